This design comes from an exercise in tuning for small area on the open sky130 flow, not from production work.
Where RTL was checked, it was by simulation tests only, not by an equivalence proof against the original.
Runs are listed by start time; runs that overlapped did not see each other's results, and the first one shown may already differ from the original design.
Not every run is shown, and edits may drop behaviour that the tests do not exercise.
Function not checked in run 9: the RTL went through the layout flow alone.
No activity file was given, so power comes from the tool's default toggle rates. The flow treats the clock pin as an ideal source, which a real chip does not have.

**design/flow/run.sh**
```bash
#!/bin/bash
# synth_recipe.tcl (not shown) runs the flow's synth.tcl, then flattens the netlist and writes it again
# the make line also repeats each setting of config.mk as NAME=value (left out here)
make -C /OpenROAD-flow-scripts/flow DESIGN_CONFIG=/design/flow/config.mk WORK_HOME=/design/flow/orfs CLKGATE_MAP_FILE= SYNTH_SCRIPT=/design/flow/synth_recipe.tcl finish
```
**design/flow/config.mk**
```make
export PLATFORM = sky130hd
export DESIGN_NAME = rv32i_core
export DESIGN_NICKNAME = rv32i_core
export VERILOG_FILES = /design/flow/design.v
export SDC_FILE = /design/flow/constraint.sdc
export NUM_CORES = 8
export LEC_CHECK = 0
export CAP_MARGIN = 20
export CORE_MARGIN = 2
export CORE_UTILIZATION = 40
export PLACE_DENSITY = 0.6
export SLEW_MARGIN = 20
```
**design/flow/constraint.sdc**
```tcl
create_clock -name core_clock -period 13.0 [get_ports {clock}]
set_input_delay 2.6000 -clock core_clock [delete_from_list [all_inputs] [get_ports {clock}]]
set_output_delay 2.6000 -clock core_clock [all_outputs]
set_load 0.01 [all_outputs]
```
**design/flow/design.v**
```verilog
package rv_pkg;
   typedef logic [31:0] word_t;
   typedef logic [31:0] addr_t;
   typedef logic [4:0]  reg_index_t;
   typedef logic [6:0]  opcode_t;
   typedef struct packed {
      logic branch;
      logic jalr;
      logic jal;
      logic lui;
      logic auipc;
      logic reg_imm;
      logic reg_reg;
      logic load;
      logic store;
      logic fence;
   } op_class_t;
   typedef struct packed {
      op_class_t  op_class;
      reg_index_t rd;
      reg_index_t rs1;
      reg_index_t rs2;
      logic [2:0] funct3;
      logic       alt;
      word_t      imm;
      logic       legal;
   } decoded_t;
   typedef struct packed {
      addr_t      pc;
      reg_index_t rd;
      word_t      rd_value;
      logic       rd_write;
   } retire_t;
   typedef enum logic [1:0] {
      SEQ_FETCH,
      SEQ_DECODE,
      SEQ_EXECUTE,
      SEQ_HALT
   } seq_state_t;
endpackage
`timescale 1ns/1ns
module instr_fetch (
   input  logic       clock,
   input  logic       rst_n,
   output logic       wb_cyc,
   output logic       wb_stb,
   output rv_pkg::addr_t wb_adr,
   input  rv_pkg::word_t wb_dat,
   input  logic       wb_ack,
   input  rv_pkg::addr_t next_pc,
   input  logic       legal,
   output rv_pkg::word_t instruction,
   output rv_pkg::addr_t pc,
   output rv_pkg::seq_state_t state
);
   rv_pkg::seq_state_t state_next;
   logic       bus_active;
   logic       fetch_done;
   assign fetch_done = (state == rv_pkg::SEQ_FETCH) && bus_active && wb_ack;
   always_comb begin
      state_next = state;
      case (state)
         rv_pkg::SEQ_FETCH: begin
            if (fetch_done) begin
               state_next = rv_pkg::SEQ_DECODE;
            end
         end
         rv_pkg::SEQ_DECODE:  state_next = rv_pkg::SEQ_EXECUTE;
         rv_pkg::SEQ_EXECUTE: state_next = legal ? rv_pkg::SEQ_FETCH : rv_pkg::SEQ_HALT;
         default:     state_next = rv_pkg::SEQ_HALT;
      endcase
   end
   always_ff @(posedge clock or negedge rst_n) begin
      if (!rst_n) begin
         state      <= rv_pkg::SEQ_FETCH;
         pc         <= 32'h0000_0000;
         bus_active <= 1'b0;
      end else begin
         state      <= state_next;
         bus_active <= (state_next == rv_pkg::SEQ_FETCH);
         if (state == rv_pkg::SEQ_EXECUTE && legal) begin
            pc <= next_pc;
         end
      end
   end
   always_ff @(posedge clock) begin
      if (fetch_done) begin
         instruction <= wb_dat;
      end
   end
   assign wb_cyc = bus_active;
   assign wb_stb = bus_active;
   assign wb_adr = pc;
endmodule
`timescale 1ns/1ns
module decode (
   input  logic     clock,
   input  logic     rst_n,
   input  rv_pkg::word_t instruction,
   output rv_pkg::decoded_t decoded
);
   rv_pkg::opcode_t    opcode;
   rv_pkg::op_class_t  class_d;
   rv_pkg::op_class_t  class_q;
   rv_pkg::word_t      imm_d;
   rv_pkg::word_t      imm_q;
   rv_pkg::reg_index_t rd_q;
   rv_pkg::reg_index_t rs1_q;
   rv_pkg::reg_index_t rs2_q;
   logic [2:0] funct3_q;
   logic       alt_q;
   logic       legal;
   assign opcode = instruction[6:0];
   always_comb begin
      class_d.branch  = (opcode == 7'h63);
      class_d.jalr    = (opcode == 7'h67);
      class_d.jal     = (opcode == 7'h6f);
      class_d.lui     = (opcode == 7'h37);
      class_d.auipc   = (opcode == 7'h17);
      class_d.reg_imm = (opcode == 7'h13);
      class_d.reg_reg = (opcode == 7'h33);
      class_d.load    = (opcode == 7'h03);
      class_d.store   = (opcode == 7'h23);
      class_d.fence   = (opcode == 7'h0f);
   end
   always_comb begin
      if (class_d.store) begin
         imm_d = {{20{instruction[31]}}, instruction[31:25], instruction[11:7]};
      end else if (class_d.branch) begin
         imm_d = {{19{instruction[31]}}, instruction[31], instruction[7],
                  instruction[30:25], instruction[11:8], 1'b0};
      end else if (class_d.lui || class_d.auipc) begin
         imm_d = {instruction[31:12], 12'b0};
      end else if (class_d.jal) begin
         imm_d = {{11{instruction[31]}}, instruction[31], instruction[19:12],
                  instruction[20], instruction[30:21], 1'b0};
      end else begin
         imm_d = {{20{instruction[31]}}, instruction[31:20]};
      end
   end
   always_ff @(posedge clock or negedge rst_n) begin
      if (!rst_n) begin
         class_q <= '0;
      end else begin
         class_q <= class_d;
      end
   end
   always_ff @(posedge clock) begin
      rd_q     <= instruction[11:7];
      rs1_q    <= instruction[19:15];
      rs2_q    <= instruction[24:20];
      funct3_q <= instruction[14:12];
      alt_q    <= (instruction[31:25] == 7'b0100000);
      imm_q    <= imm_d;
   end
   assign legal = class_q.branch | class_q.jalr | class_q.jal | class_q.lui |
                  class_q.auipc | class_q.reg_imm | class_q.reg_reg | class_q.fence;
   assign decoded = {class_q, rd_q, rs1_q, rs2_q, funct3_q, alt_q, imm_q, legal};
endmodule
`timescale 1ns/1ns
module register_file (
   input  logic       clock,
   input  logic       rst_n,
   input  rv_pkg::reg_index_t rs1,
   input  rv_pkg::reg_index_t rs2,
   output rv_pkg::word_t rs1_value,
   output rv_pkg::word_t rs2_value,
   input  logic       write_enable,
   input  rv_pkg::reg_index_t write_index,
   input  rv_pkg::word_t write_value
);
   rv_pkg::word_t regs [1:31];
   always_ff @(posedge clock or negedge rst_n) begin
      if (!rst_n) begin
         for (int i = 1; i < 32; i++) begin
            regs[i] <= '0;
         end
      end else if (write_enable && write_index != '0) begin
         regs[write_index] <= write_value;
      end
   end
   assign rs1_value = (rs1 == '0) ? '0 : regs[rs1];
   assign rs2_value = (rs2 == '0) ? '0 : regs[rs2];
endmodule
`timescale 1ns/1ns
module execute (
   input  rv_pkg::decoded_t decoded,
   input  rv_pkg::addr_t pc,
   input  rv_pkg::seq_state_t state,
   input  rv_pkg::word_t rs1_value,
   input  rv_pkg::word_t rs2_value,
   output rv_pkg::addr_t next_pc,
   output logic       write_enable,
   output rv_pkg::word_t write_value,
   output logic       retire_valid,
   output rv_pkg::retire_t retire
);
   rv_pkg::word_t      operand_b;
   rv_pkg::word_t      alu_result;
   logic [4:0] shamt;
   logic       is_sub;
   logic       branch_taken;
   logic       writes_rd;
   logic       rd_written;
   logic       in_execute;
   rv_pkg::addr_t      pc_plus4;
   rv_pkg::addr_t      pc_target;
   assign operand_b = decoded.op_class.reg_reg ? rs2_value : decoded.imm;
   assign shamt     = operand_b[4:0];
   assign is_sub    = decoded.op_class.reg_reg && decoded.alt;
   always_comb begin
      case (decoded.funct3)
         3'b000: alu_result = is_sub ? rs1_value - operand_b
                                              : rs1_value + operand_b;
         3'b001:     alu_result = rs1_value << shamt;
         3'b010:     alu_result = {31'b0, $signed(rs1_value) < $signed(operand_b)};
         3'b011:    alu_result = {31'b0, rs1_value < operand_b};
         3'b100:     alu_result = rs1_value ^ operand_b;
         3'b101: alu_result = decoded.alt ? rv_pkg::word_t'($signed(rs1_value) >>> shamt)
                                                   : rs1_value >> shamt;
         3'b110:      alu_result = rs1_value | operand_b;
         default:         alu_result = rs1_value & operand_b;
      endcase
   end
   always_comb begin
      case (decoded.funct3)
         3'b000:  branch_taken = (rs1_value == rs2_value);
         3'b001:  branch_taken = (rs1_value != rs2_value);
         3'b100:  branch_taken = ($signed(rs1_value) < $signed(rs2_value));
         3'b101:  branch_taken = ($signed(rs1_value) >= $signed(rs2_value));
         3'b110: branch_taken = (rs1_value < rs2_value);
         3'b111: branch_taken = (rs1_value >= rs2_value);
         default:      branch_taken = 1'b0;
      endcase
   end
   assign pc_plus4  = pc + 32'd4;
   assign pc_target = pc + decoded.imm;
   always_comb begin
      if (decoded.op_class.jalr) begin
         next_pc = (rs1_value + decoded.imm) & ~32'd1;
      end else if (decoded.op_class.jal || (decoded.op_class.branch && branch_taken)) begin
         next_pc = pc_target;
      end else begin
         next_pc = pc_plus4;
      end
   end
   always_comb begin
      if (decoded.op_class.lui) begin
         write_value = decoded.imm;
      end else if (decoded.op_class.auipc) begin
         write_value = pc_target;
      end else if (decoded.op_class.jal || decoded.op_class.jalr) begin
         write_value = pc_plus4;
      end else begin
         write_value = alu_result;
      end
   end
   assign writes_rd = decoded.op_class.lui | decoded.op_class.auipc | decoded.op_class.jal |
                      decoded.op_class.jalr | decoded.op_class.reg_imm |
                      decoded.op_class.reg_reg;
   assign rd_written   = writes_rd && (decoded.rd != '0);
   assign in_execute   = (state == rv_pkg::SEQ_EXECUTE) && decoded.legal;
   assign write_enable = in_execute && rd_written;
   assign retire_valid = in_execute;
   assign retire = {pc, decoded.rd, write_value, rd_written};
endmodule
`timescale 1ns/1ns
module core_top (
   input  logic    clock,
   input  logic    rst_n,
   output logic    wb_cyc,
   output logic    wb_stb,
   output rv_pkg::addr_t wb_adr,
   input  rv_pkg::word_t wb_dat,
   input  logic    wb_ack,
   output logic    retire_valid,
   output rv_pkg::retire_t retire,
   output logic    halted
);
   rv_pkg::seq_state_t state;
   rv_pkg::word_t      instruction;
   rv_pkg::addr_t      pc;
   rv_pkg::addr_t      next_pc;
   rv_pkg::decoded_t   decoded;
   rv_pkg::word_t      rs1_value;
   rv_pkg::word_t      rs2_value;
   logic       write_enable;
   rv_pkg::word_t      write_value;
   instr_fetch i_fetch (
      .clock       (clock),
      .rst_n       (rst_n),
      .wb_cyc      (wb_cyc),
      .wb_stb      (wb_stb),
      .wb_adr      (wb_adr),
      .wb_dat      (wb_dat),
      .wb_ack      (wb_ack),
      .next_pc     (next_pc),
      .legal       (decoded.legal),
      .instruction (instruction),
      .pc          (pc),
      .state       (state)
   );
   decode i_decode (
      .clock       (clock),
      .rst_n       (rst_n),
      .instruction (instruction),
      .decoded     (decoded)
   );
   register_file i_regs (
      .clock        (clock),
      .rst_n        (rst_n),
      .rs1          (decoded.rs1),
      .rs2          (decoded.rs2),
      .rs1_value    (rs1_value),
      .rs2_value    (rs2_value),
      .write_enable (write_enable),
      .write_index  (retire.rd),
      .write_value  (write_value)
   );
   execute i_execute (
      .decoded      (decoded),
      .pc           (pc),
      .state        (state),
      .rs1_value    (rs1_value),
      .rs2_value    (rs2_value),
      .next_pc      (next_pc),
      .write_enable (write_enable),
      .write_value  (write_value),
      .retire_valid (retire_valid),
      .retire       (retire)
   );
   assign halted = (state == rv_pkg::SEQ_HALT);
endmodule
`timescale 1ns/1ns
module rv32i_core (
   input  logic        clock,
   input  logic        rst_n,
   output logic        wb_cyc,
   output logic        wb_stb,
   output logic [31:0] wb_adr,
   input  logic [31:0] wb_dat,
   input  logic        wb_ack,
   output logic        retire_valid,
   output logic [31:0] retire_pc,
   output logic [4:0]  retire_rd,
   output logic [31:0] retire_rd_value,
   output logic        retire_rd_write,
   output logic        halted
);
   rv_pkg::retire_t retire;
   core_top i_core (.clock(clock), .rst_n(rst_n), .wb_cyc(wb_cyc), .wb_stb(wb_stb), .wb_adr(wb_adr),
      .wb_dat(wb_dat), .wb_ack(wb_ack), .retire_valid(retire_valid), .retire(retire), .halted(halted));
   assign retire_pc = retire.pc;
   assign retire_rd = retire.rd;
   assign retire_rd_value = retire.rd_value;
   assign retire_rd_write = retire.rd_write;
endmodule
```
==> results.json, run 1 <==
{
  "hold_viol_final": 0,
  "finClkSkew_ns": 0.0954,
  "finalCriticalPeriod_ns": 12.39,
  "antenna_found_initial": 41,
  "critPathKind": "flip-flop to primary output",
  "ys_ff_latch": 1118,
  "cts_hold_buffers": 0,
  "fmax_mhz": 80.7,
  "fin_crit_sh_pct": 95.3,
  "routed.top_layer": "met5",
  "cp-end-kind": "primary output",
  "syn_inst": 8284,
  "vias": 75893,
  "required_ns": 10.40,
  "rsz0062_at_grt": "no",
  "synth_nets": 8514,
  "hold_path.class": "flip-flop to flip-flop",
  "pin_count": 141,
  "crit_fanout": 26,
  "status": "complete, no violations",
  "yosysWarnings": 5,
  "start_util_pct": 40.4,
  "root_buffer": "clkbuf_16",
  "cts_buffer_depth": 3,
  "grtUsageTotal_pct": 50.7,
  "worstMarginPinSlew_ns": 1.34,
  "finalSetupViolations": 0,
  "synthFlopType": "dfrtp_1",
  "post-cts-setup-buffers": 0,
  "cts_num_sinks": 1118,
  "numCtsBuffers": 120,
  "async_flop_share_pct": 92.6,
  "area_growth_syn_to_layout_pct": 12.7,
  "synth_area_um2": 68500,
  "gp_congestion": 1.08,
  "final_cell_mix": "1048 x nand2_1, 1033 x dfrtp_1, 937 x o21ai_0, 610 x nand3_1, 520 x a21oi_1",
  "dr.pass1.iters": 10,
  "drt-met1-wl_um": 158000,
  "route.met3.wl_um": 62700,
  "final_max_slew_viol_count": 0,
  "antenna_left": 0,
  "core_um2": 170000,
  "cts_max_level": 3,
  "ys_seq_area_share_pct": 40.7,
  "clk_pin_slew_worst_paths_ns": 0.07,
  "multi_input_area_um2": 37100,
  "synth_edf_count": 32,
  "avgSynthCellArea_um2": 8.27,
  "n_fill_cell": 16696,
  "viasPerCell": 7.23,
  "layout.nets": 8371,
  "slew_headroom_pct": 10.7,
  "die_y_um": 418,
  "std_cell_rows": 151,
  "grt_pass1_vias": 70534,
  "hpwlAfterDp_um": 310000,
  "final_common_cell": "nand2_1",
  "grt_first_pass_wirelength_um": 611000,
  "drt_iter0_drc": 13496,
  "io_buffers": 140,
  "grt_max_degree": 170,
  "register_area_um2": 27900,
  "die_x_um": 418,
  "grt_overflow_total": 0,
  "die-area_um2": 175000,
  "drcViolationCount": 0,
  "clock_latency_ns": 0.84,
  "start_kind": "flip-flop",
  "wire_per_inst_um": 43.2,
  "cp.arrival_ns": 9.79,
  "cts_tree": "built",
  "cap_violations": 0,
  "cts_resized": 0,
  "yosys.cell_types.count": 112,
  "tns_ns": 0,
  "drt-total-wl_um": 453000,
  "drive_gt1_share_pct": 9.63,
  "route.met2.wl_um": 185000
}
## worst max-delay path, cell delays in order (launching register included)
cell	delay, ns
dfxtp_2	0.89
nor3b_4	0.73
and2_1	1.01
buf_4	0.39
a22oi_1	0.12
and4_1	0.20
a31oi_1	0.58
buf_4	0.32
ha_1	0.32
nand3_1	0.12
o211ai_1	0.18
or3_1	0.35
a21oi_1	0.38
nor4b_1	0.19
o31ai_1	0.68
o22ai_1	0.24
o311ai_0	0.40
o311ai_0	0.33
a211oi_1	0.29
a211o_1	0.54
inv_1	0.13
clkdlybuf4s50_1	0.52
## logic make-up after synthesis
kind of cell    after synthesis  synth area share, %
compound gates             2820                 26.2
xor+xnor                    101                 1.29
fa+ha+maj                   195                 3.61
buf+inv                     972                 6.21
flops                      1118                 40.7
mux                          88                 1.53
simple gates               2990                 20.5
## stage by stage
step	area, um2	utilization [%]	worst slack (ns)	cells	hold slack, ns
2_1_floorplan	68500	-	4.32	8284	0.341
3_3_place_gp	72700	42.8	1.96	10229	0.349
3_5_place_dp	72700	42.8	1.96	10230	0.351
4_1_cts	77000	45.4	1.06	10452	0.363
5_1_grt	77100	45.4	0.760	10459	0.383
6_report	77200	45.5	0.611	10497	0.366
## synth_stat cells (24+ instances only)
cell	number	area [um2]
buf_2	122	611
nand2b_1	43	269
nand3_1	618	3090
buf_1	43	161
and4_1	24	210
buf_6	25	282
a32oi_1	25	219
dfrtp_1	1035	25900
xor2_1	33	289
clkbuf_1	505	1900
o22ai_1	27	169
edfxtp_1	32	961
a222oi_1	46	460
a31oi_1	68	425
a22o_1	96	841
a211oi_1	57	428
a221oi_1	84	736
nor2b_1	30	188
o21ai_0	944	4720
nand4_1	167	1040
o21ai_1	107	536
nor2_1	550	2060
a22oi_1	413	3100
a2111oi_0	44	385
a21oi_1	525	2630
a21o_1	63	473
xnor2_1	68	596
mux2i_1	64	641
o31ai_1	29	218
buf_4	67	503
and3_1	162	1010
nor4_1	53	332
inv_1	202	758
and2_1	47	294
ha_1	191	2390
o211ai_1	60	450
dfxtp_1	51	1020
nand2_1	1071	4020
nor3_1	111	556
## layout make-up
cell class                      count  share of cell area (%)
Sequential cell                  1118                    36.1
Clock inverter                     63                    1.18
Inverter                          209                    1.02
Clock buffer                      159                    4.34
Multi-Input combinational cell   6194                    48.1
Antenna cell                       38                   0.123
Timing Repair Buffer              498                    5.47
Tap cell                         2218                    3.60
## registers in the layout, summed over array words and instances (netlist names)
register	cells
i_core.i_fetch.state	2
i_core.i_fetch.instruction	32
i_core.i_decode.rs1_q	5
i_core.i_decode.class_q	8
i_core.i_decode.funct3_q	3
i_core.i_fetch.pc	32
i_core.i_regs.regs	992
i_core.i_decode.alt_q	1
i_core.i_decode.imm_q	32
i_core.i_decode.rd_q	5
i_core.i_decode.rs2_q	5
i_core.i_fetch.bus_active	1
## metal layers
layer,up-vias,track usage (%)
met5,-,0.250
met4,30,42.0
met3,2220,21.6
met2,6581,71.9
met1,36965,59.2
li1,30097,-
## final timing paths
check | cells past startpoint | start | slack, ns | to
setup / recovery | 21 | i_core.i_decode.rs1_q[3] | 0.61 | retire_rd_value[30]
hold / removal | 0 | i_core.i_fetch.instruction[12] | 0.37 | i_core.i_decode.funct3_q[0]
setup reg to reg | 22 | i_core.i_decode.rs1_q[3] | 2.84 | i_core.i_fetch.pc[21]
hold reg to reg | 0 | i_core.i_fetch.instruction[12] | 0.37 | i_core.i_decode.funct3_q[0]
max in group asynchronous | 3 | rst_n | 8.66 | i_core.i_regs.regs[23][27]
min in group asynchronous | 1 | rst_n | 1.82 | i_core.i_regs.regs[14][4]
Power of run 1 is not shown: the default activity estimate is doubtful for this run.
==> inputs of run 2 (changes only) <==
==> design/flow/design.v (replaced) <==
`timescale 1ns/1ns
module rv32i_core (
   input  logic        clock,
   input  logic        rst_n,
   output logic        wb_cyc,
   output logic        wb_stb,
   output logic [31:0] wb_adr,
   input  logic [31:0] wb_dat,
   input  logic        wb_ack,
   output logic        retire_valid,
   output logic [31:0] retire_pc,
   output logic [4:0]  retire_rd,
   output logic [31:0] retire_rd_value,
   output logic        retire_rd_write,
   output logic        halted
);
   logic [4:0] ph;
   logic       sA;      
   logic       sB;      
   logic       sF;      
   logic       sH;      
   logic       clr;     
   wire ph0  = (ph == 5'd0);
   wire ph31 = (ph == 5'd31);
   wire req = sF | (sB & ph31);
   wire ack = req & wb_ack;
   localparam logic [2:0] C_OP = 3'd0, C_OPIMM = 3'd1, C_LUI = 3'd2, C_AUIPC = 3'd3,
                          C_BR = 3'd4, C_JAL = 3'd5, C_JALR = 3'd6, C_FENCE = 3'd7;
   logic [2:0] dcls;
   logic       dlegal;
   always_comb begin
      dlegal = 1'b1;
      case (wb_dat[6:0])
         7'h33:   dcls = C_OP;
         7'h13:   dcls = C_OPIMM;
         7'h37:   dcls = C_LUI;
         7'h17:   dcls = C_AUIPC;
         7'h63:   dcls = C_BR;
         7'h6f:   dcls = C_JAL;
         7'h67:   dcls = C_JALR;
         7'h0f:   dcls = C_FENCE;
         default: begin dcls = C_FENCE; dlegal = 1'b0; end
      endcase
   end
   wire waiting = ~sA & ~sB & ~sF & ~sH;
   always_ff @(posedge clock or negedge rst_n) begin
      if (!rst_n) begin
         ph  <= 5'd0;
         sA  <= 1'b0;
         sB  <= 1'b1;
         sF  <= 1'b0;
         sH  <= 1'b0;
         clr <= 1'b1;
      end else begin
         ph  <= ph + 5'd1;
         clr <= clr & ~ph31;
         sH  <= sH | (ack & ~dlegal);
         sF  <= req & ~ack;
         if (ph31) begin
            sB <= sA;
            sA <= (ack & dlegal) | waiting;
         end
      end
   end
   logic [31:7] ins;
   logic [2:0]  cls;
   always_ff @(posedge clock) begin
      if (ack) begin
         ins <= wb_dat[31:7];
         cls <= dcls;
      end
   end
   wire isOP    = (cls == C_OP);
   wire isOPIMM = (cls == C_OPIMM);
   wire isLUI   = (cls == C_LUI);
   wire isAUIPC = (cls == C_AUIPC);
   wire isBR    = (cls == C_BR);
   wire isJAL   = (cls == C_JAL);
   wire isJALR  = (cls == C_JALR);
   wire isALU   = isOP | isOPIMM;
   wire jump    = isJAL | isJALR;
   wire writes  = isALU | isLUI | isAUIPC | jump;
   wire [2:0] f3  = ins[14:12];
   wire [4:0] rd  = ins[11:7];
   wire [4:0] rs1 = ins[19:15];
   wire [4:0] rs2 = ins[24:20];
   wire       alt = (ins[31:25] == 7'b0100000);
   wire isSLL = isALU & (f3 == 3'b001);
   wire isSR  = isALU & (f3 == 3'b101);
   wire isSLT = isALU & (f3[2:1] == 2'b01);
   wire sub   = isOP & alt & (f3 == 3'b000);
   wire isI = isJALR | isOPIMM;
   wire isU = isLUI | isAUIPC;
   wire isB = isBR;
   wire isJ = isJAL;
   logic imm;
   always_comb begin
      case (ph)
         5'd0:                          imm = isI & ins[20];
         5'd1, 5'd2, 5'd3, 5'd4:        imm = isB ? ins[5'd7 + ph] : ((isI | isJ) & ins[5'd20 + ph]);
         5'd5, 5'd6, 5'd7, 5'd8, 5'd9,
         5'd10:                         imm = ~isU & ins[5'd20 + ph];
         5'd11:                         imm = isI ? ins[31] : isB ? ins[7] : isJ ? ins[20] : 1'b0;
         5'd12, 5'd13, 5'd14, 5'd15, 5'd16,
         5'd17, 5'd18, 5'd19:           imm = (isU | isJ) ? ins[ph] : ins[31];
         default:                       imm = isU ? ins[ph] : ins[31];
      endcase
   end
   logic [31:0] rbit;
   logic        wd;
   wire         wdr = wd & ~clr;
   wire         wen = sB & (clr | writes);
   wire [3:0]   we_hi = {4{wen}} & (clr ? 4'hf : (4'b0001 << rd[4:3]));
   wire [7:0]   we_lo = clr ? 8'hff : (8'b0000_0001 << rd[2:0]);
   assign rbit[0] = 1'b0;
   genvar r;
   generate
      for (r = 1; r < 32; r++) begin : g_x
         logic [31:0] q;
         wire we = we_hi[r / 8] & we_lo[r % 8];
         always_ff @(posedge clock) q <= {we ? wdr : q[0], q[31:1]};
         assign rbit[r] = q[0];
      end
   endgenerate
   wire rs1v = rbit[rs1];
   wire rs2v = rbit[rs2];
   logic [31:0] F;       
   logic [31:0] P;       
   logic [31:0] R;       
   logic        npc;
   logic        ra;
   wire pcA = ~ph0 & F[0];
   always_ff @(posedge clock) begin
      if (sA | (sB & ~ph31)) F <= {sA ? rs1v : npc, F[31:1]};
      P <= {sA ? pcA : P[0], P[31:1]};
      R <= {sA ? ra : wd, R[31:1]};
   end
   assign wb_cyc = req;
   assign wb_stb = req;
   assign wb_adr = {F[31:1], 1'b0};
   logic cy;
   wire bop    = isOP ? rs2v : imm;
   wire cmpb   = (isOP | isBR) ? rs2v : imm;
   wire inject = jump ? (ph == 5'd2) : (ph == 5'd1);
   wire a_in   = sA ? ((isAUIPC | isJAL | isBR) ? pcA : (~isLUI & rs1v))
                    : (jump ? P[0] : P[1]);
   wire b_in   = sA & (bop ^ sub);
   wire cin    = ph0 ? (sA & sub) : (cy | (sB & inject));
   wire sum    = a_in ^ b_in ^ cin;
   always_ff @(posedge clock) cy <= (a_in & b_in) | (a_in & cin) | (b_in & cin);
   logic lt, eq;
   wire dif = rs1v ^ cmpb;
   wire sgn = isBR ? ~f3[1] : ~f3[0];
   always_ff @(posedge clock) begin
      if (sA) begin
         lt <= dif ? ((ph31 & sgn) ? rs1v : cmpb) : (~ph0 & lt);
         eq <= (ph0 | eq) & ~dif;
      end
   end
   wire taken = isBR & (f3[2] ? (lt ^ f3[0]) : (~f3[1] & (eq ^ f3[0])));
   logic [4:0] S;
   logic [4:0] sx;
   always_ff @(posedge clock) begin
      for (int j = 0; j < 5; j++)
         if (sA & (ph == j)) S[j] <= bop;
   end
   always_comb begin
      for (int j = 0; j < 5; j++)
         sx[j] = (sB | (ph > j)) ? S[j] : ((ph == j) & bop);
   end
   wire [4:0]  t    = sx ^ {5{isSLL}};
   wire [4:0]  k    = t + {4'd0, isSLL};
   wire [5:0]  csum = {1'b0, ph} + {1'b0, t} + {5'd0, isSLL};
   wire        cond = csum[5];
   wire [31:0] T    = {F[31:1], rs1v};
   wire        tap  = T[k];
   always_comb begin
      if (!isALU) ra = sum;
      else begin
         case (f3)
            3'b000:  ra = sum;
            3'b001:  ra = cond & tap;
            3'b010,
            3'b011:  ra = 1'b0;
            3'b100:  ra = rs1v ^ bop;
            3'b101:  ra = rs1v;
            3'b110:  ra = rs1v | bop;
            default: ra = rs1v & bop;
         endcase
      end
   end
   always_comb begin
      if (jump)       wd = sum;
      else if (isSR)  wd = cond ? (alt & R[31]) : tap;
      else if (isSLL) wd = R[0] & cond;
      else if (isSLT) wd = ph0 ? lt : R[0];
      else            wd = R[0];
   end
   assign npc = ~clr & ((jump | taken) ? R[1] : sum);
   assign retire_valid    = sB & ph31 & ~clr;
   assign retire_pc       = {P[0], P[31:1]};
   assign retire_rd       = rd;
   assign retire_rd_value = {wd, R[31:1]};
   assign retire_rd_write = writes & (rd != 5'd0);
   assign halted          = sH;
endmodule
==> run 2 against run 1 <==
Still clean. Clock skew fell by 0.053 ns. Final cell count fell by 72%. Synthesized cell count fell by 78%. Die area fell by 58%. Area after synthesis fell by 59%. Cell area fell by 57%. First-iteration DRC count fell by 94%. Fmax rose by 13%. Critical endpoint is now retire_rd_value[31].
==> results.json, run 2 <==
{
  "wire_per_inst_um": 15.5,
  "antenna_found_initial": 1,
  "placed_cells": 2758,
  "finClkSkew_ns": 0.0420,
  "cts_hold_buffers": 0,
  "crit_family": "simple AND/OR/NAND/NOR gates",
  "vias": 12875,
  "cp.depth": 21,
  "finalSetupViolations": 0,
  "status": "complete, no violations",
  "clk_pin_slew_worst_paths_ns": 0.06,
  "final_common_cell": "dfxtp_1",
  "cp.arrival_ns": 8.32,
  "hpwlAfterDp_um": 28600,
  "area_growth_syn_to_layout_pct": 18.6,
  "crit_fanout": 30,
  "numCtsBuffers": 98,
  "grtUsageTotal_pct": 12.6,
  "synth_top_area_share_pct": 75.0,
  "crit_start": "ph[0]",
  "grt_overflow_total": 0,
  "final_cell_mix": "1057 x dfxtp_1, 139 x clkdlybuf4s50_1, 99 x clkbuf_16, 67 x edfxtp_1, 64 x nand2_1",
  "rrSetupSlack_ns": 5.02,
  "hold_viol_final": 0,
  "drcViolationCount": 0,
  "ff2ff_path_depth": 21,
  "start_util_pct": 40.4,
  "slowest_delay_ns": 0.99,
  "grt_max_degree": 33,
  "cts_resized": 0,
  "hold_path.class": "flip-flop to flip-flop",
  "avgSynthCellArea_um2": 15.8,
  "crit_path_frequent_cell": "ha_1",
  "synth_top_area_cell": "dfxtp_1",
  "cp_slowest_cell": "ha_1",
  "cap_violations": 0,
  "final_max_slew_viol_count": 0,
  "crit_end": "retire_rd_value[31]",
  "yosysWarnings": 1,
  "critPathBufInv": 3,
  "root_buffer": "clkbuf_16",
  "path_cells": "buf_4, inv_1, ha_1, nand2b_1, a211oi_1, or3_1, and4_1, o31ai_1, nand4_2, a31o_2, mux2i_2, ha_1, xnor2_2, mux4_2, nand2_1, nor4_1, or4_1, o221a_2, a21oi_2, a31oi_1, clkdlybuf4s50_1",
  "synth_area_um2": 28200,
  "pre_cts_ws_ns": 2.70,
  "post-cts-setup-buffers": 0,
  "ys_ff_latch": 1134,
  "start_kind": "flip-flop",
  "r2r-start": "ph[0]",
  "std_cell_rows": 97,
  "io_buffers": 139,
  "r2r-end": "g_x[21].q[31]",
  "ys_seq_area_share_pct": 83.0,
  "die_y_um": 270,
  "layout_setup_ws_ns": 2.08,
  "synth_edf_count": 67,
  "synth_nets": 1841,
  "drt-total-wl_um": 45600,
  "instances_no_fill": 2940,
  "synthFlopType": "dfxtp_1",
  "pin_count": 141,
  "die-area_um2": 72700,
  "cts_tree": "built",
  "cp-end-kind": "primary output",
  "dr.pass1.iters": 6,
  "antenna_left": 0,
  "required_ns": 10.40,
  "ys_top_cells_by_count": "1057 x dfxtp_1, 70 x buf_4, 67 x edfxtp_1, 64 x nand2_1, 60 x o21ai_0",
  "slew_headroom_pct": 37.8,
  "tns_ns": 0,
  "cts_buffer_depth": 3,
  "yosys.cell_types.count": 86,
  "syn_inst": 1786,
  "grt_first_pass_wirelength_um": 72600,
  "viasPerCell": 4.38,
  "largest_reg_flops": 992,
  "async_flop_share_pct": 0.882,
  "clock_latency_ns": 0.66,
  "cts_num_sinks": 1134,
  "synth_most_common_cell": "dfxtp_1",
  "die_x_um": 270,
  "grt_pass1_vias": 12823,
  "fin_crit_sh_pct": 84.0,
  "finalCriticalPeriod_ns": 10.92,
  "drt_iter0_drc": 755,
  "gp_congestion": 0.862,
  "synth_area_leaders": "dfxtp_1 75%, edfxtp_1 7.1%, mux4_2 2.6%",
  "fmax_mhz": 91.6,
  "layout.nets": 1973,
  "worstMarginPinSlew_ns": 0.933,
  "drive_gt1_share_pct": 11.4,
  "cts_max_level": 3,
  "critPathKind": "flip-flop to primary output",
  "core_um2": 69900,
  "max_flop_register": "g_x.q",
  "rsz0062_at_grt": "no"
}
==> run 2: stage by stage <==
step / area (um2) / utilization, % / hold slack [ns]
after global routing: 33500 / 47.9 / 0.317
after floorplan: 28200 / - / 0.310
final: 33500 / 47.9 / 0.299
after CTS: 33500 / 47.9 / 0.302
after global placement: 30100 / 43.1 / 0.310
after detailed placement: 30100 / 43.1 / 0.312
==> run 2: cell type report <==
type	instances	area, um2
clock inverter	47	556
inverter	25	93.8
fill	5938	36400
clock buffer	134	2800
tap	940	1180
sequential	1134	23400
timing repair buffer	145	1440
multi-input combinational	514	3990
antenna	1	2.50
==> run 2: worst reg2reg max path: cells and delay by family, from the launching register on <==
| kind | cells | cell delay, ns |
|---|---|---|
| buffers and inverters | 2 | 0.66 |
| adder cells (fa/ha/maj) | 2 | 1.30 |
| flip-flops | 1 | 0.33 |
| AO/OA/AOI/OAI | 7 | 2.17 |
| XOR/XNOR | 1 | 0.64 |
| AND/OR/NAND/NOR | 7 | 1.78 |
| multiplexers | 2 | 0.87 |
==> run 2: how the worst min path moves through the flow <==
stage	startpoint	to	slack [ns]	cells past startpoint
after global routing	g_x[17].q[8]	g_x[17].q[7]	0.32	0
after floorplan	g_x[10].q[1]	g_x[10].q[0]	0.31	0
after detailed placement	g_x[18].q[28]	g_x[18].q[27]	0.31	0
final	g_x[17].q[8]	g_x[17].q[7]	0.30	0
after global placement	g_x[21].q[3]	g_x[21].q[2]	0.31	0
after CTS	g_x[17].q[8]	g_x[17].q[7]	0.30	0
==> run 2: logic make-up after synthesis <==
family | Yosys count | share of synthesized area, %
flops | 1134 | 83.0
simple gates | 225 | 4.26
compound gates | 191 | 4.55
buf+inv | 138 | 2.91
mux | 59 | 3.77
fa+ha+maj | 20 | 0.913
xor+xnor | 18 | 0.612
other cells | 1 | 0.0133
==> run 2: layer usage <==
layer / vias to the layer above / global-route usage, % / share of wire (%)
li1: 6240 / - / -
met1: 6187 / 17.5 / 48
met2: 350 / 18.9 / 43
met3: 98 / 3.35 / 5.6
met4: 0 / 4.90 / 3.0
met5: - / 0 / 0
Power of run 2 is not shown: the default activity estimate is doubtful for this run.
==> inputs of run 3 (changes only) <==
--- a/design/flow/config.mk
+++ b/design/flow/config.mk
@@ -8,5 +8,7 @@
 export CAP_MARGIN = 20
 export CORE_MARGIN = 2
 export CORE_UTILIZATION = 40
+export CTS_CLUSTER_DIAMETER = 100
+export CTS_CLUSTER_SIZE = 30
 export PLACE_DENSITY = 0.6
 export SLEW_MARGIN = 20
==> run 3 against run 2 <==
Area after synthesis unchanged. Setup slack improved by 0.078 ns. Register-to-register slack improved by 0.05 ns. Via count decreased by 3.3%. Sequential share of layout area increased by 4.7 points. Final cell count decreased by 4.2%. Utilization decreased by 3.0 points.
==> results.json, run 3 <==
{
  "grt_max_degree": 33,
  "synth_mux_area_share_pct": 3.77,
  "cap_violations": 0,
  "yosys.cell_types.count": 86,
  "final_cell_mix": "1057 x dfxtp_1, 139 x clkdlybuf4s50_1, 67 x edfxtp_1, 64 x nand2_1, 60 x o21ai_0",
  "busiest_layer": "met2",
  "viasPerCell": 4.42,
  "largest_reg_flops": 992,
  "grt_first_pass_wirelength_um": 69600,
  "slowest_delay_ns": 0.97,
  "start_kind": "flip-flop",
  "instances_no_fill": 2817,
  "area_growth_syn_to_layout_pct": 11.1,
  "drcViolationCount": 0,
  "status": "complete, no violations",
  "n_fill_cell": 6137,
  "crit_fanout": 30,
  "use_met1_pct": 17.5,
  "rrSetupSlack_ns": 5.07,
  "async_flop_share_pct": 0.882,
  "synth_top_area_share_pct": 75.0,
  "synth_edf_count": 67,
  "antenna_left": 0,
  "placed_cells": 2758,
  "core_um2": 69900,
  "clock_latency_ns": 0.61,
  "use_met2_pct": 18.2,
  "antenna_found_initial": 2,
  "yosysWarnings": 1,
  "grt_pass1_vias": 12184,
  "ff2ff_path_depth": 21,
  "drive_gt1_share_pct": 6.45,
  "placed_area_um2": 30100,
  "final_max_slew_viol_count": 0,
  "gp_congestion": 0.862,
  "cts_max_level": 2,
  "ys_ff_latch": 1134,
  "clk_pin_slew_worst_paths_ns": 0.11,
  "cp-end-kind": "primary output",
  "vias": 12447,
  "synth_area_um2": 28200,
  "grt_overflow_total": 0,
  "die_y_um": 270,
  "fmax_mhz": 92.3,
  "final_area_um2": 31400,
  "synth-simple-area-share_pct": 4.26,
  "synth_top_area_cell": "dfxtp_1",
  "max_flop_register": "g_x.q",
  "finalSetupViolations": 0,
  "numCtsBuffers": 44,
  "cp_slowest_cell": "ha_1",
  "rsz0062_at_grt": "no",
  "fin_crit_sh_pct": 83.4,
  "fin_hold_ws_ns": 0.323,
  "cp.arrival_ns": 8.24,
  "critPathKind": "flip-flop to primary output",
  "die_x_um": 270,
  "cts_num_sinks": 1134,
  "io_buffers": 139,
  "required_ns": 10.40,
  "dr.pass1.iters": 4,
  "hold_viol_final": 0,
  "final_common_cell": "dfxtp_1",
  "start_util_pct": 40.4,
  "finalCriticalPeriod_ns": 10.84,
  "drt_iter0_drc": 853,
  "met3_usage_pct": 2.08,
  "worstMarginPinSlew_ns": 0.919,
  "synthFlopType": "dfxtp_1",
  "post-cts-setup-buffers": 0,
  "synth_fa_ha_area_share_pct": 0.913,
  "cts_hold_buffers": 0,
  "hpwlAfterDp_um": 28600,
  "cts_buffer_depth": 3,
  "pin_count": 141,
  "hold_path.class": "flip-flop to flip-flop",
  "root_buffer": "clkbuf_16",
  "cts_tree": "built",
  "wire_per_inst_um": 15.5,
  "ys_seq_area_share_pct": 83.0,
  "die-area_um2": 72700,
  "avgSynthCellArea_um2": 15.8,
  "worstHoldPathCells": 0,
  "layout.nets": 1919,
  "drt-total-wl_um": 43700,
  "slew_headroom_pct": 38.8,
  "crit_path_frequent_cell": "ha_1",
  "synth-compound-area-share_pct": 4.55,
  "synth_nets": 1841,
  "synth_most_common_cell": "dfxtp_1",
  "synth_comb_area_leader": "compound AO/OA/AOI/OAI gates",
  "syn_inst": 1786,
  "grtUsageTotal_pct": 12.0,
  "cts_resized": 0,
  "finClkSkew_ns": 0.0201,
  "path_cells": "buf_4, inv_1, ha_1, nand2b_1, a211oi_1, or3_1, and4_1, o31ai_1, nand4_2, a31o_2, mux2i_2, ha_1, xnor2_2, mux4_2, nand2_1, nor4_1, or4_1, o221a_2, a21oi_2, a31oi_1, clkdlybuf4s50_1",
  "synth_area_leaders": "dfxtp_1 75%, edfxtp_1 7.1%, mux4_2 2.6%",
  "synth-xor-area-share_pct": 0.612,
  "ys_top_cells_by_count": "1057 x dfxtp_1, 70 x buf_4, 67 x edfxtp_1, 64 x nand2_1, 60 x o21ai_0",
  "std_cell_rows": 97,
  "tns_ns": 0
}
run 3: cell counts after synthesis:
Identical to the previous run, type by type.
run 3: path summary, 6_finish.rpt:
path	end	from
worst min-delay path	g_x[14].q[7]	g_x[14].q[8]
worst min register to register	g_x[14].q[7]	g_x[14].q[8]
min in group asynchronous	ph[0]	rst_n
worst max-delay path	retire_rd_value[31]	ph[0]
worst max register to register	g_x[21].q[31]	ph[0]
max in group asynchronous	ph[4]	rst_n
run 3: cells by family (layout without fill, tap and decap cells):
logic type      Yosys count  after routing
other cells               1              2
fa+ha+maj                20             20
compound gates          191            191
mux                      59             59
buf+inv                 138            228
flops                  1134           1134
simple gates            225            225
xor+xnor                 18             18
run 3: layer usage:
metal	routed length, um	part of all wire [%]
met1	21600	49
met2	19000	43
met3	2030	4.6
met4	1110	2.5
met5	0	0
run 3: critical path: cells and delay by family, from the launching register on:
family	cells	cell delay [ns]
mux	2	0.86
compound gates	6	1.53
simple gates	7	1.77
xor+xnor	1	0.64
fa+ha+maj	2	1.28
flops	1	0.34
buf+inv	3	1.19
run 3: layout make-up:
class | count | area [um2] | area share, %
flip-flops and latches | 1134 | 23400 | 74.7
multi-input cells | 514 | 3990 | 12.7
repair buffers | 145 | 1440 | 4.58
well taps | 940 | 1180 | 3.75
clock buffers | 51 | 1150 | 3.66
inverters | 25 | 93.8 | 0.299
clock inverters | 7 | 83.8 | 0.267
diodes | 1 | 2.50 | 0.00798
run 3: stage by stage:
stage / setup slack (ns) / util [%]
4_1_cts: 2.01 / 44.8
3_3_place_gp: 2.94 / 43.1
2_1_floorplan: 4.41 / -
6_report: 2.16 / 44.9
5_1_grt: 1.60 / 44.9
3_5_place_dp: 2.70 / 43.1
Power of run 3 is not shown: the default activity estimate is doubtful for this run.
==> inputs of run 4 (changes only) <==
--- a/design/flow/design.v
+++ b/design/flow/design.v
@@ -93,18 +93,43 @@
    wire isU = isLUI | isAUIPC;
    wire isB = isBR;
    wire isJ = isJAL;
-   logic imm;
-   always_comb begin
-      case (ph)
-         5'd0:                          imm = isI & ins[20];
-         5'd1, 5'd2, 5'd3, 5'd4:        imm = isB ? ins[5'd7 + ph] : ((isI | isJ) & ins[5'd20 + ph]);
-         5'd5, 5'd6, 5'd7, 5'd8, 5'd9,
-         5'd10:                         imm = ~isU & ins[5'd20 + ph];
-         5'd11:                         imm = isI ? ins[31] : isB ? ins[7] : isJ ? ins[20] : 1'b0;
-         5'd12, 5'd13, 5'd14, 5'd15, 5'd16,
-         5'd17, 5'd18, 5'd19:           imm = (isU | isJ) ? ins[ph] : ins[31];
-         default:                       imm = isU ? ins[ph] : ins[31];
+   logic laneA, laneB, laneC, imm;
+   wire [31:0] insU = {ins[31:12], 12'd0};
+   always_comb begin
+      case (ph[3:0])
+         4'd0:  laneA = ins[20];
+         4'd1:  laneA = ins[21];
+         4'd2:  laneA = ins[22];
+         4'd3:  laneA = ins[23];
+         4'd4:  laneA = ins[24];
+         4'd5:  laneA = ins[25];
+         4'd6:  laneA = ins[26];
+         4'd7:  laneA = ins[27];
+         4'd8:  laneA = ins[28];
+         4'd9:  laneA = ins[29];
+         default: laneA = ins[30];
       endcase
+      laneB = insU[ph];
+      case (ph[1:0])
+         2'd1:  laneC = ins[8];
+         2'd2:  laneC = ins[9];
+         2'd3:  laneC = ins[10];
+         default: laneC = ins[11];
+      endcase
+   end
+   wire lo11 = (ph < 5'd11);
+   wire lo5  = (ph < 5'd5);
+   wire lo20 = (ph < 5'd20);
+   always_comb begin
+      if (lo11) begin
+         if (isU | ((isB | isJ) & ph0)) imm = 1'b0;
+         else if (isB & lo5)            imm = laneC;
+         else                           imm = laneA;
+      end else if (ph == 5'd11) begin
+         imm = isB ? ins[7] : isJ ? ins[20] : (isI & ins[31]);
+      end else begin
+         imm = (isU | (isJ & lo20)) ? laneB : ins[31];
+      end
    end
    logic [31:0] rbit;
    logic        wd;
@@ -168,10 +193,9 @@
       for (int j = 0; j < 5; j++)
          sx[j] = (sB | (ph > j)) ? S[j] : ((ph == j) & bop);
    end
-   wire [4:0]  t    = sx ^ {5{isSLL}};
-   wire [4:0]  k    = t + {4'd0, isSLL};
-   wire [5:0]  csum = {1'b0, ph} + {1'b0, t} + {5'd0, isSLL};
-   wire        cond = csum[5];
+   wire [4:0]  k    = isSLL ? (5'd0 - sx) : sx;
+   wire [5:0]  csum = {1'b0, ph} + {1'b0, k};
+   wire        cond = csum[5] | (isSLL & (k == 5'd0));
    wire [31:0] T    = {F[31:1], rs1v};
    wire        tap  = T[k];
    always_comb begin
==> design/flow/flow/run.sh (new file) <==
#!/bin/bash
# Own layout flow: the standard layout (standard.sh), with two changes.
#  - Clock tree: larger sink clusters and no dummy loads, so fewer clock buffers.
#  - Port buffers: the smallest buffer instead of the flow's default cell.
# Every port still gets a buffer, and the clock still reaches the registers
# through a buffered tree. Tool output goes to log files in this folder and
# under orfs/logs.
set -euo pipefail
export CTS_ARGS="-sink_clustering_enable -repair_clock_nets -dont_use_dummy_load -sink_clustering_size 30 -sink_clustering_max_diameter 100"
export BUFFER_PORTS_ARGS="-buffer_cell sky130_fd_sc_hd__buf_1"
bash standard.sh > standard.log 2>&1
==> design/flow/standard.sh (new file) <==
#!/bin/bash
# synth_recipe.tcl (not shown) runs the flow's synth.tcl, then flattens the netlist and writes it again
# the make line also repeats each setting of config.mk as NAME=value (left out here)
make -C /OpenROAD-flow-scripts/flow DESIGN_CONFIG=/design/flow/config.mk WORK_HOME=/design/flow/orfs CLKGATE_MAP_FILE= SYNTH_SCRIPT=/design/flow/synth_recipe.tcl "${@:-finish}"
--- a/design/flow/config.mk
+++ b/design/flow/config.mk
@@ -8,7 +8,5 @@
 export CAP_MARGIN = 20
 export CORE_MARGIN = 2
 export CORE_UTILIZATION = 40
-export CTS_CLUSTER_DIAMETER = 100
-export CTS_CLUSTER_SIZE = 30
 export PLACE_DENSITY = 0.6
 export SLEW_MARGIN = 20
removed: design/flow/run.sh
==> run 4 against run 3 <==
Still clean on timing, DRC and antenna. Die area down 2.7%. Critical path depth unchanged. Register-to-register slack better by 1.2 ns. Sequential share of layout area up 4.6 points. Fmax up 20%. Clock-buffer cell count down 7. Synthesized cell count down 5.0%. Setup slack better by 1.8 ns. Sequential cell count unchanged. Cell area down 5.8%. Critical endpoint unchanged. Largest cell class unchanged. Highest routed layer unchanged.
==> results.json, run 4 <==
{
  "status": "complete, no violations",
  "synth-simple-area-share_pct": 3.80,
  "async_flop_share_pct": 0.882,
  "ys_ff_latch": 1134,
  "grtUsageTotal_pct": 11.9,
  "root_buffer": "clkbuf_16",
  "synth-compound-area-share_pct": 4.26,
  "slew_headroom_pct": 16.1,
  "finalCriticalPeriod_ns": 9.05,
  "grt_pass1_vias": 11430,
  "clk_pin_slew_worst_paths_ns": 0.10,
  "hpwlAfterDp_um": 28300,
  "register_area_um2": 23400,
  "avgSynthCellArea_um2": 16.2,
  "gp_congestion": 0.848,
  "cts_resized": 0,
  "cts_tree": "built",
  "synth_most_common_cell": "dfxtp_1",
  "synthFlopType": "dfxtp_1",
  "die_x_um": 266,
  "final_max_slew_viol_count": 0,
  "area_growth_syn_to_layout_pct": 7.52,
  "required_ns": 10.40,
  "fin_util_pct": 43.2,
  "pre_cts_ws_ns": 4.54,
  "pin_count": 141,
  "cts_buffer_depth": 3,
  "die_y_um": 266,
  "n_fill_cell": 6028,
  "std_cell_rows": 96,
  "cp.arrival_ns": 6.45,
  "synth_edf_count": 67,
  "antenna_found_initial": 0,
  "synth-xor-area-share_pct": 0.478,
  "wire_per_inst_um": 16.0,
  "cts_hold_buffers": 0,
  "synth_fa_ha_area_share_pct": 0.619,
  "grt_max_degree": 52,
  "tns_ns": 0,
  "multi_input_area_um2": 3280,
  "post-cts-setup-buffers": 0,
  "worstMarginPinSlew_ns": 1.24,
  "drt-total-wl_um": 42500,
  "grt_overflow_total": 0,
  "rsz0062_at_grt": "no",
  "max_flop_register": "g_x.q",
  "die-area_um2": 70800,
  "vias": 11697,
  "hold_path.class": "flip-flop to flip-flop",
  "dr.pass1.iters": 5,
  "finClkSkew_ns": 0.0376,
  "synth_area_leaders": "dfxtp_1 77%, edfxtp_1 7.3%, buf_4 2.0%",
  "core_um2": 68300,
  "final_common_cell": "dfxtp_1",
  "yosysWarnings": 1,
  "synth_top_area_cell": "dfxtp_1",
  "synth_area_um2": 27500,
  "fmax_mhz": 111,
  "synth_mux_area_share_pct": 2.76,
  "finalSetupViolations": 0,
  "hold_viol_final": 0,
  "start_kind": "flip-flop",
  "io_buffers": 139,
  "largest_reg_flops": 992,
  "viasPerCell": 4.40,
  "ys_seq_area_share_pct": 85.3,
  "cts_max_level": 2,
  "layout_setup_ws_ns": 3.95,
  "placed_cells": 2614,
  "syn_inst": 1697,
  "crit_fanout": 33,
  "fin_crit_sh_pct": 69.6,
  "synth_top_area_share_pct": 77.0,
  "ys_top_cells_by_count": "1057 x dfxtp_1, 72 x buf_4, 67 x edfxtp_1, 53 x nand2_1, 44 x o21ai_0",
  "drcViolationCount": 0,
  "cp-end-kind": "primary output",
  "cap_violations": 0,
  "synth_comb_area_leader": "compound AO/OA/AOI/OAI gates",
  "numCtsBuffers": 44,
  "grt_first_pass_wirelength_um": 65400,
  "cts_num_sinks": 1134,
  "yosys.cell_types.count": 81,
  "final_cell_mix": "1057 x dfxtp_1, 139 x buf_1, 67 x edfxtp_1, 53 x nand2_1",
  "synth_nets": 1745,
  "antenna_left": 0,
  "critPathKind": "flip-flop to primary output",
  "instances_no_fill": 2661,
  "clock_latency_ns": 0.60,
  "drive_gt1_share_pct": 6.36,
  "drt_iter0_drc": 758,
  "start_util_pct": 40.2,
  "layout.nets": 1826
}
run 4: cell count changes after synthesis, sizes merged, moves of 9 or more:
cell	previous run	this run
inv	23	14
mux4	36	19
nand2	64	53
nor2b	16	7
o31ai	31	2
o41ai	0	12
or4	3	20
run 4: final timing paths:
check | start | to | slack, ns | depth (start not counted)
setup / recovery | ph[0] | retire_rd_value[31] | 3.95 | 21
hold / removal | g_x[3].q[1] | g_x[3].q[0] | 0.31 | 0
setup reg to reg | ph[0] | g_x[31].q[31] | 6.28 | 20
hold reg to reg | g_x[3].q[1] | g_x[3].q[0] | 0.31 | 0
max in group asynchronous | rst_n | ph[0] | 10.34 | 1
min in group asynchronous | rst_n | ph[2] | 2.08 | 1
run 4: final cells by class:
cell class                      count  area share [%]
Multi-Input combinational cell    439            11.1
Clock buffer                       44            3.73
Sequential cell                  1134            79.3
Timing Repair Buffer              145            1.92
Antenna cell                        3          0.0254
Tap cell                          882            3.74
Inverter                           14           0.178
run 4: kinds of logic after synthesis:
family | Yosys count
DFF | 1134
and+or+nand+nor | 199
AOI/OAI and AO/OA | 163
buffers and inverters | 124
muxes | 51
adders and majority gates | 13
xor gates and xnor gates | 12
other | 1
run 4: layer usage:
metal	up-vias	track usage (%)	part of all wire, %
met5	-	0	0
met4	0	3.74	2.3
met3	64	2.29	4.5
met2	230	18.0	43
met1	5696	17.3	51
li1	5707	-	-
run 4: worst max-delay path: stages, from the launching register on:
cell,delay (ns)
dfrtp_1,0.70
inv_1,0.26
ha_1,0.34
nor4b_1,0.71
a21oi_1,0.16
o211a_1,0.15
o21ai_0,0.16
nand3_1,0.37
a32o_2,0.44
xnor2_4,0.31
inv_1,0.08
ha_1,0.30
a21o_1,0.18
a21o_1,0.17
a21oi_1,0.13
o21ai_0,0.17
a31oi_1,0.26
nand4_1,0.17
a21oi_4,0.17
buf_4,0.38
nor2_1,0.09
buf_1,0.16
run 4: metrics by stage:
stage	hold slack (ns)	instance area, um2
floorplan	0.310	27500
finish	0.307	29500
global placement	0.310	28400
global route	0.304	29500
detailed placement	0.312	28400
CTS	0.309	29500
Power of run 4 is not shown: the default activity estimate is doubtful for this run.
==> inputs of run 5 (changes only) <==
==> design/flow/flow/run.sh (replaced) <==
#!/bin/bash
# Own layout flow: the standard layout (standard.sh) with these changes.
#  - Synthesis: the standard flow's synthesis script unchanged, except that ABC maps the
#    logic with an area-oriented script (area.abc). The registers are mapped
#    before ABC runs, so they are the standard synthesis's registers.
#  - Clock tree: larger sink clusters and no dummy loads (fewer clock buffers).
#  - Port buffers: the smallest buffer cell. Every port still gets a buffer.
# Tool output: standard.log here, and ORFS's per-step logs under orfs/logs.
set -euo pipefail
W=$PWD
{ head -n 1 synth_recipe.tcl; cat flow/abc_override.tcl; tail -n +2 synth_recipe.tcl; } > own_synth.tcl
sed "s|SYNTH_SCRIPT=[^ ]*|SYNTH_SCRIPT=$W/own_synth.tcl|" standard.sh > own_standard.sh
grep -q "SYNTH_SCRIPT=$W/own_synth.tcl" own_standard.sh
export OWN_ABC_SCRIPT=$W/flow/area.abc
export CTS_ARGS="-sink_clustering_enable -repair_clock_nets -dont_use_dummy_load -sink_clustering_size 30 -sink_clustering_max_diameter 100"
export BUFFER_PORTS_ARGS="-buffer_cell sky130_fd_sc_hd__buf_1"
bash own_standard.sh > standard.log 2>&1
==> design/flow/flow/abc_override.tcl (new file) <==
# ABC with an area-oriented mapping script in place of ORFS's default one
proc abc {args} {
  set i [lsearch -exact $args -script]
  if {$i >= 0} { set args [lreplace $args [expr {$i + 1}] [expr {$i + 1}] $::env(OWN_ABC_SCRIPT)] }
  set j [lsearch -exact $args -D]
  if {$j >= 0} { set args [lreplace $args $j [expr {$j + 1}]] }
  yosys abc {*}$args
}
==> design/flow/flow/area.abc (new file) <==
strash
dch -f
amap
topo
==> run 5 against run 4 <==
Via count is 0.11% higher. First-iteration DRC count rose by 9.4%. Final cell count is 0.56% higher. Critical path depth increased by 6. Die area fell by 3.0%. Clock-buffer cell count is 2 higher. Routed wire length up 0.79%. Highest routed layer is now met5.
==> results.json, run 5 <==
{
  "p_per_area_nw_per_um2": 180,
  "start_util_pct": 40.4,
  "cts_hold_buffers": 0,
  "ys_seq_area_share_pct": 87.9,
  "required_ns": 10.40,
  "root_buffer": "clkbuf_16",
  "fin_crit_sh_pct": 82.3,
  "synth_nets": 1737,
  "drt-met1-wl_um": 21200,
  "power.switching_mw": 1.00,
  "fmax_mhz": 93.5,
  "route.met3.wl_um": 2520,
  "placed_cells": 2630,
  "drt_iter0_drc": 829,
  "clock_latency_ns": 0.61,
  "synth_top_area_cell": "dfxtp_1",
  "start_kind": "flip-flop",
  "cts_max_level": 2,
  "final_area_um2": 28900,
  "final_cell_mix": "1057 x dfxtp_1, 139 x buf_1, 118 x nor2_1, 67 x edfxtp_1, 60 x clkinv_1",
  "route.met2.wl_um": 17700,
  "tns_ns": 0,
  "vias": 11710,
  "synth_edf_count": 67,
  "seqPwrFrac_pct": 68.6,
  "p_total_mw": 5.21,
  "gp_congestion": 0.888,
  "core_um2": 65900,
  "pin_count": 141,
  "clk_pin_slew_worst_paths_ns": 0.10,
  "crit_path_frequent_cell": "clkinv_1",
  "finClkSkew_ns": 0.0633,
  "viasPerCell": 4.38,
  "drt-total-wl_um": 42900,
  "grt_first_pass_wirelength_um": 65400,
  "dr.pass1.iters": 5,
  "cap_violations": 0,
  "largest_reg_flops": 992,
  "cp_slowest_cell": "dfrtp_1",
  "cp-end-kind": "primary output",
  "worstMarginPinSlew_ns": 0.927,
  "hold_path.class": "flip-flop to flip-flop",
  "slew_headroom_pct": 37.5,
  "fin_util_pct": 43.9,
  "numCtsBuffers": 46,
  "p_int_mw": 4.20,
  "die_x_um": 262,
  "pre_cts_ws_ns": 2.93,
  "drcViolationCount": 0,
  "io_buffers": 139,
  "fin_hold_ws_ns": 0.284,
  "std_cell_rows": 94,
  "synth_top_area_share_pct": 79.4,
  "final_common_cell": "dfxtp_1",
  "grt_overflow_total": 0,
  "async_flop_share_pct": 0.882,
  "wire_per_inst_um": 16.0,
  "slowest_delay_ns": 0.80,
  "die_y_um": 262,
  "placed_area_um2": 27800,
  "antenna_left": 0,
  "cts_tree": "built",
  "critPathKind": "flip-flop to primary output",
  "ys_top_cells_by_count": "1057 x dfxtp_1, 118 x nor2_1, 70 x buf_4, 67 x edfxtp_1, 60 x clkinv_1",
  "n_antenna_cell": 0,
  "layout_setup_ws_ns": 2.30,
  "cts_num_sinks": 1134,
  "antenna_found_initial": 4,
  "pwr-share-clk_pct": 30.1,
  "cp.arrival_ns": 8.10,
  "p_leak_nw": 10.9,
  "rsz0062_at_grt": "no",
  "hpwlAfterDp_um": 28800,
  "power_frac_comb_pct": 1.3,
  "yosysWarnings": 1,
  "crit_fanout": 17,
  "final_max_slew_viol_count": 0,
  "ys_ff_latch": 1134,
  "drive_gt1_share_pct": 3.09,
  "hold_viol_final": 0,
  "post-cts-setup-buffers": 0,
  "synth_area_um2": 26600,
  "switching_share_pct": 19.2,
  "synth_most_common_cell": "dfxtp_1",
  "avgSynthCellArea_um2": 15.8,
  "finalCriticalPeriod_ns": 10.70,
  "synthFlopType": "dfxtp_1",
  "routed.top_layer": "met5",
  "cts_buffer_depth": 3,
  "cts_resized": 0,
  "status": "complete, no violations",
  "layout.nets": 1862,
  "die-area_um2": 68700,
  "max_flop_register": "g_x.q",
  "area_growth_syn_to_layout_pct": 8.58,
  "peakVddDrop_uv": 116,
  "syn_inst": 1689,
  "grt_pass1_vias": 11224,
  "grtUsageTotal_pct": 12.5,
  "finalSetupViolations": 0,
  "instances_no_fill": 2676,
  "grt_max_degree": 33,
  "yosys.cell_types.count": 46,
  "synth_area_leaders": "dfxtp_1 79%, edfxtp_1 7.6%, buf_4 2.0%"
}
[run 5: cell count changes in the layout (fill, tap and decap cells not counted), moves of 13 or more]
cell / change
nor2_1: +78
clkinv_1: +60
a21oi_1: +32
mux2i_1: -24
o22ai_1: +22
nand2_1: -21
mux4_2: -19
o21ai_0: -19
a22oi_1: +18
or4_1: -18
o21ai_1: -17
a221oi_1: +16
inv_1: -14
o22a_1: +13
[run 5: worst paths after layout]
kind	cells after the start	from	slack, ns	endpoint
hold / removal	0	g_x[7].q[12]	0.28	g_x[7].q[11]
max in group asynchronous	1	rst_n	10.34	ph[3]
setup / recovery	27	ph[0]	2.30	retire_rd_value[31]
hold reg to reg	0	g_x[7].q[12]	0.28	g_x[7].q[11]
min in group asynchronous	1	rst_n	2.09	ph[2]
setup reg to reg	29	ph[0]	4.89	g_x[28].q[31]
[run 5: area by class of cell]
type                            instances  area (um2)
Fill cell                            5900       36900
Sequential cell                      1134       23400
Multi-Input combinational cell        425        2460
Clock buffer                           46        1150
Tap cell                              864        1080
Timing Repair Buffer                  147         579
Inverter                               60         225
[run 5: power groups by stage]
stage	sequential (mW)	clock (mW)	combinational [mW]
floorplan	3.64	0	0.0614
global placement	3.65	0	0.0708
detailed placement	3.65	0	0.0706
CTS	3.57	1.64	0.0709
global route	3.58	1.76	0.0778
finish	3.57	1.57	0.0698
[run 5: critical path, delay by kind of cell, from the launching register on]
family	cells	cell delay [ns]
fa+ha+maj	2	0.76
compound gates	9	2.87
buf+inv	7	1.93
flops	1	0.80
simple gates	9	1.15
[run 5: routing by layer]
metal	global-route usage (%)	vias up
met5	0	-
met4	4.85	6
met3	2.41	88
met2	18.5	322
met1	18.0	5518
li1	-	5776
[run 5: logic make-up (layout without fill, tap and decap cells)]
kind of cell / Yosys count / count (layout) / share of synthesized area [%]
buffers and inverters: 130 / 253 / 2.82
adders and majority gates: 13 / 13 / 0.639
DFF: 1134 / 1134 / 87.9
other: 1 / 1 / 0.0141
and+or+nand+nor: 194 / 194 / 3.05
AOI/OAI and AO/OA: 217 / 217 / 5.53
==> inputs of run 6 (changes only) <==
--- a/design/flow/config.mk
+++ b/design/flow/config.mk
@@ -7,6 +7,6 @@
 export LEC_CHECK = 0
 export CAP_MARGIN = 20
 export CORE_MARGIN = 2
-export CORE_UTILIZATION = 40
-export PLACE_DENSITY = 0.6
+export CORE_UTILIZATION = 65
+export PLACE_DENSITY = 0.75
 export SLEW_MARGIN = 20
==> run 6 against run 5 <==
Critical path type unchanged. Area after synthesis unchanged. Sequential share of layout area up 1.4 points. Fmax up 0.11%. Combinational power down 0.7%. Final cell count down 13%. Clock skew down 0.0025 ns. Die area down 38%. Via count up 2.3%.
==> results.json, run 6 <==
{
  "status": "complete, no violations",
  "slowest_delay_ns": 0.75,
  "area_growth_syn_to_layout_pct": 6.72,
  "pre_cts_ws_ns": 3.04,
  "hold_end": "g_x[29].q[2]",
  "antenna_found_initial": 6,
  "core_um2": 40600,
  "avgSynthCellArea_um2": 15.8,
  "post-cts-setup-buffers": 0,
  "vias": 11980,
  "crit_path_frequent_cell": "clkinv_1",
  "synth_most_common_cell": "dfxtp_1",
  "dr.pass1.iters": 5,
  "die_y_um": 206,
  "grt_pass1_vias": 12103,
  "placed_cells": 2297,
  "synth_nets": 1737,
  "ff2ff_path_depth": 29,
  "std_cell_rows": 74,
  "cts_buffer_depth": 3,
  "cp-end-kind": "primary output",
  "yosys.cell_types.count": 46,
  "p_per_area_nw_per_um2": 182,
  "r2r-start": "ph[0]",
  "crit_family": "compound AO/OA/AOI/OAI gates",
  "synth_top_area_cell": "dfxtp_1",
  "cts_tree": "built",
  "synth_top_area_share_pct": 79.4,
  "peakVddDrop_uv": 179,
  "instances_no_fill": 2341,
  "yosysWarnings": 1,
  "syn_inst": 1689,
  "clk_pin_slew_worst_paths_ns": 0.11,
  "largest_reg_flops": 992,
  "finClkSkew_ns": 0.0607,
  "critPathKind": "flip-flop to primary output",
  "hold_viol_final": 0,
  "rsz0062_at_grt": "no",
  "die_x_um": 206,
  "grt_overflow_total": 0,
  "layout.nets": 1858,
  "start_util_pct": 65.5,
  "r2r-end": "g_x[11].q[31]",
  "fin_hold_ws_ns": 0.299,
  "crit_fanout": 17,
  "finalSetupViolations": 0,
  "clock_latency_ns": 0.60,
  "required_ns": 10.40,
  "async_flop_share_pct": 0.882,
  "gp_congestion": 0.885,
  "antenna_left": 0,
  "slew_headroom_pct": 42.6,
  "n_fill_cell": 2483,
  "max_flop_register": "g_x.q",
  "cts_resized": 0,
  "cts_hold_buffers": 0,
  "finalCriticalPeriod_ns": 10.69,
  "synth_edf_count": 67,
  "hp-start": "g_x[29].q[3]",
  "fmax_mhz": 93.6,
  "drt-total-wl_um": 46200,
  "multi_input_area_um2": 2460,
  "grt_first_pass_wirelength_um": 69700,
  "critPathBufInv": 7,
  "cap_violations": 0,
  "rrSetupSlack_ns": 4.82,
  "cts_max_level": 2,
  "pin_count": 141,
  "hpwlAfterDp_um": 28100,
  "root_buffer": "clkbuf_16",
  "fin_crit_sh_pct": 82.2,
  "worstMarginPinSlew_ns": 0.857,
  "worstHoldPathCells": 0,
  "drive_gt1_share_pct": 2.93,
  "drt_iter0_drc": 859,
  "p_leak_nw": 10.9,
  "wire_per_inst_um": 19.7,
  "synthFlopType": "dfxtp_1",
  "die-area_um2": 42600,
  "start_kind": "flip-flop",
  "cp_slowest_cell": "dfrtp_1",
  "ys_top_cells_by_count": "1057 x dfxtp_1, 118 x nor2_1, 70 x buf_4, 67 x edfxtp_1, 60 x clkinv_1",
  "crit_start": "ph[0]",
  "synth_area_leaders": "dfxtp_1 79%, edfxtp_1 7.6%, buf_4 2.0%",
  "viasPerCell": 5.12,
  "register_area_um2": 23400,
  "final_common_cell": "dfxtp_1",
  "hold_path.class": "flip-flop to flip-flop",
  "grtUsageTotal_pct": 22.0,
  "numCtsBuffers": 43,
  "io_buffers": 139,
  "layout_setup_ws_ns": 2.31,
  "final_max_slew_viol_count": 0,
  "grt_max_degree": 33,
  "final_cell_mix": "1057 x dfxtp_1, 139 x buf_1, 118 x nor2_1, 67 x edfxtp_1, 60 x clkinv_1",
  "ys_seq_area_share_pct": 87.9,
  "cp.arrival_ns": 8.09,
  "fin_util_pct": 69.9,
  "ys_ff_latch": 1134,
  "synth_area_um2": 26600,
  "cts_num_sinks": 1134,
  "drcViolationCount": 0,
  "tns_ns": 0
}
==> run 6: cell types whose count changed in the layout (fill, tap and decap cells not counted), sizes merged <==
cell    previous run  this run
buf              147       146
diode              0         1
clkbuf            46        43
==> run 6: layout make-up <==
type                    instances  area share [%]
inverters                      60           0.792
well taps                     532            2.34
repair buffers                146            2.00
clock buffers                  43            3.79
multi-input cells             425            8.66
flip-flops and latches       1134            82.4
diodes                          1         0.00880
==> run 6: cell families after synthesis <==
group                      Yosys count  synth area share [%]
AOI/OAI and AO/OA                  217                  5.53
and+or+nand+nor                    194                  3.05
buffers and inverters              130                  2.82
other                                1                0.0141
adders and majority gates           13                 0.639
DFF                               1134                  87.9
==> run 6: power by group <==
| group | internal [mW] | switching, mW | leakage, nW |
|---|---|---|---|
| logic | 0.0226 | 0.0467 | 1.06 |
| registers | 3.54 | 0.0254 | 9.28 |
| clock network | 0.600 | 0.942 | 0.530 |
| total | 4.17 | 1.01 | 10.9 |
==> run 6: worst max-delay path by stage <==
stage                               end  slack, ns  cells after the start
global route        retire_rd_value[31]       1.46                     27
detailed placement  retire_rd_value[31]       3.04                     24
finish              retire_rd_value[31]       2.31                     27
floorplan           retire_rd_value[31]       4.29                     27
CTS                 retire_rd_value[31]       2.39                     27
global placement    retire_rd_value[31]       2.80                     27
==> run 6: per-stage QoR <==
| step | total power [mW] | cell area [um2] |
|---|---|---|
| after floorplan | 3.70 | 26600 |
| after global placement | 3.72 | 27300 |
| after detailed placement | 3.72 | 27300 |
| after CTS | 5.22 | 28400 |
| after global routing | 5.34 | 28400 |
| final | 5.18 | 28400 |
==> run 6: metal layers <==
layer / track usage [%] / vias to the layer above / routed length, um
met4: 7.09 / 4 / 1330
li1: - / 5779 / -
met2: 37.1 / 347 / 22200
met1: 29.1 / 5761 / 20500
met5: 0 / - / 19
met3: 3.82 / 89 / 2130
==> inputs of run 7 (changes only) <==
--- a/design/flow/design.v
+++ b/design/flow/design.v
@@ -25,7 +25,7 @@
    wire req = sF | (sB & ph31);
    wire ack = req & wb_ack;
    localparam logic [2:0] C_OP = 3'd0, C_OPIMM = 3'd1, C_LUI = 3'd2, C_AUIPC = 3'd3,
-                          C_BR = 3'd4, C_JAL = 3'd5, C_JALR = 3'd6, C_FENCE = 3'd7;
+                          C_BR = 3'd4, C_FENCE = 3'd5, C_JAL = 3'd6, C_JALR = 3'd7;
    logic [2:0] dcls;
    logic       dlegal;
    always_comb begin
@@ -77,9 +77,9 @@
    wire isBR    = (cls == C_BR);
    wire isJAL   = (cls == C_JAL);
    wire isJALR  = (cls == C_JALR);
-   wire isALU   = isOP | isOPIMM;
-   wire jump    = isJAL | isJALR;
-   wire writes  = isALU | isLUI | isAUIPC | jump;
+   wire isALU   = (cls[2:1] == 2'b00);
+   wire jump    = (cls[2:1] == 2'b11);
+   wire writes  = ~cls[2] | cls[1];
    wire [2:0] f3  = ins[14:12];
    wire [4:0] rd  = ins[11:7];
    wire [4:0] rs1 = ins[19:15];
@@ -90,30 +90,17 @@
    wire isSLT = isALU & (f3[2:1] == 2'b01);
    wire sub   = isOP & alt & (f3 == 3'b000);
    wire isI = isJALR | isOPIMM;
-   wire isU = isLUI | isAUIPC;
+   wire isU = (cls[2:1] == 2'b01);
    wire isB = isBR;
    wire isJ = isJAL;
-   logic laneA, laneB, laneC, imm;
-   wire [31:0] insU = {ins[31:12], 12'd0};
-   always_comb begin
-      case (ph[3:0])
-         4'd0:  laneA = ins[20];
-         4'd1:  laneA = ins[21];
-         4'd2:  laneA = ins[22];
-         4'd3:  laneA = ins[23];
-         4'd4:  laneA = ins[24];
-         4'd5:  laneA = ins[25];
-         4'd6:  laneA = ins[26];
-         4'd7:  laneA = ins[27];
-         4'd8:  laneA = ins[28];
-         4'd9:  laneA = ins[29];
-         default: laneA = ins[30];
-      endcase
-      laneB = insU[ph];
+   wire [31:0] V = {ins[31:12], ins[31], ins[30:20]};
+   wire lane = V[ph];
+   logic laneC, imm;
+   always_comb begin
       case (ph[1:0])
-         2'd1:  laneC = ins[8];
-         2'd2:  laneC = ins[9];
-         2'd3:  laneC = ins[10];
+         2'd1:    laneC = ins[8];
+         2'd2:    laneC = ins[9];
+         2'd3:    laneC = ins[10];
          default: laneC = ins[11];
       endcase
    end
@@ -124,11 +111,11 @@
       if (lo11) begin
          if (isU | ((isB | isJ) & ph0)) imm = 1'b0;
          else if (isB & lo5)            imm = laneC;
-         else                           imm = laneA;
+         else                           imm = lane;
       end else if (ph == 5'd11) begin
          imm = isB ? ins[7] : isJ ? ins[20] : (isI & ins[31]);
       end else begin
-         imm = (isU | (isJ & lo20)) ? laneB : ins[31];
+         imm = (isU | (isJ & lo20)) ? lane : ins[31];
       end
    end
    logic [31:0] rbit;
==> run 7 against run 6 <==
Largest cell class unchanged. Sequential cell count unchanged. Still clean. First-iteration DRC count decreased by 19%. Area after synthesis decreased by 0.52%. Final cell count down 1.5%. Global-route usage fell by 0.38 points. Clock power about the same. Highest routed layer unchanged. Utilization grew 0.77 points. Sequential share of layout area increased by 0.41 points. Setup slack better by 0.38 ns. Routed wire length shrank 2.7%.
==> results.json, run 7 <==
{
  "critPathKind": "flip-flop to primary output",
  "hp-start": "g_x[4].q[4]",
  "cp_slowest_cell": "edfxtp_1",
  "peakVddDrop_uv": 151,
  "grtUsageTotal_pct": 21.6,
  "ys_top_cells_by_count": "1057 x dfxtp_1, 117 x nor2_1, 67 x edfxtp_1, 65 x buf_4, 55 x clkinv_1",
  "std_cell_rows": 73,
  "die_y_um": 206,
  "p_leak_nw": 10.8,
  "clock_latency_ns": 0.61,
  "finClkSkew_ns": 0.0559,
  "final_max_slew_viol_count": 0,
  "synthFlopType": "dfxtp_1",
  "async_flop_share_pct": 0.882,
  "pin_count": 141,
  "start_util_pct": 66.2,
  "synth_nets": 1710,
  "cts_max_level": 2,
  "hpwlAfterDp_um": 28100,
  "avgSynthCellArea_um2": 15.9,
  "ff2ff_path_depth": 27,
  "drive_gt1_share_pct": 2.75,
  "slowest_delay_ns": 0.73,
  "cts_buffer_depth": 3,
  "grt_first_pass_wirelength_um": 67600,
  "start_kind": "flip-flop",
  "grt_max_degree": 33,
  "antenna_left": 0,
  "layout_setup_ws_ns": 2.70,
  "p_per_area_nw_per_um2": 183,
  "rrSetupSlack_ns": 5.08,
  "required_ns": 10.40,
  "die_x_um": 206,
  "crit_family": "compound AO/OA/AOI/OAI gates",
  "gp_congestion": 0.826,
  "grt_pass1_vias": 11710,
  "fin_crit_sh_pct": 79.3,
  "viasPerCell": 5.07,
  "core_um2": 40000,
  "drt-total-wl_um": 44900,
  "cp.depth": 26,
  "cp.arrival_ns": 7.70,
  "wire_per_inst_um": 19.5,
  "cts_tree": "built",
  "rsz0062_at_grt": "no",
  "finalCriticalPeriod_ns": 10.30,
  "synth_edf_count": 67,
  "syn_inst": 1662,
  "yosysWarnings": 1,
  "die-area_um2": 42400,
  "r2r-end": "g_x[7].q[31]",
  "fmax_mhz": 97.0,
  "layout.nets": 1831,
  "hold_path.class": "flip-flop to flip-flop",
  "final_cell_mix": "1057 x dfxtp_1, 139 x buf_1, 117 x nor2_1, 67 x edfxtp_1, 55 x clkinv_1",
  "crit_start": "ins[20]",
  "max_flop_register": "g_x.q",
  "dr.pass1.iters": 5,
  "antenna_found_initial": 1,
  "synth_top_area_cell": "dfxtp_1",
  "drcViolationCount": 0,
  "tns_ns": 0,
  "post-cts-setup-buffers": 0,
  "synth_area_um2": 26500,
  "fin_util_pct": 70.7,
  "register_area_um2": 23400,
  "synth_most_common_cell": "dfxtp_1",
  "grt_overflow_total": 0,
  "yosys.cell_types.count": 43,
  "largest_reg_flops": 992,
  "final_common_cell": "dfxtp_1",
  "area_growth_syn_to_layout_pct": 6.75,
  "vias": 11694,
  "cp-end-kind": "primary output",
  "crit_end": "retire_rd_value[31]",
  "finalSetupViolations": 0,
  "ys_seq_area_share_pct": 88.4,
  "p_total_mw": 5.18,
  "hold_viol_final": 0,
  "cts_resized": 0,
  "n_fill_cell": 2447,
  "synth_area_leaders": "dfxtp_1 80%, edfxtp_1 7.6%, buf_4 1.8%",
  "cts_num_sinks": 1134,
  "cap_violations": 0,
  "synth_top_area_share_pct": 79.9,
  "clk_pin_slew_worst_paths_ns": 0.11,
  "status": "complete, no violations",
  "numCtsBuffers": 43,
  "pre_cts_ws_ns": 3.20,
  "ys_ff_latch": 1134,
  "crit_fanout": 17,
  "worstMarginPinSlew_ns": 0.886,
  "r2r-start": "ins[20]",
  "slew_headroom_pct": 40.8,
  "root_buffer": "clkbuf_16",
  "drt_iter0_drc": 699,
  "cts_hold_buffers": 0,
  "multi_input_area_um2": 2380,
  "critPathBufInv": 5,
  "n_antenna_cell": 0,
  "fin_hold_ws_ns": 0.293,
  "io_buffers": 139
}
-- run 7: cell types whose count changed in the layout (fill, tap and decap cells not counted), moves of 3 or more --
cell      change
a221oi_1     -16
a22oi_1      +15
buf_4         -3
clkinv_1      -5
nand2_1       -6
nor2b_1       -3
nor3_1        -3
nor4_1        -5
o21ai_0       -7
o21bai_1      +5
o221ai_1     +12
o22a_1       -10
o32ai_1       +4
-- run 7: worst min-delay path by stage --
stage / slack, ns / end / cells past startpoint
5_1_grt: 0.30 / g_x[13].q[3] / 0
4_1_cts: 0.29 / g_x[4].q[3] / 0
2_1_floorplan: 0.31 / g_x[10].q[0] / 0
3_3_place_gp: 0.31 / g_x[13].q[2] / 0
3_5_place_dp: 0.31 / g_x[18].q[4] / 0
6_report: 0.29 / g_x[4].q[3] / 0
-- run 7: cell type report --
| class | count | share of cell area, % |
|---|---|---|
| multi-input combinational | 408 | 8.43 |
| timing repair buffer | 141 | 1.90 |
| clock buffer | 43 | 3.80 |
| sequential | 1134 | 82.8 |
| tap | 525 | 2.32 |
| inverter | 55 | 0.730 |
-- run 7: power breakdown --
group / switching (mW) / total [mW] / leakage (nW) / internal, mW
Sequential: 0.0245 / 3.57 / 9.28 / 3.55
Clock: 0.937 / 1.54 / 0.530 / 0.599
Combinational: 0.0466 / 0.0691 / 0.979 / 0.0225
Total: 1.01 / 5.18 / 10.8 / 4.17
-- run 7: routing by layer --
| metal | part of all wire (%) | wire length [um] | vias up | GRT usage [%] |
|---|---|---|---|---|
| met3 | 5.7 | 2580 | 83 | 4.73 |
| met5 | 0.029 | 13 | - | 0 |
| met4 | 2.8 | 1250 | 2 | 6.94 |
| li1 | - | - | 5685 | - |
| met1 | 45 | 20300 | 5553 | 29.2 |
| met2 | 46 | 20800 | 371 | 35.1 |
-- run 7: worst reg2reg max path: stages (launching register included) --
cell	delay [ns]
edfxtp_1	0.73
clkinv_1	0.52
o22ai_1	0.30
o22a_1	0.19
a222oi_1	0.08
o22ai_1	0.19
a21oi_1	0.12
a211oi_1	0.23
a21oi_1	0.06
o21a_1	0.20
o22ai_1	0.51
clkinv_1	0.42
o31ai_1	0.52
nor2_1	0.07
nor2_1	0.12
nand2_1	0.06
o21ai_0	0.23
clkinv_1	0.31
ha_1	0.36
a21oi_1	0.13
nor2_1	0.05
a2111oi_1	0.70
nor2_1	0.11
o21a_1	0.20
o32ai_1	0.34
clkinv_1	0.18
nand2_2	0.53
a21oi_1	0.31
-- run 7: stage by stage --
stage          instances  area (um2)
6_report            2306       28300
3_3_place_gp        2263       27200
5_1_grt             2306       28300
4_1_cts             2306       28300
3_5_place_dp        2263       27200
2_1_floorplan       1662       26500
-- run 7: kinds of logic after synthesis --
family | count (synthesis) | share of synthesized area [%]
DFF | 1134 | 88.4
AOI/OAI and AO/OA | 217 | 5.60
other | 1 | 0.0142
buffers and inverters | 120 | 2.62
and+or+nand+nor | 177 | 2.72
adders and majority gates | 13 | 0.642
==> inputs of run 8 (changes only) <==
==> design/flow/flow/run.sh (replaced) <==
#!/bin/bash
# Own layout flow: the standard layout (standard.sh) with these changes.
#  - Synthesis: the standard flow's synthesis script unchanged, except that ABC maps the
#    logic with an area-oriented script (area.abc). The registers are mapped
#    before ABC runs, so they are the standard synthesis's registers.
#  - Clock tree: small leaf buffers under a strong root, no dummy loads.
#  - Port buffers: the smallest buffer cell. Every port still gets a buffer.
# Tool output: standard.log here, and ORFS's per-step logs under orfs/logs.
set -euo pipefail
W=$PWD
{ head -n 1 synth_recipe.tcl; cat flow/abc_override.tcl; tail -n +2 synth_recipe.tcl; } > own_synth.tcl
sed "s|SYNTH_SCRIPT=[^ ]*|SYNTH_SCRIPT=$W/own_synth.tcl|" standard.sh > own_standard.sh
grep -q "SYNTH_SCRIPT=$W/own_synth.tcl" own_standard.sh
export OWN_ABC_SCRIPT=$W/flow/area.abc
export CTS_ARGS="-sink_clustering_enable -repair_clock_nets -dont_use_dummy_load -root_buf sky130_fd_sc_hd__clkbuf_16 -buf_list sky130_fd_sc_hd__clkbuf_4 -sink_clustering_size 10 -sink_clustering_max_diameter 40"
export BUFFER_PORTS_ARGS="-buffer_cell sky130_fd_sc_hd__buf_1"
bash own_standard.sh > standard.log 2>&1
--- a/design/flow/config.mk
+++ b/design/flow/config.mk
@@ -7,6 +7,6 @@
 export LEC_CHECK = 0
 export CAP_MARGIN = 20
 export CORE_MARGIN = 2
-export CORE_UTILIZATION = 65
-export PLACE_DENSITY = 0.75
+export CORE_UTILIZATION = 40
+export PLACE_DENSITY = 0.6
 export SLEW_MARGIN = 20
==> run 8 against run 7 <==
Still clean on timing, DRC and antenna. Non-clock buffer count increased by 3. Cell area increased by 1.6%. First-iteration DRC count decreased by 18%. Die area increased by 61%. Clock-buffer cell count increased by 98. Utilization decreased by 27 points. Worst hold slack got worse by 0.056 ns. Clock skew increased by 0.048 ns. Via count increased by 3.8%. Sequential power about the same. Critical path type unchanged.
==> results.json, run 8 <==
{
  "largest_reg_flops": 992,
  "cts_resized": 0,
  "placed_cells": 2605,
  "hold_path.class": "flip-flop to flip-flop",
  "clock_latency_ns": 0.70,
  "start_util_pct": 40.4,
  "synthFlopType": "dfxtp_1",
  "cp.arrival_ns": 7.57,
  "post-cts-setup-buffers": 0,
  "wire_per_inst_um": 15.7,
  "syn_inst": 1662,
  "die_y_um": 261,
  "finClkSkew_ns": 0.104,
  "cts_max_level": 4,
  "n_fill_cell": 5887,
  "async_flop_share_pct": 0.882,
  "die-area_um2": 68300,
  "synth_area_leaders": "dfxtp_1 80%, edfxtp_1 7.6%, buf_4 1.8%",
  "ys_ff_latch": 1134,
  "dr.pass1.iters": 4,
  "synth_nets": 1710,
  "grt_max_degree": 33,
  "p_per_area_nw_per_um2": 178,
  "fin_crit_sh_pct": 78.2,
  "status": "complete, no violations",
  "tns_ns": 0,
  "max_flop_register": "g_x.q",
  "final_max_slew_viol_count": 0,
  "required_ns": 10.40,
  "area_growth_syn_to_layout_pct": 8.45,
  "instances_no_fill": 2749,
  "std_cell_rows": 94,
  "grt_first_pass_wirelength_um": 66200,
  "cts_buffer_depth": 3,
  "critPathKind": "flip-flop to primary output",
  "viasPerCell": 4.41,
  "finalSetupViolations": 0,
  "cts_tree": "built",
  "synth_most_common_cell": "dfxtp_1",
  "worstMarginPinSlew_ns": 0.880,
  "fin_util_pct": 43.8,
  "register_area_um2": 23400,
  "core_um2": 65600,
  "ys_seq_area_share_pct": 88.4,
  "finalCriticalPeriod_ns": 10.17,
  "die_x_um": 261,
  "yosys.cell_types.count": 43,
  "multi_input_area_um2": 2380,
  "cts_hold_buffers": 0,
  "yosysWarnings": 1,
  "clk_pin_slew_worst_paths_ns": 0.09,
  "vias": 12134,
  "hold_viol_final": 0,
  "synth_edf_count": 67,
  "slew_headroom_pct": 41.0,
  "gp_congestion": 0.839,
  "drive_gt1_share_pct": 7.92,
  "io_buffers": 139,
  "synth_top_area_cell": "dfxtp_1",
  "cap_violations": 0,
  "hpwlAfterDp_um": 27900,
  "final_common_cell": "dfxtp_1",
  "drt_iter0_drc": 576,
  "numCtsBuffers": 141,
  "layout.nets": 1932,
  "avgSynthCellArea_um2": 15.9,
  "rsz0062_at_grt": "no",
  "peakVddDrop_uv": 73.6,
  "rrSetupSlack_ns": 5.43,
  "start_kind": "flip-flop",
  "synth_top_area_share_pct": 79.9,
  "cts_num_sinks": 1134,
  "fmax_mhz": 98.3,
  "grt_overflow_total": 0,
  "grtUsageTotal_pct": 12.8,
  "grt_pass1_vias": 12217,
  "synth_area_um2": 26500,
  "ys_top_cells_by_count": "1057 x dfxtp_1, 117 x nor2_1, 67 x edfxtp_1, 65 x buf_4, 55 x clkinv_1",
  "crit_fanout": 17,
  "antenna_found_initial": 4,
  "p_leak_nw": 10.9,
  "final_cell_mix": "1057 x dfxtp_1, 140 x clkbuf_4, 139 x buf_1, 117 x nor2_1, 67 x edfxtp_1",
  "drcViolationCount": 0,
  "pin_count": 141,
  "drt-total-wl_um": 43100,
  "antenna_left": 0,
  "cp-end-kind": "primary output",
  "root_buffer": "clkbuf_16"
}
run 8: cell counts after synthesis:
Identical to the previous run, type by type.
run 8: through the flow:
step | power, mW | hold slack (ns) | instance area, um2 | setup WS, ns
floorplan | 3.71 | 0.310 | 26500 | 4.20
finish | 5.12 | 0.237 | 28700 | 2.83
global route | 5.37 | 0.213 | 28700 | 1.80
CTS | 5.22 | 0.228 | 28700 | 2.58
global placement | 3.72 | 0.310 | 27700 | 3.41
detailed placement | 3.72 | 0.312 | 27700 | 3.36
run 8: kinds of logic after synthesis:
| kind of cell | share of synthesized area, % |
|---|---|
| DFF | 88.4 |
| AOI/OAI and AO/OA | 5.60 |
| and+or+nand+nor | 2.72 |
| buffers and inverters | 2.62 |
| adders and majority gates | 0.642 |
| other | 0.0142 |
run 8: power by group:
part	internal, mW	total, mW	switching, mW
Combinational	0.0231	0.0710	0.0480
Clock	0.512	1.48	0.971
Sequential	3.54	3.57	0.0250
Total	4.08	5.12	1.04
run 8: cell type report:
class	count	area share (%)
Tap cell	864	3.76
Clock buffer	141	3.74
Antenna cell	3	0.0261
Multi-Input combinational cell	408	8.29
Timing Repair Buffer	144	1.95
Inverter	55	0.718
Sequential cell	1134	81.5
run 8: critical path: stages (launching register included):
cell	delay (ns)
edfxtp_1	0.72
clkinv_1	0.53
o22ai_1	0.30
o22a_1	0.19
a222oi_1	0.08
o22ai_1	0.18
a21oi_1	0.12
a211oi_1	0.22
a21oi_1	0.07
o21a_1	0.20
o22ai_1	0.45
clkinv_1	0.38
o31ai_1	0.49
nor2_1	0.07
nor2_1	0.12
nand2_1	0.06
o21ai_0	0.21
clkinv_1	0.28
ha_1	0.35
a21oi_1	0.14
nor2_1	0.05
a2111oi_1	0.67
nor2_1	0.11
o21a_1	0.19
o32ai_1	0.39
clkinv_1	0.16
buf_1	0.18
run 8: routing by layer:
layer	GRT usage, %	up-vias	share of wire (%)
li1	-	5926	-
met1	16.8	5700	48
met2	18.7	374	41
met3	4.18	130	6.5
met4	7.43	4	4.0
met5	0	-	0.049
run 8: path summary, 6_finish.rpt:
check                              start                   to  cells after the start
min                        g_x[19].q[18]        g_x[19].q[17]                      0
max in group asynchronous          rst_n                ph[2]                      1
min reg2reg                g_x[19].q[18]        g_x[19].q[17]                      0
max reg2reg                      ins[20]         g_x[3].q[31]                     28
min in group asynchronous          rst_n                   sH                      1
max                              ins[20]  retire_rd_value[31]                     26
==> inputs of run 9 (changes only) <==
--- a/design/flow/design.v
+++ b/design/flow/design.v
@@ -19,7 +19,6 @@
    logic       sB;      
    logic       sF;      
    logic       sH;      
-   logic       clr;     
    wire ph0  = (ph == 5'd0);
    wire ph31 = (ph == 5'd31);
    wire req = sF | (sB & ph31);
@@ -42,6 +41,7 @@
          default: begin dcls = C_FENCE; dlegal = 1'b0; end
       endcase
    end
+   wire clr  = sB & sH;
    wire waiting = ~sA & ~sB & ~sF & ~sH;
    always_ff @(posedge clock or negedge rst_n) begin
       if (!rst_n) begin
@@ -49,12 +49,10 @@
          sA  <= 1'b0;
          sB  <= 1'b1;
          sF  <= 1'b0;
-         sH  <= 1'b0;
-         clr <= 1'b1;
+         sH  <= 1'b1;
       end else begin
          ph  <= ph + 5'd1;
-         clr <= clr & ~ph31;
-         sH  <= sH | (ack & ~dlegal);
+         sH  <= (sH & ~(sB & ph31)) | (ack & ~dlegal);
          sF  <= req & ~ack;
          if (ph31) begin
             sB <= sA;
@@ -143,7 +141,8 @@
    logic        ra;
    wire pcA = ~ph0 & F[0];
    always_ff @(posedge clock) begin
-      if (sA | (sB & ~ph31)) F <= {sA ? rs1v : npc, F[31:1]};
+      if (sA | (sB & ~ph31)) F[31:1] <= {sA ? rs1v : npc, F[31:2]};
+      F[0] <= F[1];    
       P <= {sA ? pcA : P[0], P[31:1]};
       R <= {sA ? ra : wd, R[31:1]};
    end
@@ -213,5 +212,5 @@
    assign retire_rd       = rd;
    assign retire_rd_value = {wd, R[31:1]};
    assign retire_rd_write = writes & (rd != 5'd0);
-   assign halted          = sH;
+   assign halted          = sH & ~sB;
 endmodule
--- a/design/flow/config.mk
+++ b/design/flow/config.mk
@@ -7,6 +7,6 @@
 export LEC_CHECK = 0
 export CAP_MARGIN = 20
 export CORE_MARGIN = 2
-export CORE_UTILIZATION = 40
-export PLACE_DENSITY = 0.6
+export CORE_UTILIZATION = 65
+export PLACE_DENSITY = 0.75
 export SLEW_MARGIN = 20
==> run 9 against run 8 <==
Sequential cell count is 1 lower. Register-to-register slack worse by 0.06 ns. Critical endpoint unchanged. Sequential share of layout area rose by 1.2 points. Cell area decreased by 1.6%. First-iteration DRC count fell by 1.7%. Setup slack better by 0.14 ns. Critical path depth decreased by 3.
==> results.json, run 9 <==
{
  "status": "complete, no violations",
  "synth_top_area_share_pct": 80.0,
  "busiest_layer": "met2",
  "synth_area_um2": 26500,
  "cts_tree": "built",
  "grt_pass1_vias": 12430,
  "rrSetupSlack_ns": 5.37,
  "final_common_cell": "dfxtp_1",
  "clk_pin_slew_worst_paths_ns": 0.11,
  "cts_hold_buffers": 0,
  "core_um2": 40000,
  "ys_seq_area_share_pct": 88.3,
  "synth_most_common_cell": "dfxtp_1",
  "cp-end-kind": "primary output",
  "ys_ff_latch": 1133,
  "viasPerCell": 5.01,
  "synth_nets": 1718,
  "vias": 12079,
  "n_antenna_cell": 0,
  "antenna_left": 0,
  "critPathBufInv": 6,
  "required_ns": 10.40,
  "die_x_um": 206,
  "crit_path_frequent_cell": "clkinv_1",
  "n_fill_cell": 2580,
  "start_kind": "flip-flop",
  "ff2ff_path_depth": 24,
  "crit_end": "retire_rd_value[31]",
  "path_cells": "clkinv_1, o22ai_1, a22oi_1, a221oi_1, a31oi_1, nand2_1, o311ai_0, o22ai_1, clkinv_1, a21oi_1, buf_4, a21oi_1, a31oi_1, clkinv_1, a22oi_1, o22a_1, a22oi_1, o22ai_1, o32a_1, a211oi_1, o32ai_1, clkinv_1, buf_1",
  "io_buffers": 139,
  "grt_overflow_total": 0,
  "final_cell_mix": "1058 x dfxtp_1, 139 x buf_1, 135 x clkbuf_4, 121 x nor2_1, 66 x edfxtp_1",
  "yosysWarnings": 1,
  "r2r-end": "g_x[29].q[31]",
  "grt_first_pass_wirelength_um": 65000,
  "cp.arrival_ns": 7.43,
  "hold_path.class": "flip-flop to flip-flop",
  "finalCriticalPeriod_ns": 10.03,
  "wire_per_inst_um": 17.3,
  "std_cell_rows": 73,
  "met3_usage_pct": 5.56,
  "yosys.cell_types.count": 42,
  "dr.pass1.iters": 5,
  "rsz0062_at_grt": "no",
  "cts_buffer_depth": 3,
  "tns_ns": 0,
  "fin_hold_ws_ns": 0.271,
  "async_flop_share_pct": 0.794,
  "antenna_found_initial": 0,
  "gp_congestion": 0.865,
  "die_y_um": 206,
  "hold_viol_final": 0,
  "crit_start": "ins[20]",
  "synth_edf_count": 66,
  "pin_count": 141,
  "die-area_um2": 42400,
  "cts_max_level": 4,
  "drt_iter0_drc": 566,
  "finalSetupViolations": 0,
  "cap_violations": 0,
  "r2r-start": "ins[20]",
  "cp.depth": 23,
  "synth_area_leaders": "dfxtp_1 80%, edfxtp_1 7.5%, buf_4 1.8%",
  "hpwlAfterDp_um": 27600,
  "max_flop_register": "g_x.q",
  "use_met2_pct": 32.6,
  "synthFlopType": "dfxtp_1",
  "drcViolationCount": 0,
  "crit_family": "compound AO/OA/AOI/OAI gates",
  "clock_latency_ns": 0.62,
  "slew_headroom_pct": 35.1,
  "numCtsBuffers": 136,
  "largest_reg_flops": 992,
  "cp_slowest_cell": "edfxtp_1",
  "finClkSkew_ns": 0.0892,
  "fmax_mhz": 99.7,
  "grtUsageTotal_pct": 20.4,
  "drt-total-wl_um": 41700,
  "avgSynthCellArea_um2": 15.9,
  "area_growth_syn_to_layout_pct": 6.76,
  "slowest_delay_ns": 0.76,
  "layout.nets": 1937,
  "cts_resized": 0,
  "syn_inst": 1670,
  "grt_max_degree": 32,
  "ys_top_cells_by_count": "1058 x dfxtp_1, 121 x nor2_1, 66 x edfxtp_1, 65 x buf_4, 58 x clkinv_1",
  "worstMarginPinSlew_ns": 0.969,
  "cts_num_sinks": 1133,
  "synth_top_area_cell": "dfxtp_1",
  "fin_crit_sh_pct": 77.2,
  "crit_fanout": 19,
  "critPathKind": "flip-flop to primary output",
  "final_max_slew_viol_count": 0,
  "drive_gt1_share_pct": 7.74,
  "use_met1_pct": 26.3,
  "start_util_pct": 66.2,
  "root_buffer": "clkbuf_16",
  "post-cts-setup-buffers": 0
}
run 9: kinds of logic after synthesis:
group,synth area share [%]
AOI/OAI and AO/OA,5.42
adders and majority gates,0.643
other,0.0142
DFF,88.3
and+or+nand+nor,2.92
buffers and inverters,2.67
run 9: metal layers:
metal	vias up	part of all wire, %
met3	103	5.5
met5	-	0
li1	5931	-
met2	372	46
met4	0	3.0
met1	5673	45
run 9: worst min path at each step:
stage                   from       endpoint  slack [ns]  depth (start not counted)
6_report        g_x[2].q[30]   g_x[2].q[29]        0.27                          0
5_1_grt         g_x[2].q[30]   g_x[2].q[29]        0.27                          0
4_1_cts         g_x[2].q[30]   g_x[2].q[29]        0.28                          0
3_5_place_dp    g_x[11].q[2]   g_x[11].q[1]        0.31                          0
3_3_place_gp   g_x[26].q[14]  g_x[26].q[13]        0.31                          0
2_1_floorplan   g_x[10].q[1]   g_x[10].q[0]        0.31                          0
run 9: layout make-up:
| cell class | count | area (um2) | share of cell area, % |
|---|---|---|---|
| Sequential cell | 1133 | 23400 | 82.7 |
| Multi-Input combinational cell | 414 | 2380 | 8.44 |
| Clock buffer | 136 | 1040 | 3.67 |
| Tap cell | 525 | 657 | 2.32 |
| Timing Repair Buffer | 146 | 579 | 2.05 |
| Inverter | 58 | 218 | 0.770 |
run 9: metrics by stage:
stage	cells	cell area [um2]	util, %	setup WS, ns
after floorplan	1670	26500	-	4.41
after global placement	2274	27200	68.0	3.74
after detailed placement	2275	27200	68.0	3.64
after CTS	2411	28300	70.6	2.95
after global routing	2412	28300	70.7	2.15
final	2412	28300	70.7	2.97
Power of run 9 is not shown: the default activity estimate is doubtful for this run.
==> inputs of run 10 (changes only) <==
--- a/design/flow/design.v
+++ b/design/flow/design.v
@@ -19,6 +19,7 @@
    logic       sB;      
    logic       sF;      
    logic       sH;      
+   logic       clr;     
    wire ph0  = (ph == 5'd0);
    wire ph31 = (ph == 5'd31);
    wire req = sF | (sB & ph31);
@@ -41,7 +42,6 @@
          default: begin dcls = C_FENCE; dlegal = 1'b0; end
       endcase
    end
-   wire clr  = sB & sH;
    wire waiting = ~sA & ~sB & ~sF & ~sH;
    always_ff @(posedge clock or negedge rst_n) begin
       if (!rst_n) begin
@@ -49,10 +49,12 @@
          sA  <= 1'b0;
          sB  <= 1'b1;
          sF  <= 1'b0;
-         sH  <= 1'b1;
+         sH  <= 1'b0;
+         clr <= 1'b1;
       end else begin
          ph  <= ph + 5'd1;
-         sH  <= (sH & ~(sB & ph31)) | (ack & ~dlegal);
+         clr <= clr & ~ph31;
+         sH  <= sH | (ack & ~dlegal);
          sF  <= req & ~ack;
          if (ph31) begin
             sB <= sA;
@@ -141,8 +143,7 @@
    logic        ra;
    wire pcA = ~ph0 & F[0];
    always_ff @(posedge clock) begin
-      if (sA | (sB & ~ph31)) F[31:1] <= {sA ? rs1v : npc, F[31:2]};
-      F[0] <= F[1];    
+      if (sA | (sB & ~ph31)) F <= {sA ? rs1v : npc, F[31:1]};
       P <= {sA ? pcA : P[0], P[31:1]};
       R <= {sA ? ra : wd, R[31:1]};
    end
@@ -212,5 +213,5 @@
    assign retire_rd       = rd;
    assign retire_rd_value = {wd, R[31:1]};
    assign retire_rd_write = writes & (rd != 5'd0);
-   assign halted          = sH & ~sB;
+   assign halted          = sH;
 endmodule
==> run 10 against run 9 <==
Still clean. Via count down 0.12%. Routed wire length is 2.8% higher. Synthesized cell count decreased by 0.48%. Area after synthesis is essentially flat. Setup slack worse by 0.25 ns. Fmax decreased by 2.4%. Sequential share of layout area increased by 0.16 points. Sequential cell count grew 1. Clock-buffer cell count is the same. Largest cell class unchanged. Highest routed layer is now met5.
==> results.json, run 10 <==
{
  "status": "complete, no violations",
  "layout_setup_ws_ns": 2.72,
  "vias": 12064,
  "core_um2": 40000,
  "avgSynthCellArea_um2": 15.9,
  "cap_violations": 0,
  "area_growth_syn_to_layout_pct": 6.63,
  "final_common_cell": "dfxtp_1",
  "cts_tree": "built",
  "root_buffer": "clkbuf_16",
  "yosysWarnings": 1,
  "tns_ns": 0,
  "async_flop_share_pct": 0.882,
  "ys_top_cells_by_count": "1057 x dfxtp_1, 117 x nor2_1, 67 x edfxtp_1, 65 x buf_4, 55 x clkinv_1",
  "die_x_um": 206,
  "hp-start": "g_x[13].q[1]",
  "synth_nets": 1710,
  "fin_crit_sh_pct": 79.1,
  "grt_first_pass_wirelength_um": 65400,
  "wire_per_inst_um": 17.9,
  "critPathKind": "flip-flop to primary output",
  "synth_area_um2": 26500,
  "n_fill_cell": 2540,
  "drive_gt1_share_pct": 7.58,
  "cts_hold_buffers": 0,
  "pre_cts_ws_ns": 3.20,
  "dr.pass1.iters": 5,
  "cp.arrival_ns": 7.68,
  "grtUsageTotal_pct": 20.8,
  "slew_headroom_pct": 41.9,
  "drt_iter0_drc": 612,
  "final_area_um2": 28300,
  "grt_overflow_total": 0,
  "drcViolationCount": 0,
  "placed_area_um2": 27200,
  "instances_no_fill": 2402,
  "layout.nets": 1924,
  "final_cell_mix": "1057 x dfxtp_1, 139 x buf_1, 135 x clkbuf_4, 117 x nor2_1, 67 x edfxtp_1",
  "cts_resized": 0,
  "start_util_pct": 66.2,
  "placed_cells": 2263,
  "numCtsBuffers": 136,
  "fin_hold_ws_ns": 0.267,
  "cts_buffer_depth": 3,
  "finalCriticalPeriod_ns": 10.28,
  "finClkSkew_ns": 0.0937,
  "worstMarginPinSlew_ns": 0.867,
  "synth_area_leaders": "dfxtp_1 80%, edfxtp_1 7.6%, buf_4 1.8%",
  "viasPerCell": 5.02,
  "ys_ff_latch": 1134,
  "hpwlAfterDp_um": 28100,
  "cts_num_sinks": 1134,
  "crit_start": "ins[20]",
  "r2r-end": "g_x[29].q[31]",
  "grt_pass1_vias": 12092,
  "largest_reg_flops": 992,
  "pin_count": 141,
  "hold_end": "g_x[13].q[0]",
  "clock_latency_ns": 0.62,
  "synth_top_area_share_pct": 79.9,
  "synth_top_area_cell": "dfxtp_1",
  "cp-end-kind": "primary output",
  "multi_input_area_um2": 2380,
  "post-cts-setup-buffers": 0,
  "grt_max_degree": 33,
  "synthFlopType": "dfxtp_1",
  "antenna_found_initial": 2,
  "start_kind": "flip-flop",
  "register_area_um2": 23400,
  "synth_edf_count": 67,
  "p_total_mw": 5.08,
  "ys_seq_area_share_pct": 88.4,
  "r2r-start": "ins[20]",
  "hold_path.class": "flip-flop to flip-flop",
  "crit_fanout": 17,
  "gp_congestion": 0.826,
  "clk_pin_slew_worst_paths_ns": 0.11,
  "p_per_area_nw_per_um2": 180,
  "p_leak_nw": 10.9,
  "die_y_um": 206,
  "fmax_mhz": 97.3,
  "antenna_left": 0,
  "std_cell_rows": 73,
  "syn_inst": 1662,
  "max_flop_register": "g_x.q",
  "peakVddDrop_uv": 134,
  "drt-total-wl_um": 42900,
  "fin_util_pct": 70.6,
  "io_buffers": 139,
  "worstHoldPathCells": 0,
  "ff2ff_path_depth": 27,
  "rsz0062_at_grt": "no",
  "rrSetupSlack_ns": 5.08,
  "final_max_slew_viol_count": 0,
  "yosys.cell_types.count": 43,
  "hold_viol_final": 0,
  "finalSetupViolations": 0,
  "cts_max_level": 4,
  "required_ns": 10.40,
  "die-area_um2": 42400,
  "synth_most_common_cell": "dfxtp_1"
}
==> run 10: cell families (layout without fill, tap and decap cells) <==
group,Yosys count,in the layout,share of synthesized area (%)
DFF,1134,1134,88.4
AOI/OAI and AO/OA,217,217,5.60
and+or+nand+nor,177,177,2.72
buffers and inverters,120,332,2.62
adders and majority gates,13,13,0.642
other,1,4,0.0142
==> run 10: worst max path at each step <==
| stage | slack [ns] | depth (start not counted) | endpoint |
|---|---|---|---|
| 4_1_cts | 2.53 | 26 | retire_rd_value[31] |
| 6_report | 2.72 | 26 | retire_rd_value[31] |
| 3_3_place_gp | 3.41 | 26 | retire_rd_value[31] |
| 3_5_place_dp | 3.20 | 26 | retire_rd_value[31] |
| 2_1_floorplan | 4.20 | 26 | retire_rd_value[31] |
| 5_1_grt | 1.84 | 26 | retire_rd_value[31] |
==> run 10: final cells by class <==
class | instances | share of cell area (%)
timing repair buffer | 141 | 1.90
sequential | 1134 | 82.9
antenna | 3 | 0.0266
inverter | 55 | 0.731
multi-input combinational | 408 | 8.44
tap | 525 | 2.32
clock buffer | 136 | 3.68
==> run 10: report_power, final <==
group / switching, mW / internal, mW / total [mW] / leakage (nW)
logic: 0.0460 / 0.0225 / 0.0685 / 0.979
registers: 0.0237 / 3.54 / 3.57 / 9.28
clock network: 0.945 / 0.496 / 1.44 / 0.633
==> run 10: routing by layer <==
metal	up-vias	GRT usage [%]	part of all wire, %
li1	5894	-	-
met1	5699	27.2	44
met2	402	33.3	47
met3	67	6.07	6.7
met4	2	7.68	2.3
met5	-	0	0.030
==> run 10: worst max-delay path: stages (launching register included) <==
cell	delay [ns]
edfxtp_1	0.73
clkinv_1	0.54
o22ai_1	0.30
o22a_1	0.18
a222oi_1	0.08
o22ai_1	0.19
a21oi_1	0.12
a211oi_1	0.23
a21oi_1	0.06
o21a_1	0.20
o22ai_1	0.50
clkinv_1	0.41
o31ai_1	0.52
nor2_1	0.07
nor2_1	0.12
nand2_1	0.06
o21ai_0	0.23
clkinv_1	0.30
ha_1	0.36
a21oi_1	0.13
nor2_1	0.05
a2111oi_1	0.68
nor2_1	0.10
o21a_1	0.19
o32ai_1	0.34
clkinv_1	0.18
buf_1	0.19
==> inputs of run 11 (changes only) <==
--- a/design/flow/design.v
+++ b/design/flow/design.v
@@ -19,7 +19,6 @@
    logic       sB;      
    logic       sF;      
    logic       sH;      
-   logic       clr;     
    wire ph0  = (ph == 5'd0);
    wire ph31 = (ph == 5'd31);
    wire req = sF | (sB & ph31);
@@ -42,6 +41,7 @@
          default: begin dcls = C_FENCE; dlegal = 1'b0; end
       endcase
    end
+   wire clr  = sB & sH;
    wire waiting = ~sA & ~sB & ~sF & ~sH;
    always_ff @(posedge clock or negedge rst_n) begin
       if (!rst_n) begin
@@ -49,12 +49,10 @@
          sA  <= 1'b0;
          sB  <= 1'b1;
          sF  <= 1'b0;
-         sH  <= 1'b0;
-         clr <= 1'b1;
+         sH  <= 1'b1;
       end else begin
          ph  <= ph + 5'd1;
-         clr <= clr & ~ph31;
-         sH  <= sH | (ack & ~dlegal);
+         sH  <= (sH & ~(sB & ph31)) | (ack & ~dlegal);
          sF  <= req & ~ack;
          if (ph31) begin
             sB <= sA;
@@ -64,12 +62,20 @@
    end
    logic [31:7] ins;
    logic [2:0]  cls;
+   logic        alt;
+   logic [4:0]  S;
+   wire         isShift;
    always_ff @(posedge clock) begin
       if (ack) begin
          ins <= wb_dat[31:7];
          cls <= dcls;
-      end
-   end
+         alt <= (wb_dat[31:25] == 7'b0100000);
+      end else begin
+         for (int j = 0; j < 5; j++)
+            if (sA & isShift & (ph == j)) ins[25 + j] <= bop;
+      end
+   end
+   assign S = ins[29:25];
    wire isOP    = (cls == C_OP);
    wire isOPIMM = (cls == C_OPIMM);
    wire isLUI   = (cls == C_LUI);
@@ -84,9 +90,9 @@
    wire [4:0] rd  = ins[11:7];
    wire [4:0] rs1 = ins[19:15];
    wire [4:0] rs2 = ins[24:20];
-   wire       alt = (ins[31:25] == 7'b0100000);
    wire isSLL = isALU & (f3 == 3'b001);
    wire isSR  = isALU & (f3 == 3'b101);
+   assign isShift = isSLL | isSR;
    wire isSLT = isALU & (f3[2:1] == 2'b01);
    wire sub   = isOP & alt & (f3 == 3'b000);
    wire isI = isJALR | isOPIMM;
@@ -143,7 +149,8 @@
    logic        ra;
    wire pcA = ~ph0 & F[0];
    always_ff @(posedge clock) begin
-      if (sA | (sB & ~ph31)) F <= {sA ? rs1v : npc, F[31:1]};
+      if (sA | (sB & ~ph31)) F[31:1] <= {sA ? rs1v : npc, F[31:2]};
+      F[0] <= F[1];    
       P <= {sA ? pcA : P[0], P[31:1]};
       R <= {sA ? ra : wd, R[31:1]};
    end
@@ -170,12 +177,7 @@
       end
    end
    wire taken = isBR & (f3[2] ? (lt ^ f3[0]) : (~f3[1] & (eq ^ f3[0])));
-   logic [4:0] S;
    logic [4:0] sx;
-   always_ff @(posedge clock) begin
-      for (int j = 0; j < 5; j++)
-         if (sA & (ph == j)) S[j] <= bop;
-   end
    always_comb begin
       for (int j = 0; j < 5; j++)
          sx[j] = (sB | (ph > j)) ? S[j] : ((ph == j) & bop);
@@ -213,5 +215,5 @@
    assign retire_rd       = rd;
    assign retire_rd_value = {wd, R[31:1]};
    assign retire_rd_write = writes & (rd != 5'd0);
-   assign halted          = sH;
+   assign halted          = sH & ~sB;
 endmodule
--- a/design/flow/flow/run.sh
+++ b/design/flow/flow/run.sh
@@ -12,6 +12,6 @@
 sed "s|SYNTH_SCRIPT=[^ ]*|SYNTH_SCRIPT=$W/own_synth.tcl|" standard.sh > own_standard.sh
 grep -q "SYNTH_SCRIPT=$W/own_synth.tcl" own_standard.sh
 export OWN_ABC_SCRIPT=$W/flow/area.abc
-export CTS_ARGS="-sink_clustering_enable -repair_clock_nets -dont_use_dummy_load -root_buf sky130_fd_sc_hd__clkbuf_16 -buf_list sky130_fd_sc_hd__clkbuf_4 -sink_clustering_size 10 -sink_clustering_max_diameter 40"
+export CTS_ARGS="-sink_clustering_enable -repair_clock_nets -dont_use_dummy_load -root_buf sky130_fd_sc_hd__clkbuf_16 -buf_list sky130_fd_sc_hd__clkbuf_4 -sink_clustering_size 12 -sink_clustering_max_diameter 40"
 export BUFFER_PORTS_ARGS="-buffer_cell sky130_fd_sc_hd__buf_1"
 bash own_standard.sh > standard.log 2>&1
==> run 11 against run 10 <==
Die area decreased by 0.12%. Fmax decreased by 11%. Global-route usage decreased by 0.50 points. Routed wire length decreased by 1.5%. Clock-buffer cell count decreased by 26. Sequential cell count decreased by 5. Critical path type unchanged. Highest routed layer unchanged.
==> results.json, run 11 <==
{
  "status": "complete, no violations",
  "n_antenna_cell": 0,
  "fmax_mhz": 86.9,
  "hold_path.class": "flip-flop to flip-flop",
  "synth_area_um2": 26500,
  "yosysWarnings": 1,
  "synth_most_common_cell": "dfxtp_1",
  "slew_headroom_pct": 22.0,
  "cts_max_level": 3,
  "final_max_slew_viol_count": 0,
  "finalCriticalPeriod_ns": 11.51,
  "start_kind": "flip-flop",
  "cp-end-kind": "primary output",
  "drt-total-wl_um": 42300,
  "rsz0062_at_grt": "no",
  "fin_crit_sh_pct": 88.6,
  "ys_seq_area_share_pct": 87.9,
  "crit_fanout": 19,
  "hp-start": "g_x[2].q[27]",
  "drive_gt1_share_pct": 6.34,
  "synthFlopType": "dfxtp_1",
  "worstMarginPinSlew_ns": 1.16,
  "syn_inst": 1688,
  "area_growth_syn_to_layout_pct": 6.52,
  "worstHoldPathCells": 0,
  "synth_edf_count": 62,
  "cp.depth": 27,
  "io_buffers": 139,
  "root_buffer": "clkbuf_16",
  "core_um2": 40000,
  "antenna_found_initial": 3,
  "wire_per_inst_um": 17.6,
  "r2r-start": "ph[0]",
  "max_flop_register": "g_x.q",
  "finalSetupViolations": 0,
  "cts_num_sinks": 1129,
  "grt_first_pass_wirelength_um": 64500,
  "cts_hold_buffers": 0,
  "die_x_um": 206,
  "viasPerCell": 5.04,
  "cp_slowest_cell": "dfrtp_1",
  "clock_latency_ns": 0.60,
  "final_cell_mix": "1058 x dfxtp_1, 139 x buf_1, 119 x nor2_1, 101 x clkbuf_4, 71 x clkinv_1",
  "crit_family": "compound AO/OA/AOI/OAI gates",
  "gp_congestion": 0.829,
  "ff2ff_path_depth": 28,
  "drcViolationCount": 0,
  "slowest_delay_ns": 0.75,
  "start_util_pct": 66.2,
  "cap_violations": 0,
  "n_fill_cell": 2569,
  "dr.pass1.iters": 5,
  "r2r-end": "g_x[26].q[31]",
  "final_common_cell": "dfxtp_1",
  "avgSynthCellArea_um2": 15.7,
  "cts_resized": 0,
  "die_y_um": 206,
  "hold_end": "g_x[2].q[26]",
  "hold_viol_final": 0,
  "layout.nets": 1928,
  "cts_buffer_depth": 3,
  "synth_area_leaders": "dfxtp_1 80%, edfxtp_1 7.0%, buf_4 1.8%",
  "grt_pass1_vias": 11978,
  "vias": 12097,
  "grtUsageTotal_pct": 20.3,
  "synth_top_area_share_pct": 80.0,
  "std_cell_rows": 73,
  "ys_ff_latch": 1129,
  "async_flop_share_pct": 0.797,
  "pin_count": 141,
  "drt_iter0_drc": 713,
  "ys_top_cells_by_count": "1058 x dfxtp_1, 119 x nor2_1, 71 x clkinv_1, 65 x buf_4, 62 x edfxtp_1",
  "finClkSkew_ns": 0.0925,
  "synth_nets": 1737,
  "cp.arrival_ns": 8.91,
  "hpwlAfterDp_um": 27900,
  "die-area_um2": 42300,
  "yosys.cell_types.count": 40,
  "largest_reg_flops": 992,
  "critPathKind": "flip-flop to primary output",
  "rrSetupSlack_ns": 3.88,
  "numCtsBuffers": 110,
  "critPathBufInv": 7,
  "post-cts-setup-buffers": 0,
  "grt_max_degree": 32,
  "required_ns": 10.40,
  "crit_path_frequent_cell": "clkinv_1",
  "synth_top_area_cell": "dfxtp_1",
  "tns_ns": 0,
  "antenna_left": 0,
  "grt_overflow_total": 0,
  "cts_tree": "built",
  "clk_pin_slew_worst_paths_ns": 0.10
}
-- run 11: through the flow --
step           utilization (%)  setup WS, ns  cell area, um2  cells  hold WS (ns)
6_report                  70.5          1.49           28200   2402         0.283
5_1_grt                   70.5         0.666           28200   2402         0.284
3_3_place_gp              68.0          2.02           27200   2291         0.310
4_1_cts                   70.5          1.09           28200   2402         0.282
2_1_floorplan                -          3.55           26500   1688         0.310
3_5_place_dp              68.0          1.70           27200   2292         0.312
-- run 11: worst max-delay path by stage --
stage / startpoint / to / slack (ns)
finish: ph[0] / retire_rd_value[31] / 1.49
global route: ph[0] / retire_rd_value[31] / 0.67
CTS: ph[0] / retire_rd_value[31] / 1.09
detailed placement: ph[0] / retire_rd_value[31] / 1.70
global placement: ph[0] / retire_rd_value[31] / 2.02
floorplan: ph[0] / retire_rd_value[31] / 3.55
-- run 11: kinds of logic after synthesis --
group	count (synthesis)	synth area share, %
AOI/OAI and AO/OA	220	5.54
adders and majority gates	14	0.690
buffers and inverters	136	2.85
DFF	1129	87.9
other	1	0.0142
and+or+nand+nor	188	2.98
-- run 11: routing by layer --
layer  up-vias  wire, um  global-route usage [%]
met5         -        42                       0
met4         6      1350                    8.88
met3        99      2510                    4.69
met2       391     19100                    31.8
met1      5692     19300                    27.4
li1       5909         -                       -
-- run 11: final cells by class --
| cell class | count | area [um2] | area share [%] |
|---|---|---|---|
| Sequential cell | 1129 | 23300 | 82.5 |
| Multi-Input combinational cell | 423 | 2450 | 8.68 |
| Clock buffer | 110 | 983 | 3.49 |
| Tap cell | 525 | 657 | 2.33 |
| Timing Repair Buffer | 144 | 567 | 2.01 |
| Inverter | 71 | 267 | 0.945 |
Power of run 11 is not shown: the default activity estimate is doubtful for this run.
==> inputs of run 12 (changes only) <==
--- a/design/flow/flow/run.sh
+++ b/design/flow/flow/run.sh
@@ -12,6 +12,6 @@
 sed "s|SYNTH_SCRIPT=[^ ]*|SYNTH_SCRIPT=$W/own_synth.tcl|" standard.sh > own_standard.sh
 grep -q "SYNTH_SCRIPT=$W/own_synth.tcl" own_standard.sh
 export OWN_ABC_SCRIPT=$W/flow/area.abc
-export CTS_ARGS="-sink_clustering_enable -repair_clock_nets -dont_use_dummy_load -root_buf sky130_fd_sc_hd__clkbuf_16 -buf_list sky130_fd_sc_hd__clkbuf_4 -sink_clustering_size 12 -sink_clustering_max_diameter 40"
+export CTS_ARGS="-sink_clustering_enable -repair_clock_nets -dont_use_dummy_load -root_buf sky130_fd_sc_hd__clkbuf_16 -buf_list sky130_fd_sc_hd__clkbuf_4 -sink_clustering_size 10 -sink_clustering_max_diameter 40"
 export BUFFER_PORTS_ARGS="-buffer_cell sky130_fd_sc_hd__buf_1"
 bash own_standard.sh > standard.log 2>&1
==> run 12 against run 11 <==
First-iteration DRC count is 11% lower. Routed wire length fell by 0.54%. Highest routed layer unchanged. Global-route usage barely moved. Register-to-register slack improved by 0.08 ns. Setup slack improved by 0.070 ns. Area after synthesis unchanged. Critical path type unchanged. Sequential cell count stayed put.
==> results.json, run 12 <==
{
  "post-cts-setup-buffers": 0,
  "grt_max_degree": 32,
  "synthFlopType": "dfxtp_1",
  "fin_hold_ws_ns": 0.271,
  "drt-total-wl_um": 42000,
  "avgSynthCellArea_um2": 15.7,
  "final_max_slew_viol_count": 0,
  "start_util_pct": 66.2,
  "synth_area_leaders": "dfxtp_1 80%, edfxtp_1 7.0%, buf_4 1.8%",
  "drt_iter0_drc": 636,
  "ys_ff_latch": 1129,
  "synth_nets": 1737,
  "die_x_um": 206,
  "cts_buffer_depth": 3,
  "cp.arrival_ns": 8.84,
  "die-area_um2": 42300,
  "hold_viol_final": 0,
  "hp-start": "g_x[17].q[2]",
  "hpwlAfterDp_um": 27900,
  "tns_ns": 0,
  "yosysWarnings": 1,
  "io_buffers": 139,
  "fin_crit_sh_pct": 88.0,
  "synth_top_area_share_pct": 80.0,
  "std_cell_rows": 73,
  "required_ns": 10.40,
  "status": "complete, no violations",
  "rrSetupSlack_ns": 3.96,
  "worstMarginPinSlew_ns": 1.14,
  "pin_count": 141,
  "cts_tree": "built",
  "cts_max_level": 4,
  "cts_resized": 0,
  "drive_gt1_share_pct": 7.57,
  "largest_reg_flops": 992,
  "ys_top_cells_by_count": "1058 x dfxtp_1, 119 x nor2_1, 71 x clkinv_1, 65 x buf_4, 62 x edfxtp_1",
  "synth_area_um2": 26500,
  "crit_fanout": 19,
  "vias": 12161,
  "rsz0062_at_grt": "no",
  "hold_path.class": "flip-flop to flip-flop",
  "drcViolationCount": 0,
  "clock_latency_ns": 0.64,
  "yosys.cell_types.count": 40,
  "grtUsageTotal_pct": 20.3,
  "async_flop_share_pct": 0.797,
  "crit_start": "ph[0]",
  "grt_pass1_vias": 12007,
  "final_common_cell": "dfxtp_1",
  "gp_congestion": 0.829,
  "cts_hold_buffers": 0,
  "viasPerCell": 5.01,
  "cap_violations": 0,
  "cts_num_sinks": 1129,
  "max_flop_register": "g_x.q",
  "layout.nets": 1953,
  "antenna_found_initial": 3,
  "slew_headroom_pct": 23.0,
  "root_buffer": "clkbuf_16",
  "grt_overflow_total": 0,
  "finalCriticalPeriod_ns": 11.44,
  "clk_pin_slew_worst_paths_ns": 0.09,
  "ys_seq_area_share_pct": 87.9,
  "start_kind": "flip-flop",
  "syn_inst": 1688,
  "antenna_left": 0,
  "grt_first_pass_wirelength_um": 64200,
  "fmax_mhz": 87.4,
  "finalSetupViolations": 0,
  "synth_top_area_cell": "dfxtp_1",
  "final_cell_mix": "1058 x dfxtp_1, 139 x buf_1, 134 x clkbuf_4, 119 x nor2_1, 71 x clkinv_1",
  "synth_edf_count": 62,
  "synth_most_common_cell": "dfxtp_1",
  "area_growth_syn_to_layout_pct": 6.71,
  "n_fill_cell": 2573,
  "numCtsBuffers": 135,
  "cp-end-kind": "primary output",
  "finClkSkew_ns": 0.108,
  "dr.pass1.iters": 5,
  "core_um2": 40000,
  "r2r-start": "ph[0]",
  "die_y_um": 206,
  "critPathKind": "flip-flop to primary output",
  "wire_per_inst_um": 17.3
}
-- run 12: cell types whose count changed in the layout (fill, tap and decap cells not counted), sizes merged --
| cell | previous run | this run |
|---|---|---|
| clkbuf | 110 | 135 |
| diode | 0 | 1 |
-- run 12: layout make-up --
type | instances | area (um2) | area share (%)
repair buffers | 144 | 567 | 2.01
clock buffers | 135 | 1030 | 3.65
flip-flops and latches | 1129 | 23300 | 82.4
diodes | 1 | 2.50 | 0.00886
inverters | 71 | 267 | 0.944
well taps | 525 | 657 | 2.33
multi-input cells | 423 | 2450 | 8.67
-- run 12: worst max-delay path, stage by stage (launching register included) --
cell	delay, ns
dfrtp_1	0.74
clkinv_1	0.60
o22ai_1	0.30
o22a_1	0.20
a222oi_1	0.09
o22ai_1	0.19
a21oi_1	0.11
nor2_1	0.12
a21oi_1	0.05
nor2_1	0.10
o21a_1	0.12
nor2b_1	0.05
o22ai_1	0.31
clkinv_1	0.32
a21oi_2	0.68
clkinv_1	0.66
ha_1	0.49
o22ai_1	0.53
clkinv_1	0.44
ha_1	0.39
nand3_1	0.08
o311ai_0	0.53
clkinv_1	0.20
o21ai_0	0.19
a21oi_1	0.06
o32ai_1	0.37
clkinv_1	0.18
buf_1	0.18
-- run 12: routing by layer --
metal | vias to the layer above | track usage, % | wire [um]
met1 | 5677 | 27.0 | 19200
met3 | 93 | 5.80 | 2720
met4 | 6 | 8.80 | 1220
met5 | - | 0 | 41
met2 | 406 | 31.5 | 18800
li1 | 5979 | - | -
-- run 12: cells by family after synthesis --
kind of cell / synth area share [%]
DFF: 87.9
AOI/OAI and AO/OA: 5.54
and+or+nand+nor: 2.98
buffers and inverters: 2.85
adders and majority gates: 0.690
other: 0.0142
-- run 12: path summary, 6_finish.rpt --
path / to / cells past startpoint
min in group asynchronous: sA / 1
hold reg to reg: g_x[17].q[1] / 0
setup / recovery: retire_rd_value[31] / 27
setup reg to reg: g_x[26].q[31] / 28
hold / removal: g_x[17].q[1] / 0
max in group asynchronous: ph[0] / 1
-- run 12: through the flow --
stage / area [um2] / utilization (%) / setup WS [ns] / instances
4_1_cts: 28200 / 70.6 / 1.04 / 2427
6_report: 28200 / 70.6 / 1.56 / 2428
5_1_grt: 28200 / 70.6 / 0.628 / 2427
3_5_place_dp: 27200 / 68.0 / 1.70 / 2292
2_1_floorplan: 26500 / - / 3.55 / 1688
3_3_place_gp: 27200 / 68.0 / 2.02 / 2291
Power of run 12 is not shown: the default activity estimate is doubtful for this run.

## re-timing with driven ports
No port has a modelled driver above. Below, the same layouts with a new extraction and two added sets of constraints. Step 1 sets driving cells, clkbuf_16 on the clock port and buf_2 on the other inputs (assumed; they add their load-dependent delay and slew). Step 2 moves the port delays by t, midway between the first and last clock arrival at a register: inputs arrive t later, outputs are due t later. That takes back most of the time a late clock gives input paths. Three values: no drivers, after step 1, after step 2; two values: the first two.
run | shift t [ns] | setup slack, ns | latest minus earliest clock arrival (ns)
run 1 | 0.878 | 0.611 / 0.523 / 1.401 | 0.096 / 0.096
run 2 | 0.699 | 2.083 / 2.028 / 2.726 | 0.042 / 0.043
run 3 | 0.653 | 2.161 / 2.105 / 2.757 | 0.022 / 0.021
run 4 | 0.633 | 3.952 / 3.897 / 4.530 | 0.038 / 0.038
run 5 | 0.636 | 2.300 / 2.242 / 2.878 | 0.065 / 0.066
run 6 | 0.625 | 2.312 / 2.256 / 2.881 | 0.069 / 0.069
run 7 | 0.637 | 2.695 / 2.637 / 3.275 | 0.059 / 0.059
run 8 | 0.690 | 2.832 / 2.777 / 3.467 | 0.136 / 0.136
run 9 | 0.637 | 2.970 / 2.914 / 3.550 | 0.091 / 0.091
run 10 | 0.629 | 2.721 / 2.665 / 3.294 | 0.098 / 0.098
run 11 | 0.615 | 1.488 / 1.431 / 2.046 | 0.092 / 0.093
run 12 | 0.636 | 1.558 / 1.504 / 2.140 | 0.109 / 0.109
After both steps setup and hold are still met in every run listed.
